Background: an optimization exercise with open tools, aiming at small area, a short achievable clock period and few clock cycles per item. Do not read the settings as production practice. In this exercise RTL edits were held to simulation tests only and were not proved equivalent to the original. The runs stand in the order in which they began. Some may have run side by side, so a run need not build on the results above it, and the first need not be the original design. Some runs may be left out. An edit can pass the tests and still lose a function that they never use.

<file path="config.mk">
export PLATFORM = sky130hd
export DESIGN_NAME = drone_xyz_pid_velocity_controller
export DESIGN_NICKNAME = drone_xyz_pid_velocity_controller
export VERILOG_FILES = /design/flow/design.v
export SDC_FILE = /design/flow/constraint.sdc
export NUM_CORES = 4
export LEC_CHECK = 0
export CAP_MARGIN = 20
export CORE_MARGIN = 2
export CORE_UTILIZATION = 40
export SLEW_MARGIN = 20
</file>
<file path="constraint.sdc">
create_clock -name core_clock -period 11.0 [get_ports {clk}]
set_input_delay 2.2000 -clock core_clock [delete_from_list [all_inputs] [get_ports {clk}]]
set_output_delay 2.2000 -clock core_clock [all_outputs]
set_load 0.01 [all_outputs]
</file>
<file path="design.v">
`timescale 1ns / 1ps
package dxpid_pkg;
  localparam logic signed [33:0] CORDIC_GAIN = 34'sd652032874;
  localparam logic signed [17:0] PI_Q13      = 18'sd25736;
  localparam logic signed [17:0] HALF_PI_Q13 = 18'sd12868;
  localparam logic signed [17:0] TWO_PI_Q13  = 18'sd51472;
  localparam logic signed [48:0] SUM_MAX = 49'sd140737488355327;
  localparam logic signed [48:0] SUM_MIN = -49'sd140737488355328;
  localparam logic signed [49:0] TERM_SAT = 50'sd70368744177664;
  localparam logic [74:0] PROD_LIM = 75'd4611686018427387904;
  localparam int CORDIC_ITERS = 16;
  localparam int SQRT_ITERS   = 32;
  localparam int DIV_ITERS    = 56;
  function automatic logic signed [19:0] atan_q16(input logic [3:0] i);
    logic signed [19:0] v;
    case (i)
      4'd0:    v = 20'sd51472;
      4'd1:    v = 20'sd30386;
      4'd2:    v = 20'sd16055;
      4'd3:    v = 20'sd8150;
      4'd4:    v = 20'sd4091;
      4'd5:    v = 20'sd2047;
      4'd6:    v = 20'sd1024;
      4'd7:    v = 20'sd512;
      4'd8:    v = 20'sd256;
      4'd9:    v = 20'sd128;
      4'd10:   v = 20'sd64;
      4'd11:   v = 20'sd32;
      4'd12:   v = 20'sd16;
      4'd13:   v = 20'sd8;
      4'd14:   v = 20'sd4;
      default: v = 20'sd2;
    endcase
    atan_q16 = v;
  endfunction
  function automatic logic signed [31:0] sat32(input logic signed [66:0] v);
    logic signed [31:0] r;
    if (v > 67'sd2147483647) begin
      r = 32'sh7fffffff;
    end else if (v < -67'sd2147483648) begin
      r = 32'sh80000000;
    end else begin
      r = v[31:0];
    end
    sat32 = r;
  endfunction
endpackage
`timescale 1ns / 1ps
module drone_xyz_pid_velocity_controller (
  input  logic               clk,
  input  logic               rst_n,
  input  logic               in_valid,
  output logic               in_ready,
  input  logic signed [31:0] in_goal_x,
  input  logic signed [31:0] in_goal_y,
  input  logic signed [31:0] in_goal_z,
  input  logic signed [31:0] in_pos_x,
  input  logic signed [31:0] in_pos_y,
  input  logic signed [31:0] in_pos_z,
  input  logic signed [15:0] in_heading,
  input  logic        [15:0] in_elapsed,
  output logic               out_valid,
  input  logic               out_ready,
  output logic signed [31:0] out_vel_x_cmd,
  output logic signed [31:0] out_vel_y_cmd,
  output logic signed [31:0] out_vel_z_cmd,
  input  logic               cfg_we,
  input  logic        [2:0]  cfg_index,
  input  logic        [23:0] cfg_data
);
  typedef enum logic [4:0] {
    ST_IDLE, ST_CORD, ST_ROT0, ST_ROT1, ST_ROT2, ST_ROT3, ST_ROT4, ST_ROT5,
    ST_ROT6, ST_SQ0, ST_SQ1, ST_SQ2, ST_SQ3, ST_SQRT, ST_SH0, ST_SH1, ST_SH2,
    ST_SH3, ST_SH4, ST_PID0, ST_PID1, ST_TRM0, ST_TRM1, ST_TRM2, ST_TRM3,
    ST_TRM4, ST_PIDEND, ST_DIV
  } state_t;
  typedef enum logic [1:0] {AXIS_Z, AXIS_X, AXIS_Y} axis_t;
  localparam logic [2:0] REG_KP_PL = 3'd0;
  localparam logic [2:0] REG_KI_PL = 3'd1;
  localparam logic [2:0] REG_KD_PL = 3'd2;
  localparam logic [2:0] REG_KP_VT = 3'd3;
  localparam logic [2:0] REG_KI_VT = 3'd4;
  localparam logic [2:0] REG_KD_VT = 3'd5;
  localparam logic [2:0] REG_LIM_PL = 3'd6;
  localparam logic [2:0] REG_LIM_VT = 3'd7;
  logic [23:0] kp_pl_r, ki_pl_r, kd_pl_r, kp_vt_r, ki_vt_r, kd_vt_r;
  logic [23:0] lim_pl_r, lim_vt_r;
  state_t            state_r, ret_r;
  axis_t             axis_r;
  logic [1:0]        tk_r;
  logic [5:0]        cnt_r;
  logic              out_valid_r;
  logic              first_r;
  logic signed [31:0] prev_x_r, prev_y_r, prev_z_r;
  logic signed [47:0] sum_x_r, sum_y_r, sum_z_r;
  logic signed [31:0] cmd_x_r, cmd_y_r, cmd_z_r;
  logic signed [31:0] out_x_r, out_y_r, out_z_r;
  logic [15:0]        dt_r;
  logic signed [31:0] dx_r, dy_r, ez_r, ex_r, ey_r;
  logic signed [33:0] cx_r, cy_r;
  logic signed [19:0] cz_r;
  logic               neg_r;
  logic signed [32:0] c_r, s_r;
  logic signed [32:0] ma_r, mb_r;
  logic signed [65:0] prod_r;
  logic signed [66:0] acc_r;
  logic [31:0]        ax_r, ay_r;
  logic [63:0]        rad_r, res_r, bit_r;
  logic [23:0]        shx_r, shy_r;
  logic [31:0]        rem_r, dvs_r;
  logic [55:0]        quo_r;
  logic               dneg_r;
  logic signed [49:0] deriv_r;
  logic               aneg_r;
  logic [24:0]        maghi_r;
  logic [48:0]        pl_r;
  logic [74:0]        pp_r;
  logic signed [49:0] u_r;
  logic               acc_in;
  logic signed [32:0] ddx, ddy, ddz;
  logic signed [17:0] a0, a1, a2, a3;
  logic               fold;
  logic signed [33:0] xs, ys;
  logic signed [31:0] err_sel, prev_sel;
  logic signed [47:0] sum_sel;
  logic [23:0]        kp_sel, ki_sel, kd_sel, lim_sel, k_sel;
  logic signed [32:0] diff;
  logic [32:0]        dmag;
  logic signed [48:0] sum_ext, sum_cl;
  logic signed [49:0] op_a;
  logic [49:0]        op_mag;
  logic signed [63:0] pos_v;
  logic signed [63:0] tv;
  logic signed [49:0] term_v;
  logic signed [49:0] lim_ext;
  logic signed [31:0] u_cl;
  logic [32:0]        dtry;
  logic [33:0]        dsub;
  logic               dge;
  logic [63:0]        tsum;
  logic               sge;
  assign in_ready      = (state_r == ST_IDLE) && !out_valid_r;
  assign acc_in        = in_valid && in_ready;
  assign out_valid     = out_valid_r;
  assign out_vel_x_cmd = out_x_r;
  assign out_vel_y_cmd = out_y_r;
  assign out_vel_z_cmd = out_z_r;
  always_ff @(posedge clk) begin
    if (!rst_n) begin
      kp_pl_r  <= 24'd65536;
      ki_pl_r  <= 24'd0;
      kd_pl_r  <= 24'd0;
      kp_vt_r  <= 24'd65536;
      ki_vt_r  <= 24'd0;
      kd_vt_r  <= 24'd0;
      lim_pl_r <= 24'd131072;
      lim_vt_r <= 24'd32768;
    end else if (cfg_we) begin
      unique case (cfg_index)
        REG_KP_PL:  kp_pl_r  <= cfg_data;
        REG_KI_PL:  ki_pl_r  <= cfg_data;
        REG_KD_PL:  kd_pl_r  <= cfg_data;
        REG_KP_VT:  kp_vt_r  <= cfg_data;
        REG_KI_VT:  ki_vt_r  <= cfg_data;
        REG_KD_VT:  kd_vt_r  <= cfg_data;
        REG_LIM_PL: lim_pl_r <= cfg_data;
        REG_LIM_VT: lim_vt_r <= cfg_data;
        default: ;
      endcase
    end
  end
  always_ff @(posedge clk) begin
    prod_r <= ma_r * mb_r;
  end
  always_comb begin
    ddx = {in_goal_x[31], in_goal_x} - {in_pos_x[31], in_pos_x};
    ddy = {in_goal_y[31], in_goal_y} - {in_pos_y[31], in_pos_y};
    ddz = {in_goal_z[31], in_goal_z} - {in_pos_z[31], in_pos_z};
    a0 = 18'(in_heading);
    a1 = (a0 > dxpid_pkg::PI_Q13) ? a0 - dxpid_pkg::TWO_PI_Q13 : a0;
    a2 = (a1 < -dxpid_pkg::PI_Q13) ? a1 + dxpid_pkg::TWO_PI_Q13 : a1;
    fold = 1'b0;
    a3 = a2;
    if (a2 > dxpid_pkg::HALF_PI_Q13) begin
      a3 = a2 - dxpid_pkg::PI_Q13;
      fold = 1'b1;
    end else if (a2 < -dxpid_pkg::HALF_PI_Q13) begin
      a3 = a2 + dxpid_pkg::PI_Q13;
      fold = 1'b1;
    end
  end
  always_comb begin
    xs = cx_r >>> cnt_r[3:0];
    ys = cy_r >>> cnt_r[3:0];
  end
  always_comb begin
    case (axis_r)
      AXIS_Z: begin
        err_sel  = ez_r;
        prev_sel = first_r ? ez_r : prev_z_r;
        sum_sel  = sum_z_r;
        kp_sel   = kp_vt_r;
        ki_sel   = ki_vt_r;
        kd_sel   = kd_vt_r;
        lim_sel  = lim_vt_r;
      end
      AXIS_X: begin
        err_sel  = ex_r;
        prev_sel = prev_x_r;
        sum_sel  = sum_x_r;
        kp_sel   = kp_pl_r;
        ki_sel   = ki_pl_r;
        kd_sel   = kd_pl_r;
        lim_sel  = shx_r;
      end
      default: begin
        err_sel  = ey_r;
        prev_sel = prev_y_r;
        sum_sel  = sum_y_r;
        kp_sel   = kp_pl_r;
        ki_sel   = ki_pl_r;
        kd_sel   = kd_pl_r;
        lim_sel  = shy_r;
      end
    endcase
    diff = {err_sel[31], err_sel} - {prev_sel[31], prev_sel};
    dmag = diff[32] ? 33'(-diff) : 33'(diff);
    sum_ext = 49'(sum_sel) + 49'(err_sel);
    if (sum_ext > dxpid_pkg::SUM_MAX) begin
      sum_cl = dxpid_pkg::SUM_MAX;
    end else if (sum_ext < dxpid_pkg::SUM_MIN) begin
      sum_cl = dxpid_pkg::SUM_MIN;
    end else begin
      sum_cl = sum_ext;
    end
    case (tk_r)
      2'd0: begin
        op_a  = 50'(err_sel);
        k_sel = kp_sel;
      end
      2'd1: begin
        op_a  = 50'(sum_sel);
        k_sel = ki_sel;
      end
      default: begin
        op_a  = deriv_r;
        k_sel = kd_sel;
      end
    endcase
    op_mag = op_a[49] ? 50'(-op_a) : 50'(op_a);
    pos_v = {1'b0, pp_r[62:0]};
    tv = aneg_r ? ((-pos_v) >>> 16) : (pos_v >>> 16);
    if (pp_r > dxpid_pkg::PROD_LIM) begin
      term_v = aneg_r ? -dxpid_pkg::TERM_SAT : dxpid_pkg::TERM_SAT;
    end else begin
      term_v = tv[49:0];
    end
    lim_ext = {26'd0, lim_sel};
    if (u_r > lim_ext) begin
      u_cl = lim_ext[31:0];
    end else if (u_r < -lim_ext) begin
      u_cl = 32'(-lim_ext);
    end else begin
      u_cl = u_r[31:0];
    end
  end
  always_comb begin
    dtry = {rem_r, quo_r[55]};
    dsub = {1'b0, dtry} - {2'b00, dvs_r};
    dge  = !dsub[33];
    tsum = res_r + bit_r;
    sge  = rad_r >= tsum;
  end
  always_ff @(posedge clk) begin
    if (!rst_n) begin
      state_r     <= ST_IDLE;
      ret_r       <= ST_IDLE;
      axis_r      <= AXIS_Z;
      tk_r        <= 2'd0;
      cnt_r       <= 6'd0;
      out_valid_r <= 1'b0;
      first_r     <= 1'b1;
      prev_x_r    <= '0;
      prev_y_r    <= '0;
      prev_z_r    <= '0;
      sum_x_r     <= '0;
      sum_y_r     <= '0;
      sum_z_r     <= '0;
      cmd_x_r     <= '0;
      cmd_y_r     <= '0;
      cmd_z_r     <= '0;
    end else begin
      if (out_valid_r && out_ready) begin
        out_valid_r <= 1'b0;
      end
      unique case (state_r)
        ST_IDLE: begin
          if (acc_in) begin
            if (in_elapsed == 16'd0) begin
              out_x_r     <= cmd_x_r;
              out_y_r     <= cmd_y_r;
              out_z_r     <= cmd_z_r;
              out_valid_r <= 1'b1;
            end else begin
              dt_r    <= in_elapsed;
              dx_r    <= dxpid_pkg::sat32(67'(ddx));
              dy_r    <= dxpid_pkg::sat32(67'(ddy));
              ez_r    <= dxpid_pkg::sat32(67'(ddz));
              cx_r    <= dxpid_pkg::CORDIC_GAIN;
              cy_r    <= '0;
              cz_r    <= {a3[16:0], 3'b000};
              neg_r   <= fold;
              cnt_r   <= 6'd0;
              state_r <= ST_CORD;
            end
          end
        end
        ST_CORD: begin
          if (!cz_r[19]) begin
            cx_r <= cx_r - ys;
            cy_r <= cy_r + xs;
            cz_r <= cz_r - dxpid_pkg::atan_q16(cnt_r[3:0]);
          end else begin
            cx_r <= cx_r + ys;
            cy_r <= cy_r - xs;
            cz_r <= cz_r + dxpid_pkg::atan_q16(cnt_r[3:0]);
          end
          cnt_r <= cnt_r + 6'd1;
          if (cnt_r == 6'(dxpid_pkg::CORDIC_ITERS - 1)) begin
            state_r <= ST_ROT0;
          end
        end
        ST_ROT0: begin
          c_r     <= neg_r ? 33'(-cx_r) : 33'(cx_r);
          s_r     <= neg_r ? 33'(-cy_r) : 33'(cy_r);
          ma_r    <= neg_r ? 33'(-cx_r) : 33'(cx_r);
          mb_r    <= 33'(dx_r);
          state_r <= ST_ROT1;
        end
        ST_ROT1: begin
          ma_r    <= s_r;
          mb_r    <= 33'(dy_r);
          state_r <= ST_ROT2;
        end
        ST_ROT2: begin
          acc_r   <= 67'(prod_r);
          ma_r    <= c_r;
          mb_r    <= 33'(dy_r);
          state_r <= ST_ROT3;
        end
        ST_ROT3: begin
          acc_r   <= acc_r + 67'(prod_r);
          ma_r    <= s_r;
          mb_r    <= 33'(dx_r);
          state_r <= ST_ROT4;
        end
        ST_ROT4: begin
          ex_r    <= dxpid_pkg::sat32(acc_r >>> 30);
          acc_r   <= 67'(prod_r);
          state_r <= ST_ROT5;
        end
        ST_ROT5: begin
          acc_r   <= acc_r - 67'(prod_r);
          state_r <= ST_ROT6;
        end
        ST_ROT6: begin
          ey_r <= dxpid_pkg::sat32(acc_r >>> 30);
          ax_r <= ex_r[31] ? 32'(-ex_r) : 32'(ex_r);
          if (dxpid_pkg::sat32(acc_r >>> 30) == 32'sd0) begin
            shx_r   <= lim_pl_r;
            shy_r   <= 24'd0;
            axis_r  <= AXIS_Z;
            state_r <= ST_PID0;
          end else begin
            state_r <= ST_SQ0;
          end
        end
        ST_SQ0: begin
          ay_r    <= ey_r[31] ? 32'(-ey_r) : 32'(ey_r);
          ma_r    <= {1'b0, ax_r};
          mb_r    <= {1'b0, ax_r};
          state_r <= ST_SQ1;
        end
        ST_SQ1: begin
          ma_r    <= {1'b0, ay_r};
          mb_r    <= {1'b0, ay_r};
          state_r <= ST_SQ2;
        end
        ST_SQ2: begin
          acc_r   <= 67'(prod_r);
          state_r <= ST_SQ3;
        end
        ST_SQ3: begin
          rad_r   <= acc_r[63:0] + prod_r[63:0];
          res_r   <= '0;
          bit_r   <= 64'h4000_0000_0000_0000;
          cnt_r   <= 6'd0;
          state_r <= ST_SQRT;
        end
        ST_SQRT: begin
          if (sge) begin
            rad_r <= rad_r - tsum;
            res_r <= (res_r >> 1) + bit_r;
          end else begin
            res_r <= res_r >> 1;
          end
          bit_r <= bit_r >> 2;
          cnt_r <= cnt_r + 6'd1;
          if (cnt_r == 6'(dxpid_pkg::SQRT_ITERS - 1)) begin
            state_r <= ST_SH0;
          end
        end
        ST_SH0: begin
          ma_r    <= {9'd0, lim_pl_r};
          mb_r    <= {1'b0, ax_r};
          state_r <= ST_SH1;
        end
        ST_SH1: begin
          mb_r    <= {1'b0, ay_r};
          state_r <= ST_SH2;
        end
        ST_SH2: begin
          quo_r   <= prod_r[55:0];
          rem_r   <= '0;
          dvs_r   <= res_r[31:0];
          cnt_r   <= 6'd0;
          ret_r   <= ST_SH3;
          state_r <= ST_DIV;
        end
        ST_SH3: begin
          shx_r   <= quo_r[23:0];
          quo_r   <= prod_r[55:0];
          rem_r   <= '0;
          cnt_r   <= 6'd0;
          ret_r   <= ST_SH4;
          state_r <= ST_DIV;
        end
        ST_SH4: begin
          shy_r   <= quo_r[23:0];
          axis_r  <= AXIS_Z;
          state_r <= ST_PID0;
        end
        ST_PID0: begin
          dneg_r <= diff[32];
          quo_r  <= {7'd0, dmag, 16'd0};
          rem_r  <= '0;
          dvs_r  <= {16'd0, dt_r};
          cnt_r  <= 6'd0;
          case (axis_r)
            AXIS_Z: begin
              sum_z_r  <= sum_cl[47:0];
              prev_z_r <= err_sel;
              first_r  <= 1'b0;
            end
            AXIS_X: begin
              sum_x_r  <= sum_cl[47:0];
              prev_x_r <= err_sel;
            end
            default: begin
              sum_y_r  <= sum_cl[47:0];
              prev_y_r <= err_sel;
            end
          endcase
          ret_r   <= ST_PID1;
          state_r <= ST_DIV;
        end
        ST_PID1: begin
          deriv_r <= dneg_r ? -$signed({1'b0, quo_r[48:0]}) : $signed({1'b0, quo_r[48:0]});
          tk_r    <= 2'd0;
          u_r     <= '0;
          state_r <= ST_TRM0;
        end
        ST_TRM0: begin
          aneg_r  <= op_a[49];
          maghi_r <= op_mag[49:25];
          ma_r    <= {8'd0, op_mag[24:0]};
          mb_r    <= {9'd0, k_sel};
          state_r <= ST_TRM1;
        end
        ST_TRM1: begin
          ma_r    <= {8'd0, maghi_r};
          state_r <= ST_TRM2;
        end
        ST_TRM2: begin
          pl_r    <= prod_r[48:0];
          state_r <= ST_TRM3;
        end
        ST_TRM3: begin
          pp_r    <= {prod_r[49:0], 25'd0} + 75'(pl_r);
          state_r <= ST_TRM4;
        end
        ST_TRM4: begin
          u_r  <= u_r + term_v;
          tk_r <= tk_r + 2'd1;
          if (tk_r == 2'd2) begin
            state_r <= ST_PIDEND;
          end else begin
            state_r <= ST_TRM0;
          end
        end
        ST_PIDEND: begin
          case (axis_r)
            AXIS_Z: begin
              cmd_z_r <= u_cl;
              axis_r  <= AXIS_X;
              state_r <= ST_PID0;
            end
            AXIS_X: begin
              cmd_x_r <= u_cl;
              axis_r  <= AXIS_Y;
              state_r <= ST_PID0;
            end
            default: begin
              cmd_y_r     <= u_cl;
              out_x_r     <= cmd_x_r;
              out_y_r     <= u_cl;
              out_z_r     <= cmd_z_r;
              out_valid_r <= 1'b1;
              axis_r      <= AXIS_Z;
              state_r     <= ST_IDLE;
            end
          endcase
        end
        ST_DIV: begin
          rem_r <= dge ? dsub[31:0] : dtry[31:0];
          quo_r <= {quo_r[54:0], dge};
          cnt_r <= cnt_r + 6'd1;
          if (cnt_r == 6'(dxpid_pkg::DIV_ITERS - 1)) begin
            state_r <= ret_r;
          end
        end
        default: state_r <= ST_IDLE;
      endcase
    end
  end
endmodule
</file>
<file path="run.sh">
#!/bin/bash
# synth_recipe.tcl (not shown) runs the flow's synth.tcl, then flattens the netlist and writes it again
# the make line also repeats each setting of config.mk as NAME=value (left out here)
make -C /OpenROAD-flow-scripts/flow DESIGN_CONFIG=/design/flow/config.mk WORK_HOME=/design/flow/orfs CLKGATE_MAP_FILE= SYNTH_SCRIPT=/design/flow/synth_recipe.tcl finish
</file>
==> results of run 1 <==
[final cells by class]
| type | count | area, um^2 |
|---|---|---|
| Antenna cell | 12 | 30.03 |
| Clock buffer | 280 | 5857 |
| Clock inverter | 117 | 1323 |
| Fill cell | 38237 | 219800 |
| Inverter | 1572 | 5911 |
| Multi-Input combinational cell | 13172 | 101100 |
| Sequential cell | 1834 | 48780 |
| Tap cell | 5242 | 6559 |
| Timing Repair Buffer | 682 | 6083 |
[critical path: stages, from the launching register on]
cell                       delay [ns]
sky130_fd_sc_hd__edfxtp_1        1.07
sky130_fd_sc_hd__nand2_1         0.18
sky130_fd_sc_hd__fa_1            0.58
sky130_fd_sc_hd__inv_1           0.05
sky130_fd_sc_hd__fa_1            0.50
sky130_fd_sc_hd__fa_1            0.55
sky130_fd_sc_hd__inv_1           0.05
sky130_fd_sc_hd__fa_1            0.47
sky130_fd_sc_hd__fa_1            0.48
sky130_fd_sc_hd__fa_1            0.50
sky130_fd_sc_hd__inv_1           0.06
sky130_fd_sc_hd__fa_1            0.56
sky130_fd_sc_hd__inv_1           0.07
sky130_fd_sc_hd__fa_1            0.53
sky130_fd_sc_hd__inv_1           0.04
sky130_fd_sc_hd__ha_1            0.38
sky130_fd_sc_hd__nand3_1         0.22
sky130_fd_sc_hd__nor3_1          0.29
sky130_fd_sc_hd__o21a_1          0.19
sky130_fd_sc_hd__a211oi_1        0.09
sky130_fd_sc_hd__a21oi_1         0.55
sky130_fd_sc_hd__a21oi_1         0.30
sky130_fd_sc_hd__o31ai_1         0.57
sky130_fd_sc_hd__o31ai_1         0.23
sky130_fd_sc_hd__a211oi_1        0.72
sky130_fd_sc_hd__a21boi_0        0.29
sky130_fd_sc_hd__o21ai_0         0.27
sky130_fd_sc_hd__xor2_1          0.16
[logic make-up after synthesis]
group	count (synthesis)	synth area share (%)
fa+ha+maj	2113	22.13
simple gates	5426	15.95
flops	1834	30.73
mux	345	2.720
xor+xnor	1138	6.281
compound gates	4150	16.31
buf+inv	2467	5.885
[path summary, 6_finish.rpt]
path                      to  slack [ns]
setup reg to reg  prod_r[61]        0.91
setup / recovery  prod_r[61]        0.91
hold / removal      pp_r[23]        0.40
hold reg to reg     pp_r[23]        0.40
[routing by layer]
layer	vias up	share of wire, %
met1	63751	42
met2	5002	43
met5	-	0.038
met4	18	6.1
li1	60260	-
met3	906	9.0
[cell usage in the layout (no fill, tap or decap), types with 383 or more instances in the layout]
master / n
sky130_fd_sc_hd__a21o_1: 383
sky130_fd_sc_hd__a21oi_1: 1352
sky130_fd_sc_hd__and2_1: 701
sky130_fd_sc_hd__dfxtp_1: 624
sky130_fd_sc_hd__edfxtp_1: 1203
sky130_fd_sc_hd__fa_1: 1159
sky130_fd_sc_hd__ha_1: 941
sky130_fd_sc_hd__inv_1: 1561
sky130_fd_sc_hd__nand2_1: 2205
sky130_fd_sc_hd__nor2_1: 1150
sky130_fd_sc_hd__o21ai_0: 896
sky130_fd_sc_hd__xnor2_1: 648
sky130_fd_sc_hd__xor2_1: 490
[registers in the layout, indices dropped and copies added, names as in the netlist, 49 cells and up, named ones only]
| name | flops |
|---|---|
| rad_r | 64 |
| pl_r | 49 |
| acc_r | 67 |
| u_r | 50 |
| res_r | 64 |
| pp_r | 75 |
| quo_r | 56 |
| prod_r | 66 |
| deriv_r | 50 |
[Yosys cell counts, types with 68 or more instances]
| master | n | area share (%) |
|---|---|---|
| sky130_fd_sc_hd__a211oi_1 | 205 | 0.97 |
| sky130_fd_sc_hd__a31oi_1 | 184 | 0.73 |
| sky130_fd_sc_hd__nand3_1 | 243 | 0.77 |
| sky130_fd_sc_hd__buf_1 | 68 | 0.16 |
| sky130_fd_sc_hd__mux2i_1 | 222 | 1.4 |
| sky130_fd_sc_hd__nor2_1 | 1173 | 2.8 |
| sky130_fd_sc_hd__nand4_1 | 98 | 0.39 |
| sky130_fd_sc_hd__fa_1 | 1159 | 15 |
| sky130_fd_sc_hd__nor2b_1 | 123 | 0.48 |
| sky130_fd_sc_hd__and3_1 | 109 | 0.43 |
| sky130_fd_sc_hd__clkbuf_1 | 778 | 1.8 |
| sky130_fd_sc_hd__o31ai_1 | 133 | 0.63 |
| sky130_fd_sc_hd__nor3_1 | 211 | 0.67 |
| sky130_fd_sc_hd__o21ai_0 | 899 | 2.8 |
| sky130_fd_sc_hd__ha_1 | 943 | 7.4 |
| sky130_fd_sc_hd__xnor2_1 | 648 | 3.6 |
| sky130_fd_sc_hd__and2_1 | 704 | 2.8 |
| sky130_fd_sc_hd__a22oi_1 | 180 | 0.85 |
| sky130_fd_sc_hd__xor2_1 | 490 | 2.7 |
| sky130_fd_sc_hd__a21o_1 | 384 | 1.8 |
| sky130_fd_sc_hd__inv_1 | 1561 | 3.7 |
| sky130_fd_sc_hd__a21oi_1 | 1364 | 4.3 |
| sky130_fd_sc_hd__o21a_1 | 123 | 0.58 |
| sky130_fd_sc_hd__o21bai_1 | 84 | 0.40 |
| sky130_fd_sc_hd__nand2b_1 | 154 | 0.61 |
| sky130_fd_sc_hd__edfxtp_1 | 1203 | 23 |
| sky130_fd_sc_hd__o211ai_1 | 68 | 0.32 |
| sky130_fd_sc_hd__dfxtp_1 | 631 | 8.0 |
| sky130_fd_sc_hd__or3_1 | 110 | 0.43 |
| sky130_fd_sc_hd__nand2_1 | 2211 | 5.2 |
[metrics by stage]
stage          util (%)  hold WS, ns  area [um^2]  cells  setup slack (ns)
2_1_floorplan         -       0.4003       158700  17473            0.4466
3_3_place_gp      42.55       0.4012       168200  22490             1.059
3_5_place_dp      42.56       0.4045       168300  22493             1.013
4_1_cts           44.38       0.3868       175500  22890            0.8824
5_1_grt           44.41       0.3970       175600  22904            0.3815
6_report          44.42       0.3964       175600  22911            0.9119
==> run notes, run 1 <==
# TYPE chip_impl_metric gauge
chip_impl_metric{name="critical_path.max_fanout",unit=""} 26
chip_impl_metric{name="grt_pass1_vias",unit=""} 124130
chip_impl_metric{name="placed_wire_length_estimate_after_detailed_placement",unit="mm"} 424.9
chip_impl_metric{name="gr-usage-all-layers",unit="%"} 27.07
chip_impl_metric{name="setup_viol",unit=""} 0
chip_impl_info{name="grt.busiest_layer",value="met2"} 1
chip_impl_metric{name="crit_arrival",unit="ns"} 10.91
chip_impl_metric{name="fin_setup_tns",unit="ns"} 0
chip_impl_metric{name="route.detailed.drc",unit=""} 0
chip_impl_metric{name="min_path_cells",unit=""} 0
chip_impl_metric{name="ys_seq_area_share",unit="%"} 30.73
chip_impl_metric{name="nets",unit=""} 19834
chip_impl_metric{name="count_of_mapped_cells_out_of_synthesis",unit=""} 17473
chip_impl_metric{name="die_height",unit="um"} 633.8
chip_impl_metric{name="overflow",unit=""} 0
chip_impl_metric{name="grt_pass1_wl",unit="mm"} 818.9
chip_impl_metric{name="cts-root-to-sink-buffers",unit=""} 4
chip_impl_metric{name="routabilityCongestion",unit=""} 0.9960
chip_impl_metric{name="max_slew_margin",unit="%"} 9.583
chip_impl_metric{name="core_region_area",unit="um^2"} 395400
chip_impl_metric{name="finalWirelength",unit="mm"} 554.0
chip_impl_metric{name="yosysUniqueCellTypes",unit=""} 103
chip_impl_info{name="cts.root.buffer_cell",value="sky130_fd_sc_hd__clkbuf_16"} 1
chip_impl_metric{name="min_period_over_period",unit="%"} 91.71
chip_impl_metric{name="cts_made_buffers",unit=""} 214
chip_impl_metric{name="maximum_number_of_pins_on_one_net_before_global_route_repair",unit=""} 166
chip_impl_metric{name="numPortBuffers",unit=""} 353
chip_impl_info{name="cp-end-kind",value="flop"} 1
chip_impl_metric{name="syn_area_per_cell",unit="um^2"} 9.081
chip_impl_metric{name="drtPass1Iterations",unit=""} 10
chip_impl_info{name="timing.hold.worst.class",value="flop to flop"} 1
chip_impl_metric{name="antenna_found_initial",unit=""} 37
chip_impl_metric{name="hold_viol",unit=""} 0
chip_impl_metric{name="floorplan.rows",unit=""} 231
chip_impl_metric{name="r2r_cells",unit=""} 27
chip_impl_metric{name="post-cts-setup-buffer-count",unit=""} 0
chip_impl_info{name="unrepaired_setup_endpoints_after_global_routing",value="false"} 1
chip_impl_metric{name="worst_slew_pin_slew",unit="ns"} 1.356
chip_impl_info{name="r2r_start",value="mb_r[5]"} 1
chip_impl_metric{name="htreeDepth",unit=""} 4
chip_impl_metric{name="number_of_synthesized_register_bits",unit=""} 1834
chip_impl_metric{name="boundaryPins",unit=""} 354
chip_impl_metric{name="post_cts_resize_count",unit=""} 0
chip_impl_metric{name="required",unit="ns"} 11.82
chip_impl_metric{name="numClockSinks",unit=""} 1834
chip_impl_info{name="run_status",value="finished clean"} 1
chip_impl_metric{name="fmax",unit="MHz"} 99.13
chip_impl_metric{name="postSynthNetCount",unit=""} 19831
chip_impl_metric{name="avgViaCountPerCell",unit=""} 5.671
chip_impl_info{name="setup.worst_path.start_class",value="flop"} 1
chip_impl_info{name="ys.flop_type",value="sky130_fd_sc_hd__edfxtp_1"} 1
chip_impl_metric{name="hold_fix_buffers_at_cts",unit=""} 0
chip_impl_metric{name="postRouteAntennaNets",unit=""} 0
chip_impl_metric{name="netlist_area",unit="um^2"} 158700
chip_impl_metric{name="final.setup_skew",unit="ns"} 0.1168
chip_impl_metric{name="drv_cap",unit=""} 0
chip_impl_metric{name="drive_gt1_share",unit="%"} 5.658
chip_impl_info{name="cts_tree",value="built"} 1
chip_impl_info{name="critPathLaunch",value="mb_r[5]"} 1
chip_impl_metric{name="layout_min_cycle_time",unit="ns"} 10.09
chip_impl_metric{name="initialDrtViolationCount",unit=""} 13109
chip_impl_info{name="worstSetupPathType",value="flop to flop"} 1
chip_impl_metric{name="synth_warnings",unit=""} 1
chip_impl_metric{name="met2_capacity_usage_during_global_routing",unit="%"} 40.88
chip_impl_metric{name="die_width",unit="um"} 633.8
chip_impl_info{name="worst_hold_startpoint",value="pl_r[23]"} 1
chip_impl_metric{name="maxSlewViolCount",unit=""} 0
chip_impl_metric{name="layout-area-overhead-vs-synth",unit="%"} 10.68
chip_impl_metric{name="synth_async_sr_flop_share",unit="%"} 0
chip_impl_metric{name="vias",unit=""} 129937
chip_impl_metric{name="synth_enable_flop_cells",unit=""} 1203
chip_impl_metric{name="worstSkewPairLatency",unit="ns"} 0.99
chip_impl_metric{name="start_util",unit="%"} 40.13
chip_impl_metric{name="grt_use_met3",unit="%"} 5.964
chip_impl_metric{name="routedWlPerCell",unit="um"} 24.18
chip_impl_metric{name="clock_pin_slew_of_the_registers_on_the_worst_case_setup_and_hold_paths",unit="ns"} 0.06
chip_impl_metric{name="groute.layer.met1.usage",unit="%"} 36.30
chip_impl_metric{name="fp.dieArea",unit="um^2"} 401800
Testbench counts, summed over its fixed seeds: cycles 911,573, items 2,400.
Power of run 1 is not shown: default switching activity piles up to over one toggle a cycle in this logic, so the estimate is an artifact.
==> inputs of run 2 (changes only) <==
==> design.v (replaced) <==
`timescale 1ns / 1ps
package dxpid_pkg;
  localparam logic signed [33:0] CORDIC_GAIN = 34'sd652032874;
  localparam logic signed [17:0] PI_Q13      = 18'sd25736;
  localparam logic signed [17:0] HALF_PI_Q13 = 18'sd12868;
  localparam logic signed [17:0] TWO_PI_Q13  = 18'sd51472;
  localparam logic signed [48:0] SUM_MAX = 49'sd140737488355327;
  localparam logic signed [48:0] SUM_MIN = -49'sd140737488355328;
  localparam logic signed [49:0] TERM_SAT = 50'sd70368744177664;
  localparam logic [74:0] PROD_LIM = 75'd4611686018427387904;
  localparam int CORDIC_ITERS = 16;
  localparam int SQRT_ITERS   = 32;
  localparam int DIV_ITERS    = 56;
  function automatic logic signed [19:0] atan_q16(input logic [3:0] i);
    logic signed [19:0] v;
    case (i)
      4'd0:    v = 20'sd51472;
      4'd1:    v = 20'sd30386;
      4'd2:    v = 20'sd16055;
      4'd3:    v = 20'sd8150;
      4'd4:    v = 20'sd4091;
      4'd5:    v = 20'sd2047;
      4'd6:    v = 20'sd1024;
      4'd7:    v = 20'sd512;
      4'd8:    v = 20'sd256;
      4'd9:    v = 20'sd128;
      4'd10:   v = 20'sd64;
      4'd11:   v = 20'sd32;
      4'd12:   v = 20'sd16;
      4'd13:   v = 20'sd8;
      4'd14:   v = 20'sd4;
      default: v = 20'sd2;
    endcase
    atan_q16 = v;
  endfunction
  function automatic logic signed [31:0] sat32(input logic signed [66:0] v);
    logic signed [31:0] r;
    if (v > 67'sd2147483647) begin
      r = 32'sh7fffffff;
    end else if (v < -67'sd2147483648) begin
      r = 32'sh80000000;
    end else begin
      r = v[31:0];
    end
    sat32 = r;
  endfunction
endpackage
`timescale 1ns / 1ps
module drone_xyz_pid_velocity_controller (
  input  logic               clk,
  input  logic               rst_n,
  input  logic               in_valid,
  output logic               in_ready,
  input  logic signed [31:0] in_goal_x,
  input  logic signed [31:0] in_goal_y,
  input  logic signed [31:0] in_goal_z,
  input  logic signed [31:0] in_pos_x,
  input  logic signed [31:0] in_pos_y,
  input  logic signed [31:0] in_pos_z,
  input  logic signed [15:0] in_heading,
  input  logic        [15:0] in_elapsed,
  output logic               out_valid,
  input  logic               out_ready,
  output logic signed [31:0] out_vel_x_cmd,
  output logic signed [31:0] out_vel_y_cmd,
  output logic signed [31:0] out_vel_z_cmd,
  input  logic               cfg_we,
  input  logic        [2:0]  cfg_index,
  input  logic        [23:0] cfg_data
);
  localparam int T = 18;
  localparam logic [4:0] PH_LAST = 5'(T - 1);
  localparam logic [2:0] REG_KP_PL = 3'd0;
  localparam logic [2:0] REG_KI_PL = 3'd1;
  localparam logic [2:0] REG_KD_PL = 3'd2;
  localparam logic [2:0] REG_KP_VT = 3'd3;
  localparam logic [2:0] REG_KI_VT = 3'd4;
  localparam logic [2:0] REG_KD_VT = 3'd5;
  localparam logic [2:0] REG_LIM_PL = 3'd6;
  localparam logic [2:0] REG_LIM_VT = 3'd7;
  logic [23:0] kp_pl_r, ki_pl_r, kd_pl_r, kp_vt_r, ki_vt_r, kd_vt_r;
  logic [23:0] lim_pl_r, lim_vt_r;
  logic               first_r;
  logic signed [31:0] prev_x_r, prev_y_r, prev_z_r;
  logic signed [47:0] sum_x_r, sum_y_r, sum_z_r;
  logic signed [31:0] cmd_x_r, cmd_y_r, cmd_z_r;
  logic               out_valid_r;
  logic [4:0] ph;
  logic       last, empty, blk, adv, run, acc_in;
  logic       va, vb, vc, vd;
  assign last      = (ph == PH_LAST);
  assign empty     = !va && !vb && !vc && !vd;
  assign blk       = vd && out_valid_r;
  assign adv       = (last && !blk) || empty;
  assign run       = !last || adv;
  assign in_ready  = adv;
  assign acc_in    = in_valid && adv;
  assign out_valid = out_valid_r;
  assign out_vel_x_cmd = cmd_x_r;
  assign out_vel_y_cmd = cmd_y_r;
  assign out_vel_z_cmd = cmd_z_r;
  always_ff @(posedge clk) begin
    if (!rst_n) begin
      ph <= 5'd0;
      va <= 1'b0;
      vb <= 1'b0;
      vc <= 1'b0;
      vd <= 1'b0;
    end else if (adv) begin
      ph <= 5'd0;
      va <= acc_in;
      vb <= va;
      vc <= vb;
      vd <= vc;
    end else if (!last) begin
      ph <= ph + 5'd1;
    end
  end
  always_ff @(posedge clk) begin
    if (!rst_n) begin
      kp_pl_r  <= 24'd65536;
      ki_pl_r  <= 24'd0;
      kd_pl_r  <= 24'd0;
      kp_vt_r  <= 24'd65536;
      ki_vt_r  <= 24'd0;
      kd_vt_r  <= 24'd0;
      lim_pl_r <= 24'd131072;
      lim_vt_r <= 24'd32768;
    end else if (cfg_we) begin
      unique case (cfg_index)
        REG_KP_PL:  kp_pl_r  <= cfg_data;
        REG_KI_PL:  ki_pl_r  <= cfg_data;
        REG_KD_PL:  kd_pl_r  <= cfg_data;
        REG_KP_VT:  kp_vt_r  <= cfg_data;
        REG_KI_VT:  ki_vt_r  <= cfg_data;
        REG_KD_VT:  kd_vt_r  <= cfg_data;
        REG_LIM_PL: lim_pl_r <= cfg_data;
        REG_LIM_VT: lim_vt_r <= cfg_data;
        default: ;
      endcase
    end
  end
  function automatic logic signed [31:0] sat34(input logic signed [33:0] v);
    if (v[33:31] == 3'b000 || v[33:31] == 3'b111) sat34 = v[31:0];
    else if (v[33]) sat34 = 32'sh80000000;
    else sat34 = 32'sh7fffffff;
  endfunction
  logic               za, nega;
  logic signed [31:0] dxa, dya, eza;
  logic [15:0]        dta;
  logic signed [30:0] cx, cy;
  logic signed [17:0] cz;
  logic signed [32:0] ddx, ddy, ddz;
  logic signed [17:0] a0, a1, a2, a3;
  logic               fold;
  logic signed [30:0] xs, ys;
  logic signed [17:0] at;
  always_comb begin
    ddx = {in_goal_x[31], in_goal_x} - {in_pos_x[31], in_pos_x};
    ddy = {in_goal_y[31], in_goal_y} - {in_pos_y[31], in_pos_y};
    ddz = {in_goal_z[31], in_goal_z} - {in_pos_z[31], in_pos_z};
    a0 = 18'(in_heading);
    a1 = (a0 > dxpid_pkg::PI_Q13) ? a0 - dxpid_pkg::TWO_PI_Q13 : a0;
    a2 = (a1 < -dxpid_pkg::PI_Q13) ? a1 + dxpid_pkg::TWO_PI_Q13 : a1;
    fold = 1'b0;
    a3 = a2;
    if (a2 > dxpid_pkg::HALF_PI_Q13) begin
      a3 = a2 - dxpid_pkg::PI_Q13;
      fold = 1'b1;
    end else if (a2 < -dxpid_pkg::HALF_PI_Q13) begin
      a3 = a2 + dxpid_pkg::PI_Q13;
      fold = 1'b1;
    end
    xs = cx >>> ph[3:0];
    ys = cy >>> ph[3:0];
    at = 18'(dxpid_pkg::atan_q16(ph[3:0]));
  end
  always_ff @(posedge clk) begin
    if (acc_in) begin
      za   <= (in_elapsed == 16'd0);
      dta  <= in_elapsed;
      dxa  <= sat34(34'(ddx));
      dya  <= sat34(34'(ddy));
      eza  <= sat34(34'(ddz));
      nega <= fold;
      cx   <= 31'(dxpid_pkg::CORDIC_GAIN);
      cy   <= '0;
      cz   <= {a3[14:0], 3'b000};
    end else if (!ph[4]) begin
      cx <= cx + (cz[17] ? ys : -ys);
      cy <= cy + (cz[17] ? -xs : xs);
      cz <= cz + (cz[17] ? at : -at);
    end
  end
  logic               zb, negb;
  logic signed [31:0] cb, sb, dxb, dyb, ezb, exb, eyb;
  logic [15:0]        dtb;
  logic signed [31:0] ma;
  logic signed [16:0] mb;
  logic signed [48:0] prod1;
  logic signed [63:0] acc1;
  function automatic logic signed [16:0] lo17(input logic signed [31:0] v);
    lo17 = {1'b0, v[15:0]};
  endfunction
  function automatic logic signed [16:0] hi17(input logic signed [31:0] v);
    hi17 = {v[31], v[31:16]};
  endfunction
  always_ff @(posedge clk) begin
    if (adv) begin
      zb   <= za;
      negb <= nega;
      cb   <= 32'(cx);
      sb   <= 32'(cy);
      dxb  <= dxa;
      dyb  <= dya;
      ezb  <= eza;
      dtb  <= dta;
    end
  end
  always_ff @(posedge clk) begin
    case (ph)
      5'd0:  begin ma <= cb;  mb <= lo17(dxb); end
      5'd1:  begin ma <= cb;  mb <= hi17(dxb); end
      5'd2:  begin ma <= sb;  mb <= lo17(dyb); end
      5'd3:  begin ma <= sb;  mb <= hi17(dyb); end
      5'd4:  begin ma <= cb;  mb <= lo17(dyb); end
      5'd5:  begin ma <= cb;  mb <= hi17(dyb); end
      5'd6:  begin ma <= sb;  mb <= lo17(dxb); end
      5'd7:  begin ma <= sb;  mb <= hi17(dxb); end
      5'd8:  begin ma <= exb; mb <= lo17(exb); end
      5'd9:  begin ma <= exb; mb <= hi17(exb); end
      5'd11: begin ma <= eyb; mb <= lo17(eyb); end
      5'd12: begin ma <= eyb; mb <= hi17(eyb); end
      default: ;
    endcase
    prod1 <= ma * mb;
  end
  logic        a1ld, a1sub, a1sh, a1en;
  logic [63:0] a1op;
  always_comb begin
    a1ld  = 1'b0;
    a1sub = 1'b0;
    a1sh  = 1'b0;
    a1en  = 1'b1;
    case (ph)
      5'd2:  begin a1ld = 1'b1; a1sub = negb; end
      5'd3:  begin a1sh = 1'b1; a1sub = negb; end
      5'd4:  begin a1sub = negb; end
      5'd5:  begin a1sh = 1'b1; a1sub = negb; end
      5'd6:  begin a1ld = 1'b1; a1sub = negb; end
      5'd7:  begin a1sh = 1'b1; a1sub = negb; end
      5'd8:  begin a1sub = !negb; end
      5'd9:  begin a1sh = 1'b1; a1sub = !negb; end
      5'd10: begin a1ld = 1'b1; end
      5'd11: begin a1sh = 1'b1; end
      5'd13: ;
      5'd14: begin a1sh = 1'b1; end
      default: a1en = 1'b0;
    endcase
    a1op = a1sh ? {prod1[47:0], 16'd0} : 64'(prod1);
  end
  always_ff @(posedge clk) begin
    if (a1en) acc1 <= (a1ld ? 64'd0 : acc1) + (a1sub ? ~a1op : a1op) + 64'(a1sub);
    if (ph == 5'd6) exb <= sat34(acc1[63:30]);
    if (ph == 5'd10) eyb <= sat34(acc1[63:30]);
  end
  logic signed [31:0] dv_err, dv_prev;
  logic signed [32:0] dv_diff;
  logic [32:0]        dv_mag;
  logic [51:0]        qx, qy, qz;
  logic [15:0]        rx, ry, rz;
  logic [15:0]        tx, ty, tz;
  logic               dnx, dny, dnz;
  logic [51:0]        qx_n, qy_n, qz_n;
  logic [15:0]        rx_n, ry_n, rz_n;
  logic               stz, stx, sty;
  always_comb begin
    case (ph)
      5'd3:    begin dv_err = ezb; dv_prev = first_r ? ezb : prev_z_r; end
      5'd7:    begin dv_err = exb; dv_prev = prev_x_r; end
      default: begin dv_err = eyb; dv_prev = prev_y_r; end
    endcase
    dv_diff = {dv_err[31], dv_err} - {dv_prev[31], dv_prev};
    dv_mag  = dv_diff[32] ? 33'(-dv_diff) : 33'(dv_diff);
  end
  task automatic div4(input logic [51:0] qi, input logic [15:0] ri, input logic [15:0] d,
                      output logic [51:0] qo, output logic [15:0] ro);
    logic [51:0] q;
    logic [15:0] r;
    logic [16:0] t;
    logic [17:0] s;
    q = qi;
    r = ri;
    for (int k = 0; k < 4; k++) begin
      t = {r, q[51]};
      s = {1'b0, t} - {2'b0, d};
      if (!s[17]) begin
        r = s[15:0];
        q = {q[50:0], 1'b1};
      end else begin
        r = t[15:0];
        q = {q[50:0], 1'b0};
      end
    end
    qo = q;
    ro = r;
  endtask
  always_comb begin
    div4(qx, rx, tx, qx_n, rx_n);
    div4(qy, ry, ty, qy_n, ry_n);
    div4(qz, rz, tz, qz_n, rz_n);
    stz = (ph >= 5'd4) && (ph <= 5'd16);
    stx = ((ph >= 5'd8) && run) || (ph <= 5'd2);
    sty = ((ph >= 5'd12) && run) || (ph <= 5'd6);
  end
  always_ff @(posedge clk) begin
    if (ph == 5'd3) begin
      qz  <= {3'd0, dv_mag, 16'd0};
      rz  <= '0;
      tz  <= dtb;
      dnz <= dv_diff[32];
    end else if (stz) begin
      qz <= qz_n;
      rz <= rz_n;
    end
    if (ph == 5'd7) begin
      qx  <= {3'd0, dv_mag, 16'd0};
      rx  <= '0;
      tx  <= dtb;
      dnx <= dv_diff[32];
    end else if (stx) begin
      qx <= qx_n;
      rx <= rx_n;
    end
    if (ph == 5'd11) begin
      qy  <= {3'd0, dv_mag, 16'd0};
      ry  <= '0;
      ty  <= dtb;
      dny <= dv_diff[32];
    end else if (sty) begin
      qy <= qy_n;
      ry <= ry_n;
    end
  end
  logic               zc;
  logic signed [31:0] exc, eyc, ezc;
  logic [63:0] radsh;
  logic [31:0] srem, sroot;
  logic [31:0] srem_n, sroot_n;
  always_comb begin
    logic [33:0] t, tr;
    logic [34:0] d;
    logic [31:0] r, q;
    r = srem;
    q = sroot;
    for (int k = 0; k < 2; k++) begin
      t  = {r, radsh[63 - 2 * k], radsh[62 - 2 * k]};
      tr = {q, 2'b01};
      d  = {1'b0, t} - {1'b0, tr};
      if (!d[34]) begin
        r = d[31:0];
        q = {q[30:0], 1'b1};
      end else begin
        r = t[31:0];
        q = {q[30:0], 1'b0};
      end
    end
    srem_n  = r;
    sroot_n = q;
  end
  always_ff @(posedge clk) begin
    if (adv) begin
      zc    <= zb;
      exc   <= exb;
      eyc   <= eyb;
      ezc   <= ezb;
      radsh <= acc1;
      srem  <= '0;
      sroot <= '0;
    end else if (!ph[4]) begin
      radsh <= {radsh[59:0], 4'b0};
      srem  <= srem_n;
      sroot <= sroot_n;
    end
  end
  logic signed [31:0] up_err;
  logic signed [47:0] up_sum;
  logic signed [48:0] up_s;
  logic signed [47:0] up_cl;
  always_comb begin
    case (ph)
      5'd0:    begin up_err = ezc; up_sum = sum_z_r; end
      5'd1:    begin up_err = exc; up_sum = sum_x_r; end
      default: begin up_err = eyc; up_sum = sum_y_r; end
    endcase
    up_s = 49'(up_sum) + 49'(up_err);
    if (up_s[48] == up_s[47]) up_cl = up_s[47:0];
    else if (up_s[48]) up_cl = 48'(dxpid_pkg::SUM_MIN);
    else up_cl = 48'(dxpid_pkg::SUM_MAX);
  end
  always_ff @(posedge clk) begin
    if (!rst_n) begin
      first_r  <= 1'b1;
      prev_x_r <= '0;
      prev_y_r <= '0;
      prev_z_r <= '0;
      sum_x_r  <= '0;
      sum_y_r  <= '0;
      sum_z_r  <= '0;
    end else if (vc && !zc && !adv) begin
      case (ph)
        5'd0: begin first_r <= 1'b0; prev_z_r <= ezc; sum_z_r <= up_cl; end
        5'd1: begin prev_x_r <= exc; sum_x_r <= up_cl; end
        5'd2: begin prev_y_r <= eyc; sum_y_r <= up_cl; end
        default: ;
      endcase
    end
  end
  logic [31:0] m2a;
  logic [23:0] m2k;
  logic        m2add;
  logic [55:0] prod2;
  logic [55:0] phold;
  logic [73:0] ppr;
  logic        psg;
  logic signed [48:0] u_x, u_y, u_z;
  function automatic logic [31:0] cinv(input logic [31:0] v, input logic n);
    cinv = n ? ~v : v;
  endfunction
  always_ff @(posedge clk) begin
    case (ph)
      5'd0:  begin m2a <= {15'd0, qz[48:32]}; m2k <= kd_vt_r; m2add <= 1'b0; end
      5'd1:  begin m2a <= qz[31:0]; m2k <= kd_vt_r; m2add <= 1'b0; end
      5'd2:  begin m2a <= cinv(ezc, ezc[31]); m2k <= kp_vt_r; m2add <= ezc[31]; end
      5'd3:  begin m2a <= {15'd0, qx[48:32]}; m2k <= kd_pl_r; m2add <= 1'b0; end
      5'd4:  begin m2a <= qx[31:0]; m2k <= kd_pl_r; m2add <= 1'b0; end
      5'd5:  begin m2a <= cinv(exc, exc[31]); m2k <= kp_pl_r; m2add <= exc[31]; end
      5'd6:  begin m2a <= cinv(eyc, eyc[31]); m2k <= kp_pl_r; m2add <= eyc[31]; end
      5'd7:  begin m2a <= {15'd0, qy[48:32]}; m2k <= kd_pl_r; m2add <= 1'b0; end
      5'd8:  begin m2a <= qy[31:0]; m2k <= kd_pl_r; m2add <= 1'b0; end
      5'd9:  begin m2a <= {16'd0, sum_z_r[47:32] ^ {16{sum_z_r[47]}}}; m2k <= ki_vt_r; m2add <= 1'b0; end
      5'd10: begin m2a <= cinv(sum_z_r[31:0], sum_z_r[47]); m2k <= ki_vt_r; m2add <= sum_z_r[47]; end
      5'd11: begin m2a <= {16'd0, sum_x_r[47:32] ^ {16{sum_x_r[47]}}}; m2k <= ki_pl_r; m2add <= 1'b0; end
      5'd12: begin m2a <= cinv(sum_x_r[31:0], sum_x_r[47]); m2k <= ki_pl_r; m2add <= sum_x_r[47]; end
      5'd13: begin m2a <= {16'd0, sum_y_r[47:32] ^ {16{sum_y_r[47]}}}; m2k <= ki_pl_r; m2add <= 1'b0; end
      5'd14: begin m2a <= cinv(sum_y_r[31:0], sum_y_r[47]); m2k <= ki_pl_r; m2add <= sum_y_r[47]; end
      5'd15: begin m2a <= cinv(exc, exc[31]); m2k <= lim_pl_r; m2add <= exc[31]; end
      5'd16: begin m2a <= cinv(eyc, eyc[31]); m2k <= lim_pl_r; m2add <= eyc[31]; end
      default: ;
    endcase
    if (run) prod2 <= m2a * m2k + (m2add ? 56'(m2k) : 56'd0);
  end
  logic pp_single, pp_pair, pp_hold;
  always_comb begin
    pp_single = (ph == 5'd4) || (ph == 5'd7) || (ph == 5'd8);
    pp_pair   = (ph == 5'd3) || (ph == 5'd6) || (ph == 5'd10) || (ph == 5'd12) ||
                (ph == 5'd14) || (ph == 5'd16);
    pp_hold   = (ph == 5'd2) || (ph == 5'd5) || (ph == 5'd9) || (ph == 5'd11) ||
                (ph == 5'd13) || (ph == 5'd15);
  end
  always_ff @(posedge clk) begin
    if (pp_single || pp_pair) begin
      ppr <= (pp_pair ? {phold[41:0], 32'd0} : 74'd0) + 74'(prod2);
    end
    if (pp_hold) phold <= prod2;
    case (ph)
      5'd3:  psg <= dnz;
      5'd4:  psg <= ezc[31];
      5'd6:  psg <= dnx;
      5'd7:  psg <= exc[31];
      5'd8:  psg <= eyc[31];
      5'd10: psg <= dny;
      5'd12: psg <= sum_z_r[47];
      5'd14: psg <= sum_x_r[47];
      5'd16: psg <= sum_y_r[47];
      default: ;
    endcase
  end
  logic        tsat;
  logic [48:0] tadd;
  logic        tcin;
  logic signed [48:0] u_base, u_new;
  always_comb begin
    tsat = (ppr[73:63] != 11'd0) || (ppr[62] && (ppr[61:0] != 62'd0));
    if (tsat) begin
      tadd = psg ? -49'sd70368744177664 : 49'sd70368744177664;
      tcin = 1'b0;
    end else begin
      tadd = psg ? ~{2'b00, ppr[62:16]} : {2'b00, ppr[62:16]};
      tcin = psg && (ppr[15:0] == 16'd0);
    end
    case (ph)
      5'd4, 5'd7, 5'd9: u_base = '0;
      5'd5, 5'd13:      u_base = u_z;
      5'd8, 5'd15:      u_base = u_x;
      default:          u_base = u_y;
    endcase
    u_new = u_base + $signed(tadd) + 49'(tcin);
  end
  always_ff @(posedge clk) begin
    case (ph)
      5'd4, 5'd5, 5'd13: u_z <= u_new;
      5'd7, 5'd8, 5'd15: u_x <= u_new;
      5'd9, 5'd11:       u_y <= u_new;
      default: ;
    endcase
  end
  logic               zd, eyzd;
  logic [31:0]        rd;
  logic [31:0]        rmx, rmy;
  logic [23:0]        smx, smy;
  logic signed [25:0] uxd, uyd;
  logic signed [31:0] czd;
  logic [31:0]        rmx_n, rmy_n;
  logic [23:0]        smx_n, smy_n;
  function automatic logic signed [25:0] sat26(input logic signed [48:0] v);
    if (v[48:25] == 24'd0 || v[48:25] == 24'hffffff) sat26 = v[25:0];
    else if (v[48]) sat26 = -26'sd33554432;
    else sat26 = 26'sd33554431;
  endfunction
  function automatic logic signed [31:0] clamp26(input logic signed [25:0] v, input logic [23:0] lim);
    logic [25:0] m;
    logic [26:0] d;
    m = v[25] ? ~v : v;
    d = {1'b0, m} - {3'b0, lim} - 27'(!v[25]);
    if (d[26]) clamp26 = 32'(v);
    else if (v[25]) clamp26 = -(32'({8'd0, lim}));
    else clamp26 = 32'({8'd0, lim});
  endfunction
  task automatic dv2(input logic [31:0] ri, input logic [23:0] si, input logic [31:0] dd,
                     output logic [31:0] ro, output logic [23:0] so);
    logic [31:0] r;
    logic [23:0] q;
    logic [32:0] t;
    logic [33:0] d;
    r = ri;
    q = si;
    for (int k = 0; k < 2; k++) begin
      t = {r, q[23]};
      d = {1'b0, t} - {2'b0, dd};
      if (!d[33]) begin
        r = d[31:0];
        q = {q[22:0], 1'b1};
      end else begin
        r = t[31:0];
        q = {q[22:0], 1'b0};
      end
    end
    ro = r;
    so = q;
  endtask
  always_comb begin
    dv2(rmx, smx, rd, rmx_n, smx_n);
    dv2(rmy, smy, rd, rmy_n, smy_n);
  end
  always_ff @(posedge clk) begin
    if (adv) begin
      zd   <= zc;
      eyzd <= (eyc == 32'sd0);
      rd   <= sroot;
      uxd  <= sat26(u_x);
      czd  <= clamp26(sat26(u_z), lim_vt_r);
      rmx  <= prod2[55:24];
      smx  <= prod2[23:0];
    end else begin
      if (ph == 5'd0) begin
        uyd <= sat26(u_new);
        rmy <= prod2[55:24];
        smy <= prod2[23:0];
      end else if (ph <= 5'd12) begin
        rmy <= rmy_n;
        smy <= smy_n;
      end
      if (ph < 5'd12) begin
        rmx <= rmx_n;
        smx <= smx_n;
      end else if (ph == 5'd13) begin
        uxd <= 26'(clamp26(uxd, eyzd ? lim_pl_r : smx));
        uyd <= 26'(clamp26(uyd, eyzd ? 24'd0 : smy));
      end
    end
  end
  always_ff @(posedge clk) begin
    if (!rst_n) begin
      out_valid_r <= 1'b0;
      cmd_x_r     <= '0;
      cmd_y_r     <= '0;
      cmd_z_r     <= '0;
    end else begin
      if (out_valid_r && out_ready) begin
        out_valid_r <= 1'b0;
      end
      if (adv && vd) begin
        out_valid_r <= 1'b1;
        if (!zd) begin
          cmd_x_r <= 32'(uxd);
          cmd_y_r <= 32'(uyd);
          cmd_z_r <= czd;
        end
      end
    end
  end
endmodule
--- a/config.mk
+++ b/config.mk
@@ -9,3 +9,3 @@
 export CORE_MARGIN = 2
-export CORE_UTILIZATION = 40
+export CORE_UTILIZATION = 50
 export SLEW_MARGIN = 20
==> run notes, run 2 <==
# TYPE chip_impl_metric gauge
chip_impl_metric{name="place_ws",unit="ns"} -0.5953
chip_impl_info{name="grt.busiest_layer",value="met2"} 1
chip_impl_info{name="setup.worst_path.start_class",value="flop"} 1
chip_impl_metric{name="drv_cap",unit=""} 0
chip_impl_metric{name="numClockSinks",unit=""} 2226
chip_impl_metric{name="postRouteAntennaNets",unit=""} 0
chip_impl_metric{name="finalWirelength",unit="mm"} 614.6
chip_impl_info{name="mostFrequentLayoutCells",value="3216 x sky130_fd_sc_hd__nand2_1, 1875 x sky130_fd_sc_hd__inv_1, 1400 x sky130_fd_sc_hd__edfxtp_1"} 1
chip_impl_metric{name="fp.dieArea",unit="um^2"} 374100
chip_impl_metric{name="cts-root-to-sink-buffers",unit=""} 4
chip_impl_metric{name="maximum_number_of_pins_on_one_net_before_global_route_repair",unit=""} 266
chip_impl_metric{name="layout-area-overhead-vs-synth",unit="%"} 10.72
chip_impl_info{name="worstSetupPathType",value="flop to flop"} 1
chip_impl_metric{name="hold_fix_buffers_at_cts",unit=""} 0
chip_impl_metric{name="numPortBuffers",unit=""} 353
chip_impl_info{name="r2r_start",value="tx[1]"} 1
chip_impl_metric{name="netlist_area",unit="um^2"} 184600
chip_impl_metric{name="clock_pin_slew_of_the_registers_on_the_worst_case_setup_and_hold_paths",unit="ns"} 0.06
chip_impl_metric{name="overflow",unit=""} 0
chip_impl_metric{name="fin_setup_tns",unit="ns"} 0
chip_impl_metric{name="r2r_cells",unit=""} 50
chip_impl_metric{name="route.detailed.drc",unit=""} 0
chip_impl_metric{name="setup.reg_to_reg.worst_slack",unit="ns"} 0.57
chip_impl_metric{name="yosysUniqueCellTypes",unit=""} 133
chip_impl_info{name="cts.root.buffer_cell",value="sky130_fd_sc_hd__clkbuf_16"} 1
chip_impl_metric{name="post-route-util",unit="%"} 55.50
chip_impl_metric{name="fmax",unit="MHz"} 95.90
chip_impl_metric{name="syn_area_per_cell",unit="um^2"} 9.188
chip_impl_metric{name="crit_arrival",unit="ns"} 11.28
chip_impl_info{name="endpoint_of_the_worst_hold_timing_path",value="ezb[7]"} 1
chip_impl_metric{name="drtPass1Iterations",unit=""} 15
chip_impl_metric{name="min_period_over_period",unit="%"} 94.79
chip_impl_metric{name="grt_use_met3",unit="%"} 5.756
chip_impl_info{name="largest_register",value="ppr"} 1
chip_impl_metric{name="worst_slew_pin_slew",unit="ns"} 1.310
chip_impl_info{name="cp-end-kind",value="flop"} 1
chip_impl_metric{name="placed_wire_length_estimate_after_detailed_placement",unit="mm"} 460.4
chip_impl_info{name="synth_top_cells_by_count",value="3227 x sky130_fd_sc_hd__nand2_1, 1879 x sky130_fd_sc_hd__inv_1, 1400 x sky130_fd_sc_hd__edfxtp_1"} 1
chip_impl_metric{name="synth_async_sr_flop_share",unit="%"} 0
chip_impl_info{name="worst_hold_startpoint",value="eza[7]"} 1
chip_impl_metric{name="htreeDepth",unit=""} 5
chip_impl_metric{name="setup_viol",unit=""} 0
chip_impl_metric{name="drive_gt1_share",unit="%"} 7.079
chip_impl_info{name="ys.flop_type",value="sky130_fd_sc_hd__edfxtp_1"} 1
chip_impl_metric{name="hold_ws",unit="ns"} 0.4076
chip_impl_metric{name="routedWlPerCell",unit="um"} 24.27
chip_impl_metric{name="postSynthNetCount",unit=""} 22823
chip_impl_metric{name="routabilityCongestion",unit=""} 0.9672
chip_impl_metric{name="nets",unit=""} 22976
chip_impl_metric{name="start_util",unit="%"} 50.13
chip_impl_metric{name="maxSlewViolCount",unit=""} 0
chip_impl_metric{name="avgViaCountPerCell",unit=""} 5.945
chip_impl_metric{name="largest_register_ff_count",unit=""} 74
chip_impl_metric{name="hold_viol",unit=""} 0
chip_impl_info{name="critPathLaunch",value="tx[1]"} 1
chip_impl_info{name="cts_tree",value="built"} 1
chip_impl_metric{name="antenna_found_initial",unit=""} 26
chip_impl_metric{name="gr-usage-all-layers",unit="%"} 32.23
chip_impl_metric{name="synth_warnings",unit=""} 1
chip_impl_metric{name="worstSkewPairLatency",unit="ns"} 0.95
chip_impl_metric{name="layout_min_cycle_time",unit="ns"} 10.43
chip_impl_metric{name="synth_enable_flop_cells",unit=""} 1400
chip_impl_info{name="timing.hold.worst.class",value="flop to flop"} 1
chip_impl_info{name="mostFrequentLayoutCell",value="sky130_fd_sc_hd__nand2_1"} 1
chip_impl_metric{name="die_width",unit="um"} 611.6
chip_impl_metric{name="core_region_area",unit="um^2"} 368300
chip_impl_info{name="worst_r2r_endpoint",value="rx[1]"} 1
chip_impl_metric{name="post-synth-top-area-fraction",unit="%"} 22.77
chip_impl_metric{name="max_slew_margin",unit="%"} 12.26
chip_impl_metric{name="met2_capacity_usage_during_global_routing",unit="%"} 50.40
chip_impl_info{name="reg.largest.list",value="ppr: 74 flops, acc1: 64 flops, radsh: 64 flops"} 1
chip_impl_metric{name="count_of_mapped_cells_out_of_synthesis",unit=""} 20092
chip_impl_metric{name="number_of_synthesized_register_bits",unit=""} 2226
chip_impl_metric{name="critical_path.max_fanout",unit=""} 17
chip_impl_metric{name="grt_pass1_wl",unit="mm"} 921.6
chip_impl_metric{name="required",unit="ns"} 11.86
chip_impl_metric{name="boundaryPins",unit=""} 354
chip_impl_info{name="post-synth-top-count-cell",value="sky130_fd_sc_hd__nand2_1"} 1
chip_impl_metric{name="cts_made_buffers",unit=""} 270
chip_impl_metric{name="min_path_cells",unit=""} 0
chip_impl_info{name="critPathSlowestCell",value="sky130_fd_sc_hd__mux2_2"} 1
chip_impl_info{name="run_status",value="finished clean"} 1
chip_impl_info{name="yosysTopAreaCell",value="sky130_fd_sc_hd__edfxtp_1"} 1
chip_impl_metric{name="ys_seq_area_share",unit="%"} 31.73
chip_impl_metric{name="floorplan.rows",unit=""} 223
chip_impl_metric{name="initialDrtViolationCount",unit=""} 15368
chip_impl_metric{name="final.setup_skew",unit="ns"} 0.07863
chip_impl_metric{name="grt_pass1_vias",unit=""} 145509
chip_impl_info{name="netlist_top_cells_area",value="sky130_fd_sc_hd__edfxtp_1 23%, sky130_fd_sc_hd__fa_1 13%, sky130_fd_sc_hd__dfxtp_1 9.0%, sky130_fd_sc_hd__ha_1 8.4%, sky130_fd_sc_hd__nand2_1 6.6%"} 1
chip_impl_metric{name="vias",unit=""} 150570
chip_impl_metric{name="worst_slack",unit="ns"} 0.5727
chip_impl_metric{name="die_height",unit="um"} 611.6
chip_impl_metric{name="groute.layer.met1.usage",unit="%"} 43.31
chip_impl_metric{name="cp_slowest_stage_delay",unit="ns"} 0.37
run 2: timing repair:
action,in CTS,in global routing
gates cloned,0,1
setup buffers,2,21
resized for setup,30,79
pin swaps,8,44
setup endpoints to repair,51,51
run 2: layer usage:
metal	part of all wire [%]	vias up
met4	5.6	8
li1	-	69439
met3	8.3	1194
met5	0.0076	-
met2	44	6351
met1	42	73578
run 2: worst max path at each step:
stage	endpoint	slack, ns
after floorplan	ry[12]	0.009
after global placement	rx[0]	-0.41
after detailed placement	rx[0]	-0.60
after CTS	rz[12]	0.004
after global routing	rx[1]	-0.09
final	rx[1]	0.57
run 2: logic make-up (layout without fill, tap and decap cells):
| kind of cell | after synthesis | in the layout | share of synthesized area (%) |
|---|---|---|---|
| AO/OA/AOI/OAI | 4344 | 4344 | 15.64 |
| multiplexers | 456 | 456 | 2.964 |
| AND/OR/NAND/NOR | 6347 | 6347 | 15.45 |
| XOR/XNOR | 1234 | 1234 | 5.878 |
| flip-flops | 2226 | 2226 | 31.73 |
| buffers and inverters | 2908 | 3284 | 6.018 |
| other | 0 | 22 | 0 |
| adder cells (fa/ha/maj) | 2577 | 2577 | 22.32 |
run 2: worst max-delay path, delay by kind of cell (launching register included):
family	cells	cell delay, ns
AO/OA/AOI/OAI	29	5.44
adder cells (fa/ha/maj)	4	1.18
buffers and inverters	7	1.13
flip-flops	1	0.34
multiplexers	4	1.29
AND/OR/NAND/NOR	6	0.90
run 2: cell type report:
class	count	area (um^2)
fillers	33415	163900
multi-input cells	14958	115800
flip-flops and latches	2226	58590
repair buffers	901	7864
clock buffers	356	7562
inverters	1888	7103
well taps	4837	6052
clock inverters	139	1380
diodes	22	55.05
run 2: per-stage QoR:
stage / area [um^2] / instances
2_1_floorplan: 184600 / 20092
3_3_place_gp: 194800 / 24782
3_5_place_dp: 194800 / 24783
4_1_cts: 203900 / 25280
5_1_grt: 204400 / 25319
6_report: 204400 / 25327
Testbench counts for the RTL of run 2, summed over its fixed seeds: cycles 43,648, items 2,400.
Power of run 2 is left out for the same reason.
==> inputs of run 3 (changes only) <==
--- a/design.v
+++ b/design.v
@@ -70,3 +70,3 @@
 );
-  localparam int T = 18;
+  localparam int T = 17;
   localparam logic [4:0] PH_LAST = 5'(T - 1);
@@ -148,2 +148,3 @@
   logic               za, nega;
+  logic signed [15:0] hda;
   logic signed [31:0] dxa, dya, eza;
@@ -161,3 +162,3 @@
     ddz = {in_goal_z[31], in_goal_z} - {in_pos_z[31], in_pos_z};
-    a0 = 18'(in_heading);
+    a0 = 18'(hda);
     a1 = (a0 > dxpid_pkg::PI_Q13) ? a0 - dxpid_pkg::TWO_PI_Q13 : a0;
@@ -184,7 +185,9 @@
       eza  <= sat34(34'(ddz));
+      hda  <= in_heading;
+    end else if (ph == 5'd0) begin
       nega <= fold;
       cx   <= 31'(dxpid_pkg::CORDIC_GAIN);
-      cy   <= '0;
-      cz   <= {a3[14:0], 3'b000};
-    end else if (!ph[4]) begin
+      cy   <= a3[17] ? -31'sd652032874 : 31'sd652032874;
+      cz   <= {a3[14:0], 3'b000} + (a3[17] ? 18'sd51472 : -18'sd51472);
+    end else if (ph <= 5'd15) begin
       cx <= cx + (cz[17] ? ys : -ys);
@@ -199,3 +202,4 @@
   logic signed [16:0] mb;
-  logic signed [48:0] prod1;
+  logic signed [41:0] pa1;
+  logic signed [39:0] pb1;
   logic signed [63:0] acc1;
@@ -235,6 +239,7 @@
     endcase
-    prod1 <= ma * mb;
+    pa1 <= ma * $signed({1'b0, mb[8:0]});
+    pb1 <= ma * $signed(mb[16:9]);
   end
   logic        a1ld, a1sub, a1sh, a1en;
-  logic [63:0] a1op;
+  logic [63:0] a1op, a1oq;
   always_comb begin
@@ -259,6 +264,8 @@
     endcase
-    a1op = a1sh ? {prod1[47:0], 16'd0} : 64'(prod1);
+    a1op = a1sh ? (64'(pa1) << 16) : 64'(pa1);
+    a1oq = a1sh ? (64'(pb1) << 25) : (64'(pb1) << 9);
   end
   always_ff @(posedge clk) begin
-    if (a1en) acc1 <= (a1ld ? 64'd0 : acc1) + (a1sub ? ~a1op : a1op) + 64'(a1sub);
+    if (a1en) acc1 <= (a1ld ? 64'd0 : acc1) + (a1sub ? ~a1op : a1op) + (a1sub ? ~a1oq : a1oq) +
+                      {62'd0, a1sub, 1'b0};
     if (ph == 5'd6) exb <= sat34(acc1[63:30]);
@@ -267,37 +274,73 @@
   logic signed [31:0] dv_err, dv_prev;
+  logic signed [47:0] dv_sum;
   logic signed [32:0] dv_diff;
   logic [32:0]        dv_mag;
-  logic [51:0]        qx, qy, qz;
+  logic signed [32:0] dvd;
+  logic signed [48:0] up_s;
+  logic signed [47:0] up_cl;
+  logic [50:0]        qx, qy, qz;
   logic [15:0]        rx, ry, rz;
   logic [15:0]        tx, ty, tz;
+  logic [17:0]        t3x, t3y, t3z, d3b;
   logic               dnx, dny, dnz;
-  logic [51:0]        qx_n, qy_n, qz_n;
+  logic [50:0]        qx_n, qy_n, qz_n;
   logic [15:0]        rx_n, ry_n, rz_n;
   logic               stz, stx, sty;
+  logic               q48;
   always_comb begin
     case (ph)
-      5'd3:    begin dv_err = ezb; dv_prev = first_r ? ezb : prev_z_r; end
-      5'd7:    begin dv_err = exb; dv_prev = prev_x_r; end
-      default: begin dv_err = eyb; dv_prev = prev_y_r; end
+      5'd3:    begin dv_err = ezb; dv_prev = first_r ? ezb : prev_z_r; dv_sum = sum_z_r; end
+      5'd7:    begin dv_err = exb; dv_prev = prev_x_r; dv_sum = sum_x_r; end
+      default: begin dv_err = eyb; dv_prev = prev_y_r; dv_sum = sum_y_r; end
     endcase
     dv_diff = {dv_err[31], dv_err} - {dv_prev[31], dv_prev};
-    dv_mag  = dv_diff[32] ? 33'(-dv_diff) : 33'(dv_diff);
+    dv_mag  = dvd[32] ? 33'(-dvd) : 33'(dvd);
+    up_s = 49'(dv_sum) + 49'(dv_err);
+    if (up_s[48] == up_s[47]) up_cl = up_s[47:0];
+    else if (up_s[48]) up_cl = 48'(dxpid_pkg::SUM_MIN);
+    else up_cl = 48'(dxpid_pkg::SUM_MAX);
   end
-  task automatic div4(input logic [51:0] qi, input logic [15:0] ri, input logic [15:0] d,
-                      output logic [51:0] qo, output logic [15:0] ro);
-    logic [51:0] q;
+  always_ff @(posedge clk) begin
+    if (!rst_n) begin
+      first_r  <= 1'b1;
+      prev_x_r <= '0;
+      prev_y_r <= '0;
+      prev_z_r <= '0;
+      sum_x_r  <= '0;
+      sum_y_r  <= '0;
+      sum_z_r  <= '0;
+    end else if (vb && !zb && !adv) begin
+      case (ph)
+        5'd3:  begin first_r <= 1'b0; prev_z_r <= ezb; sum_z_r <= up_cl; end
+        5'd7:  begin prev_x_r <= exb; sum_x_r <= up_cl; end
+        5'd11: begin prev_y_r <= eyb; sum_y_r <= up_cl; end
+        default: ;
+      endcase
+    end
+  end
+  task automatic div4(input logic [50:0] qi, input logic [15:0] ri, input logic [15:0] d,
+                      input logic [17:0] d3, output logic [50:0] qo, output logic [15:0] ro);
+    logic [50:0] q;
     logic [15:0] r;
-    logic [16:0] t;
-    logic [17:0] s;
+    logic [17:0] t;
+    logic [18:0] c1, c2, c3;
     q = qi;
     r = ri;
-    for (int k = 0; k < 4; k++) begin
-      t = {r, q[51]};
-      s = {1'b0, t} - {2'b0, d};
-      if (!s[17]) begin
-        r = s[15:0];
-        q = {q[50:0], 1'b1};
+    for (int k = 0; k < 2; k++) begin
+      t  = {r, q[50:49]};
+      c1 = {1'b0, t} - {3'b0, d};
+      c2 = {1'b0, t} - {2'b0, d, 1'b0};
+      c3 = {1'b0, t} - {1'b0, d3};
+      if (!c3[18]) begin
+        r = c3[15:0];
+        q = {q[48:0], 2'd3};
+      end else if (!c2[18]) begin
+        r = c2[15:0];
+        q = {q[48:0], 2'd2};
+      end else if (!c1[18]) begin
+        r = c1[15:0];
+        q = {q[48:0], 2'd1};
       end else begin
         r = t[15:0];
-        q = {q[50:0], 1'b0};
+        q = {q[48:0], 2'd0};
       end
@@ -308,15 +351,19 @@
   always_comb begin
-    div4(qx, rx, tx, qx_n, rx_n);
-    div4(qy, ry, ty, qy_n, ry_n);
-    div4(qz, rz, tz, qz_n, rz_n);
-    stz = (ph >= 5'd4) && (ph <= 5'd16);
-    stx = ((ph >= 5'd8) && run) || (ph <= 5'd2);
-    sty = ((ph >= 5'd12) && run) || (ph <= 5'd6);
+    div4(qx, rx, tx, t3x, qx_n, rx_n);
+    div4(qy, ry, ty, t3y, qy_n, ry_n);
+    div4(qz, rz, tz, t3z, qz_n, rz_n);
+    stz = (ph >= 5'd5) && run;
+    stx = (ph <= 5'd3) || ((ph >= 5'd9) && run);
+    sty = (ph <= 5'd7) || ((ph >= 5'd13) && run);
+    q48 = dv_mag[32] && (dtb == 16'd1);
   end
   always_ff @(posedge clk) begin
-    if (ph == 5'd3) begin
-      qz  <= {3'd0, dv_mag, 16'd0};
-      rz  <= '0;
+    if (ph == 5'd3 || ph == 5'd7 || ph == 5'd11) dvd <= dv_diff;
+    if (ph == 5'd0) d3b <= 18'(dtb) + {1'b0, dtb, 1'b0};
+    if (ph == 5'd4 && !adv) begin
+      qz  <= {dv_mag[31:0], 16'd0, 2'd0, q48};
+      rz  <= {15'd0, dv_mag[32] && !q48};
       tz  <= dtb;
-      dnz <= dv_diff[32];
+      t3z <= d3b;
+      dnz <= dvd[32];
     end else if (stz) begin
@@ -325,7 +372,8 @@
     end
-    if (ph == 5'd7) begin
-      qx  <= {3'd0, dv_mag, 16'd0};
-      rx  <= '0;
+    if (ph == 5'd8 && !adv) begin
+      qx  <= {dv_mag[31:0], 16'd0, 2'd0, q48};
+      rx  <= {15'd0, dv_mag[32] && !q48};
       tx  <= dtb;
-      dnx <= dv_diff[32];
+      t3x <= d3b;
+      dnx <= dvd[32];
     end else if (stx) begin
@@ -334,7 +382,8 @@
     end
-    if (ph == 5'd11) begin
-      qy  <= {3'd0, dv_mag, 16'd0};
-      ry  <= '0;
+    if (ph == 5'd12 && !adv) begin
+      qy  <= {dv_mag[31:0], 16'd0, 2'd0, q48};
+      ry  <= {15'd0, dv_mag[32] && !q48};
       ty  <= dtb;
-      dny <= dv_diff[32];
+      t3y <= d3b;
+      dny <= dvd[32];
     end else if (sty) begin
@@ -385,42 +434,8 @@
   end
-  logic signed [31:0] up_err;
-  logic signed [47:0] up_sum;
-  logic signed [48:0] up_s;
-  logic signed [47:0] up_cl;
-  always_comb begin
-    case (ph)
-      5'd0:    begin up_err = ezc; up_sum = sum_z_r; end
-      5'd1:    begin up_err = exc; up_sum = sum_x_r; end
-      default: begin up_err = eyc; up_sum = sum_y_r; end
-    endcase
-    up_s = 49'(up_sum) + 49'(up_err);
-    if (up_s[48] == up_s[47]) up_cl = up_s[47:0];
-    else if (up_s[48]) up_cl = 48'(dxpid_pkg::SUM_MIN);
-    else up_cl = 48'(dxpid_pkg::SUM_MAX);
-  end
-  always_ff @(posedge clk) begin
-    if (!rst_n) begin
-      first_r  <= 1'b1;
-      prev_x_r <= '0;
-      prev_y_r <= '0;
-      prev_z_r <= '0;
-      sum_x_r  <= '0;
-      sum_y_r  <= '0;
-      sum_z_r  <= '0;
-    end else if (vc && !zc && !adv) begin
-      case (ph)
-        5'd0: begin first_r <= 1'b0; prev_z_r <= ezc; sum_z_r <= up_cl; end
-        5'd1: begin prev_x_r <= exc; sum_x_r <= up_cl; end
-        5'd2: begin prev_y_r <= eyc; sum_y_r <= up_cl; end
-        default: ;
-      endcase
-    end
-  end
   logic [31:0] m2a;
   logic [23:0] m2k;
-  logic        m2add;
-  logic [55:0] prod2;
+  logic        m2add, m2sg, sg1;
+  logic [43:0] pl1, ph1;
+  logic [55:0] psum;
   logic [55:0] phold;
-  logic [73:0] ppr;
-  logic        psg;
   logic signed [48:0] u_x, u_y, u_z;
@@ -431,67 +446,54 @@
     case (ph)
-      5'd0:  begin m2a <= {15'd0, qz[48:32]}; m2k <= kd_vt_r; m2add <= 1'b0; end
-      5'd1:  begin m2a <= qz[31:0]; m2k <= kd_vt_r; m2add <= 1'b0; end
-      5'd2:  begin m2a <= cinv(ezc, ezc[31]); m2k <= kp_vt_r; m2add <= ezc[31]; end
-      5'd3:  begin m2a <= {15'd0, qx[48:32]}; m2k <= kd_pl_r; m2add <= 1'b0; end
-      5'd4:  begin m2a <= qx[31:0]; m2k <= kd_pl_r; m2add <= 1'b0; end
-      5'd5:  begin m2a <= cinv(exc, exc[31]); m2k <= kp_pl_r; m2add <= exc[31]; end
-      5'd6:  begin m2a <= cinv(eyc, eyc[31]); m2k <= kp_pl_r; m2add <= eyc[31]; end
-      5'd7:  begin m2a <= {15'd0, qy[48:32]}; m2k <= kd_pl_r; m2add <= 1'b0; end
-      5'd8:  begin m2a <= qy[31:0]; m2k <= kd_pl_r; m2add <= 1'b0; end
-      5'd9:  begin m2a <= {16'd0, sum_z_r[47:32] ^ {16{sum_z_r[47]}}}; m2k <= ki_vt_r; m2add <= 1'b0; end
-      5'd10: begin m2a <= cinv(sum_z_r[31:0], sum_z_r[47]); m2k <= ki_vt_r; m2add <= sum_z_r[47]; end
-      5'd11: begin m2a <= {16'd0, sum_x_r[47:32] ^ {16{sum_x_r[47]}}}; m2k <= ki_pl_r; m2add <= 1'b0; end
-      5'd12: begin m2a <= cinv(sum_x_r[31:0], sum_x_r[47]); m2k <= ki_pl_r; m2add <= sum_x_r[47]; end
-      5'd13: begin m2a <= {16'd0, sum_y_r[47:32] ^ {16{sum_y_r[47]}}}; m2k <= ki_pl_r; m2add <= 1'b0; end
-      5'd14: begin m2a <= cinv(sum_y_r[31:0], sum_y_r[47]); m2k <= ki_pl_r; m2add <= sum_y_r[47]; end
-      5'd15: begin m2a <= cinv(exc, exc[31]); m2k <= lim_pl_r; m2add <= exc[31]; end
-      5'd16: begin m2a <= cinv(eyc, eyc[31]); m2k <= lim_pl_r; m2add <= eyc[31]; end
+      5'd0:  begin m2a <= {16'd0, sum_z_r[47:32] ^ {16{sum_z_r[47]}}}; m2k <= ki_vt_r; m2add <= 1'b0; m2sg <= 1'b0; end
+      5'd1:  begin m2a <= cinv(sum_z_r[31:0], sum_z_r[47]); m2k <= ki_vt_r; m2add <= sum_z_r[47]; m2sg <= sum_z_r[47]; end
+      5'd2:  begin m2a <= cinv(ezc, ezc[31]); m2k <= kp_vt_r; m2add <= ezc[31]; m2sg <= ezc[31]; end
+      5'd3:  begin m2a <= {15'd0, qz[48:32]}; m2k <= kd_vt_r; m2add <= 1'b0; m2sg <= 1'b0; end
+      5'd4:  begin m2a <= qz[31:0]; m2k <= kd_vt_r; m2add <= 1'b0; m2sg <= dnz; end
+      5'd5:  begin m2a <= {16'd0, sum_x_r[47:32] ^ {16{sum_x_r[47]}}}; m2k <= ki_pl_r; m2add <= 1'b0; m2sg <= 1'b0; end
+      5'd6:  begin m2a <= cinv(sum_x_r[31:0], sum_x_r[47]); m2k <= ki_pl_r; m2add <= sum_x_r[47]; m2sg <= sum_x_r[47]; end
+      5'd7:  begin m2a <= {15'd0, qx[48:32]}; m2k <= kd_pl_r; m2add <= 1'b0; m2sg <= 1'b0; end
+      5'd8:  begin m2a <= qx[31:0]; m2k <= kd_pl_r; m2add <= 1'b0; m2sg <= dnx; end
+      5'd9:  begin m2a <= {16'd0, sum_y_r[47:32] ^ {16{sum_y_r[47]}}}; m2k <= ki_pl_r; m2add <= 1'b0; m2sg <= 1'b0; end
+      5'd10: begin m2a <= cinv(sum_y_r[31:0], sum_y_r[47]); m2k <= ki_pl_r; m2add <= sum_y_r[47]; m2sg <= sum_y_r[47]; end
+      5'd11: begin m2a <= {15'd0, qy[48:32]}; m2k <= kd_pl_r; m2add <= 1'b0; m2sg <= 1'b0; end
+      5'd12: begin m2a <= qy[31:0]; m2k <= kd_pl_r; m2add <= 1'b0; m2sg <= dny; end
+      5'd13: begin m2a <= cinv(exc, exc[31]); m2k <= kp_pl_r; m2add <= exc[31]; m2sg <= exc[31]; end
+      5'd14: begin m2a <= cinv(eyc, eyc[31]); m2k <= kp_pl_r; m2add <= eyc[31]; m2sg <= eyc[31]; end
+      5'd15: begin m2a <= cinv(exc, exc[31]); m2k <= lim_pl_r; m2add <= exc[31]; m2sg <= 1'b0; end
+      5'd16: if (run) begin m2a <= cinv(eyc, eyc[31]); m2k <= lim_pl_r; m2add <= eyc[31]; m2sg <= 1'b0; end
       default: ;
     endcase
-    if (run) prod2 <= m2a * m2k + (m2add ? 56'(m2k) : 56'd0);
-  end
-  logic pp_single, pp_pair, pp_hold;
-  always_comb begin
-    pp_single = (ph == 5'd4) || (ph == 5'd7) || (ph == 5'd8);
-    pp_pair   = (ph == 5'd3) || (ph == 5'd6) || (ph == 5'd10) || (ph == 5'd12) ||
-                (ph == 5'd14) || (ph == 5'd16);
-    pp_hold   = (ph == 5'd2) || (ph == 5'd5) || (ph == 5'd9) || (ph == 5'd11) ||
-                (ph == 5'd13) || (ph == 5'd15);
-  end
-  always_ff @(posedge clk) begin
-    if (pp_single || pp_pair) begin
-      ppr <= (pp_pair ? {phold[41:0], 32'd0} : 74'd0) + 74'(prod2);
+    if (run) begin
+      pl1 <= m2a * m2k[11:0] + (m2add ? 44'(m2k[11:0]) : 44'd0);
+      ph1 <= m2a * m2k[23:12] + (m2add ? 44'(m2k[23:12]) : 44'd0);
+      sg1 <= m2sg;
     end
-    if (pp_hold) phold <= prod2;
-    case (ph)
-      5'd3:  psg <= dnz;
-      5'd4:  psg <= ezc[31];
-      5'd6:  psg <= dnx;
-      5'd7:  psg <= exc[31];
-      5'd8:  psg <= eyc[31];
-      5'd10: psg <= dny;
-      5'd12: psg <= sum_z_r[47];
-      5'd14: psg <= sum_x_r[47];
-      5'd16: psg <= sum_y_r[47];
-      default: ;
-    endcase
   end
+  assign psum = 56'(pl1) + {ph1, 12'd0};
+  logic        pp_term, pp_pair, pp_hold;
+  logic [73:0] pp;
   logic        tsat;
-  logic [48:0] tadd;
-  logic        tcin;
+  logic [48:0] tadd_n, tadd;
+  logic        tcin_n, tcin;
   logic signed [48:0] u_base, u_new;
   always_comb begin
-    tsat = (ppr[73:63] != 11'd0) || (ppr[62] && (ppr[61:0] != 62'd0));
+    pp_pair = (ph == 5'd3) || (ph == 5'd6) || (ph == 5'd8) || (ph == 5'd10) ||
+              (ph == 5'd12) || (ph == 5'd14);
+    pp_term = pp_pair || (ph == 5'd4) || (ph == 5'd15) || (ph == 5'd16);
+    pp_hold = (ph == 5'd2) || (ph == 5'd5) || (ph == 5'd7) || (ph == 5'd9) ||
+              (ph == 5'd11) || (ph == 5'd13);
+    pp = (pp_pair ? {phold[41:0], 32'd0} : 74'd0) + 74'(pl1) + {18'd0, ph1, 12'd0};
+    tsat = (pp[73:63] != 11'd0) || (pp[62] && (pp[61:0] != 62'd0));
     if (tsat) begin
-      tadd = psg ? -49'sd70368744177664 : 49'sd70368744177664;
-      tcin = 1'b0;
+      tadd_n = sg1 ? -49'sd70368744177664 : 49'sd70368744177664;
+      tcin_n = 1'b0;
     end else begin
-      tadd = psg ? ~{2'b00, ppr[62:16]} : {2'b00, ppr[62:16]};
-      tcin = psg && (ppr[15:0] == 16'd0);
+      tadd_n = sg1 ? ~{2'b00, pp[62:16]} : {2'b00, pp[62:16]};
+      tcin_n = sg1 && (pp[15:0] == 16'd0);
     end
     case (ph)
-      5'd4, 5'd7, 5'd9: u_base = '0;
-      5'd5, 5'd13:      u_base = u_z;
-      5'd8, 5'd15:      u_base = u_x;
-      default:          u_base = u_y;
+      5'd4, 5'd9, 5'd13: u_base = '0;
+      5'd5, 5'd7:        u_base = u_z;
+      5'd11, 5'd16:      u_base = u_x;
+      default:           u_base = u_y;
     endcase
@@ -500,6 +502,11 @@
   always_ff @(posedge clk) begin
+    if (pp_term && run) begin
+      tadd <= tadd_n;
+      tcin <= tcin_n;
+    end
+    if (pp_hold) phold <= psum;
     case (ph)
-      5'd4, 5'd5, 5'd13: u_z <= u_new;
-      5'd7, 5'd8, 5'd15: u_x <= u_new;
-      5'd9, 5'd11:       u_y <= u_new;
+      5'd4, 5'd5, 5'd7:   u_z <= u_new;
+      5'd9, 5'd11:        u_x <= u_new;
+      5'd13, 5'd15:       u_y <= u_new;
       default: ;
@@ -529,27 +536,28 @@
   endfunction
-  task automatic dv2(input logic [31:0] ri, input logic [23:0] si, input logic [31:0] dd,
-                     output logic [31:0] ro, output logic [23:0] so);
-    logic [31:0] r;
-    logic [23:0] q;
-    logic [32:0] t;
-    logic [33:0] d;
-    r = ri;
-    q = si;
-    for (int k = 0; k < 2; k++) begin
-      t = {r, q[23]};
-      d = {1'b0, t} - {2'b0, dd};
-      if (!d[33]) begin
-        r = d[31:0];
-        q = {q[22:0], 1'b1};
-      end else begin
-        r = t[31:0];
-        q = {q[22:0], 1'b0};
-      end
+  task automatic dv4(input logic [31:0] ri, input logic [23:0] si, input logic [31:0] d1,
+                     input logic [33:0] d3, output logic [31:0] ro, output logic [23:0] so);
+    logic [33:0] t;
+    logic [34:0] c1, c2, c3;
+    t  = {ri, si[23:22]};
+    c1 = {1'b0, t} - {3'b0, d1};
+    c2 = {1'b0, t} - {2'b0, d1, 1'b0};
+    c3 = {1'b0, t} - {1'b0, d3};
+    if (!c3[34]) begin
+      ro = c3[31:0];
+      so = {si[21:0], 2'd3};
+    end else if (!c2[34]) begin
+      ro = c2[31:0];
+      so = {si[21:0], 2'd2};
+    end else if (!c1[34]) begin
+      ro = c1[31:0];
+      so = {si[21:0], 2'd1};
+    end else begin
+      ro = t[31:0];
+      so = {si[21:0], 2'd0};
     end
-    ro = r;
-    so = q;
   endtask
+  logic [33:0] rd3;
   always_comb begin
-    dv2(rmx, smx, rd, rmx_n, smx_n);
-    dv2(rmy, smy, rd, rmy_n, smy_n);
+    dv4(rmx, smx, rd, rd3, rmx_n, smx_n);
+    dv4(rmy, smy, rd, rd3, rmy_n, smy_n);
   end
@@ -560,6 +568,4 @@
       rd   <= sroot;
-      uxd  <= sat26(u_x);
+      uxd  <= sat26(u_new);
       czd  <= clamp26(sat26(u_z), lim_vt_r);
-      rmx  <= prod2[55:24];
-      smx  <= prod2[23:0];
     end else begin
@@ -567,5 +573,13 @@
         uyd <= sat26(u_new);
-        rmy <= prod2[55:24];
-        smy <= prod2[23:0];
+        rmx <= psum[55:24];
+        smx <= psum[23:0];
+        rd3 <= {2'b0, rd} + {1'b0, rd, 1'b0};
       end else if (ph <= 5'd12) begin
+        rmx <= rmx_n;
+        smx <= smx_n;
+      end
+      if (ph == 5'd1) begin
+        rmy <= psum[55:24];
+        smy <= psum[23:0];
+      end else if (ph >= 5'd2 && ph <= 5'd13) begin
         rmy <= rmy_n;
@@ -573,6 +587,3 @@
       end
-      if (ph < 5'd12) begin
-        rmx <= rmx_n;
-        smx <= smx_n;
-      end else if (ph == 5'd13) begin
+      if (ph == 5'd14) begin
         uxd <= 26'(clamp26(uxd, eyzd ? lim_pl_r : smx));
--- a/config.mk
+++ b/config.mk
@@ -9,3 +9,4 @@
 export CORE_MARGIN = 2
-export CORE_UTILIZATION = 50
+export CORE_UTILIZATION = 55
+export SETUP_SLACK_MARGIN = 4
 export SLEW_MARGIN = 20
==> run notes, run 3 <==
# TYPE chip_impl_metric gauge
chip_impl_metric{name="start_util",unit="%"} 55.15
chip_impl_info{name="unrepaired_setup_endpoints_after_global_routing",value="true"} 1
chip_impl_metric{name="fin_setup_tns",unit="ns"} 0
chip_impl_metric{name="cts-root-to-sink-buffers",unit=""} 4
chip_impl_metric{name="yosysUniqueCellTypes",unit=""} 105
chip_impl_metric{name="initialDrtViolationCount",unit=""} 18321
chip_impl_metric{name="maximum_number_of_pins_on_one_net_before_global_route_repair",unit=""} 201
chip_impl_metric{name="postSynthNetCount",unit=""} 25302
chip_impl_metric{name="syn_area_per_cell",unit="um^2"} 9.053
chip_impl_metric{name="gr-usage-all-layers",unit="%"} 36.74
chip_impl_metric{name="drv_cap",unit=""} 0
chip_impl_metric{name="final.setup_skew",unit="ns"} 0.06277
chip_impl_metric{name="synth_warnings",unit=""} 1
chip_impl_metric{name="netlist_area",unit="um^2"} 201500
chip_impl_metric{name="antenna_found_initial",unit=""} 34
chip_impl_info{name="cp-end-kind",value="flop"} 1
chip_impl_metric{name="critical_path.max_fanout",unit=""} 6
chip_impl_metric{name="sequential_cell_area",unit="um^2"} 64780
chip_impl_metric{name="routedWlPerCell",unit="um"} 25.34
chip_impl_metric{name="grt_pass1_vias",unit=""} 161754
chip_impl_metric{name="clock_pin_slew_of_the_registers_on_the_worst_case_setup_and_hold_paths",unit="ns"} 0.07
chip_impl_metric{name="fp.dieArea",unit="um^2"} 371100
chip_impl_info{name="cts_tree",value="built"} 1
chip_impl_info{name="post-synth-top-count-cell",value="sky130_fd_sc_hd__nand2_1"} 1
chip_impl_info{name="timing.hold.worst.class",value="flop to flop"} 1
chip_impl_metric{name="worst_slew_pin_slew",unit="ns"} 1.279
chip_impl_metric{name="multi_input_comb_area",unit="um^2"} 128800
chip_impl_metric{name="floorplan.rows",unit=""} 222
chip_impl_metric{name="avgViaCountPerCell",unit=""} 6.092
chip_impl_metric{name="required",unit="ns"} 11.87
chip_impl_metric{name="cts_made_buffers",unit=""} 289
chip_impl_info{name="run_status",value="finished clean"} 1
chip_impl_metric{name="max_slew_margin",unit="%"} 14.10
chip_impl_metric{name="min_period_over_period",unit="%"} 64.21
chip_impl_info{name="netlist_top_cells_area",value="sky130_fd_sc_hd__edfxtp_1 24%, sky130_fd_sc_hd__fa_1 12%, sky130_fd_sc_hd__ha_1 10%, sky130_fd_sc_hd__dfxtp_1 7.8%, sky130_fd_sc_hd__nand2_1 5.9%"} 1
chip_impl_metric{name="hold_ws",unit="ns"} 0.3934
chip_impl_info{name="yosysTopAreaCell",value="sky130_fd_sc_hd__edfxtp_1"} 1
chip_impl_info{name="critPathSlowestCell",value="sky130_fd_sc_hd__or4b_4"} 1
chip_impl_metric{name="layout_min_cycle_time",unit="ns"} 7.063
chip_impl_metric{name="hold_fix_buffers_at_cts",unit=""} 0
chip_impl_metric{name="numClockSinks",unit=""} 2419
chip_impl_metric{name="cp_slowest_stage_delay",unit="ns"} 0.55
chip_impl_metric{name="vias",unit=""} 169660
chip_impl_metric{name="dp_cells",unit=""} 26721
chip_impl_metric{name="drive_gt1_share",unit="%"} 9.673
chip_impl_metric{name="hold_viol",unit=""} 0
chip_impl_metric{name="fmax",unit="MHz"} 141.6
chip_impl_metric{name="postRouteAntennaNets",unit=""} 0
chip_impl_metric{name="synth_enable_flop_cells",unit=""} 1631
chip_impl_metric{name="grt_pass1_wl",unit="mm"} 1035
chip_impl_info{name="synth_top_cells_by_count",value="3158 x sky130_fd_sc_hd__nand2_1, 2158 x sky130_fd_sc_hd__inv_1, 1631 x sky130_fd_sc_hd__edfxtp_1"} 1
chip_impl_metric{name="drtPass1Iterations",unit=""} 9
chip_impl_metric{name="count_of_mapped_cells_out_of_synthesis",unit=""} 22252
chip_impl_metric{name="route.detailed.drc",unit=""} 0
chip_impl_metric{name="number_of_synthesized_register_bits",unit=""} 2419
chip_impl_info{name="setup.worst_path.start_class",value="flop"} 1
chip_impl_metric{name="setup_viol",unit=""} 0
chip_impl_metric{name="placed_wire_length_estimate_after_detailed_placement",unit="mm"} 517.1
chip_impl_metric{name="boundaryPins",unit=""} 354
chip_impl_info{name="cpMostUsedCell",value="sky130_fd_sc_hd__o21ai_2"} 1
chip_impl_metric{name="htreeDepth",unit=""} 5
chip_impl_info{name="ys.flop_type",value="sky130_fd_sc_hd__edfxtp_1"} 1
chip_impl_metric{name="die_width",unit="um"} 609.2
chip_impl_metric{name="nets",unit=""} 25824
chip_impl_metric{name="routabilityCongestion",unit=""} 1.009
chip_impl_info{name="cts.root.buffer_cell",value="sky130_fd_sc_hd__clkbuf_16"} 1
chip_impl_metric{name="overflow",unit=""} 0
chip_impl_info{name="mostFrequentLayoutCells",value="3125 x sky130_fd_sc_hd__nand2_1, 2121 x sky130_fd_sc_hd__inv_1, 1631 x sky130_fd_sc_hd__edfxtp_1"} 1
chip_impl_info{name="mostFrequentLayoutCell",value="sky130_fd_sc_hd__nand2_1"} 1
chip_impl_metric{name="maxSlewViolCount",unit=""} 0
chip_impl_metric{name="crit_arrival",unit="ns"} 7.93
chip_impl_metric{name="worstSkewPairLatency",unit="ns"} 0.97
chip_impl_metric{name="core_region_area",unit="um^2"} 365300
chip_impl_metric{name="finalWirelength",unit="mm"} 705.7
chip_impl_metric{name="synth_async_sr_flop_share",unit="%"} 0
chip_impl_metric{name="post-synth-top-area-fraction",unit="%"} 24.31
chip_impl_metric{name="die_height",unit="um"} 609.2
chip_impl_metric{name="ys_seq_area_share",unit="%"} 32.14
chip_impl_info{name="reg.largest.list",value="acc1: 64 flops, radsh: 64 flops"} 1
chip_impl_metric{name="layout-area-overhead-vs-synth",unit="%"} 13.83
chip_impl_metric{name="numPortBuffers",unit=""} 353
chip_impl_metric{name="final.fill_count",unit=""} 31168
chip_impl_info{name="worstSetupPathType",value="flop to flop"} 1
chip_impl_metric{name="fin_cells",unit=""} 27848
## run 3: layout make-up
class	count	share of cell area (%)
multi-input combinational	16664	56.15
clock buffer	375	3.466
tap	4816	2.628
timing repair buffer	1233	5.149
sequential	2419	28.25
antenna	20	0.02183
inverter	2167	3.577
clock inverter	154	0.7633
## run 3: repair_timing
item | CTS | global route
endpoints found under the setup margin | 506 | 486
pin swaps | 199 | 343
cloned | 20 | 17
gates resized for setup | 458 | 574
setup buffers | 326 | 214
## run 3: final timing paths
path	start	endpoint	slack (ns)	depth (start not counted)
min	dxa[4]	dxb[4]	0.39	0
min reg2reg	dxa[4]	dxb[4]	0.39	0
max reg2reg	qy[49]	ry[2]	3.94	39
max	qy[49]	ry[2]	3.94	39
## run 3: metal layers
metal  vias to the layer above  track usage, %  part of all wire (%)  routed length [um]
met5                         -               0                 0.012                  86
met4                        12           19.64                   6.5               45590
met3                      1592           5.518                   8.1               57280
met2                      7305           58.43                    45              317700
met1                     82768           48.47                    40              285100
li1                      77983               -                     -                   -
## run 3: metrics by stage
stage | worst slack [ns] | instance area (um^2) | utilization (%)
floorplan | 2.691 | 202000 | -
global placement | 2.200 | 210300 | 57.57
detailed placement | 2.087 | 210300 | 57.59
CTS | 3.836 | 224800 | 61.54
global route | 3.578 | 229300 | 62.77
finish | 3.937 | 229300 | 62.78
## run 3: logic make-up after synthesis
group / share of synthesized area (%)
buf+inv: 5.977
fa+ha+maj: 21.80
simple gates: 15.62
flops: 32.14
xor+xnor: 6.369
compound gates: 15.81
mux: 2.276
## run 3: worst max-delay path, delay by kind of cell, from the launching register on
family | cells | cell delay, ns
fa+ha+maj | 3 | 0.75
mux | 2 | 0.53
buf+inv | 4 | 0.40
simple gates | 4 | 0.89
flops | 1 | 0.38
compound gates | 26 | 4.06
Testbench counts for the RTL of run 3, summed over its fixed seeds: cycles 41,224, items 2,400.
Power of run 3 is not shown: the default activity estimate is doubtful for this run.
==> inputs of run 4 (changes only) <==
--- a/design.v
+++ b/design.v
@@ -149,3 +149,3 @@
   logic signed [15:0] hda;
-  logic signed [31:0] dxa, dya, eza;
+  logic signed [32:0] dxa, dya, eza;
   logic [15:0]        dta;
@@ -182,5 +182,5 @@
       dta  <= in_elapsed;
-      dxa  <= sat34(34'(ddx));
-      dya  <= sat34(34'(ddy));
-      eza  <= sat34(34'(ddz));
+      dxa  <= ddx;
+      dya  <= ddy;
+      eza  <= ddz;
       hda  <= in_heading;
@@ -217,5 +217,5 @@
       sb   <= 32'(cy);
-      dxb  <= dxa;
-      dyb  <= dya;
-      ezb  <= eza;
+      dxb  <= sat34(34'(dxa));
+      dyb  <= sat34(34'(dya));
+      ezb  <= sat34(34'(eza));
       dtb  <= dta;
==> run notes, run 4 <==
# TYPE chip_impl_metric gauge
chip_impl_info{name="run_status",value="failed layout checks"} 1
chip_impl_info{name="violatedChecks",value="max-slew violations"} 1
chip_impl_metric{name="floorplan.rows",unit=""} 223
chip_impl_metric{name="min_period_over_period",unit="%"} 63.15
chip_impl_metric{name="clock_pin_slew_of_the_registers_on_the_worst_case_setup_and_hold_paths",unit="ns"} 0.06
chip_impl_metric{name="fin_setup_tns",unit="ns"} 0
chip_impl_metric{name="drv_cap",unit=""} 0
chip_impl_metric{name="crit_arrival",unit="ns"} 7.69
chip_impl_metric{name="routedWlPerCell",unit="um"} 24.76
chip_impl_metric{name="syn_area_per_cell",unit="um^2"} 9.096
chip_impl_info{name="cts.root.buffer_cell",value="sky130_fd_sc_hd__clkbuf_16"} 1
chip_impl_metric{name="layout_min_cycle_time",unit="ns"} 6.947
chip_impl_metric{name="r2r_cells",unit=""} 21
chip_impl_metric{name="max_slew_margin",unit="%"} -10.50
chip_impl_metric{name="maximum_number_of_pins_on_one_net_before_global_route_repair",unit=""} 242
chip_impl_info{name="ys.flop_type",value="sky130_fd_sc_hd__edfxtp_1"} 1
chip_impl_metric{name="core_region_area",unit="um^2"} 369100
chip_impl_metric{name="postRouteAntennaNets",unit=""} 0
chip_impl_metric{name="ys_seq_area_share",unit="%"} 31.78
chip_impl_metric{name="post-synth-top-area-fraction",unit="%"} 24.05
chip_impl_metric{name="synth_async_sr_flop_share",unit="%"} 0
chip_impl_metric{name="drtPass1Iterations",unit=""} 10
chip_impl_metric{name="critical_path.max_fanout",unit=""} 55
chip_impl_info{name="cpMostUsedCell",value="sky130_fd_sc_hd__o21ai_0"} 1
chip_impl_metric{name="numPortBuffers",unit=""} 353
chip_impl_metric{name="worstSkewPairLatency",unit="ns"} 0.96
chip_impl_metric{name="worst_slack",unit="ns"} 4.053
chip_impl_metric{name="die_width",unit="um"} 613.0
chip_impl_metric{name="initialDrtViolationCount",unit=""} 17836
chip_impl_metric{name="fmax",unit="MHz"} 144.0
chip_impl_metric{name="die_height",unit="um"} 613.0
chip_impl_info{name="yosysTopAreaCell",value="sky130_fd_sc_hd__edfxtp_1"} 1
chip_impl_info{name="reg.largest.list",value="acc1: 64 flops, radsh: 64 flops"} 1
chip_impl_metric{name="route.detailed.drc",unit=""} 0
chip_impl_info{name="timing.hold.worst.class",value="flop to flop"} 1
chip_impl_metric{name="layout-area-overhead-vs-synth",unit="%"} 12.70
chip_impl_metric{name="hold_viol",unit=""} 0
chip_impl_metric{name="grt_pass1_vias",unit=""} 161086
chip_impl_metric{name="antenna_found_initial",unit=""} 51
chip_impl_info{name="cp_top_family",value="compound AO/OA/AOI/OAI gates"} 1
chip_impl_info{name="unrepaired_setup_endpoints_after_global_routing",value="true"} 1
chip_impl_info{name="worst_r2r_endpoint",value="sum_y_r[7]"} 1
chip_impl_metric{name="routabilityCongestion",unit=""} 0.9909
chip_impl_metric{name="number_of_synthesized_register_bits",unit=""} 2422
chip_impl_metric{name="min_path_cells",unit=""} 0
chip_impl_metric{name="netlist_area",unit="um^2"} 204000
chip_impl_metric{name="final.setup_skew",unit="ns"} 0.07834
chip_impl_metric{name="start_util",unit="%"} 55.27
chip_impl_info{name="cp-end-kind",value="flop"} 1
chip_impl_info{name="r2r_start",value="ph[4]"} 1
chip_impl_metric{name="hold_fix_buffers_at_cts",unit=""} 0
chip_impl_info{name="mostFrequentLayoutCell",value="sky130_fd_sc_hd__nand2_1"} 1
chip_impl_metric{name="finalWirelength",unit="mm"} 692.5
chip_impl_metric{name="grt_pass1_wl",unit="mm"} 1018
chip_impl_metric{name="worst_slew_pin_slew",unit="ns"} 1.657
chip_impl_metric{name="maxSlewViolCount",unit=""} 148
chip_impl_info{name="worst_hold_startpoint",value="dta[0]"} 1
chip_impl_metric{name="setup.reg_to_reg.worst_slack",unit="ns"} 4.05
chip_impl_info{name="crit_path_cell_trace",value="nor2_4 -> nand2_8 -> buf_12 -> o21ai_0 -> ha_1 -> nand4_1 -> a21oi_1 -> o21a_1 -> or3_1 -> o41ai_2 -> o21ai_0 -> buf_4 -> a41o_1 -> o41ai_4 -> o2111ai_2 -> a31oi_2 -> a21oi_1 -> or4b_2 -> a21o_4 -> o21ai_0 -> o21ai_0"} 1
chip_impl_metric{name="htreeDepth",unit=""} 5
chip_impl_metric{name="numClockSinks",unit=""} 2422
chip_impl_metric{name="drive_gt1_share",unit="%"} 8.446
chip_impl_metric{name="avgViaCountPerCell",unit=""} 6.079
chip_impl_metric{name="postSynthNetCount",unit=""} 25485
chip_impl_metric{name="place_ws",unit="ns"} 1.746
chip_impl_info{name="setup.worst_path.start_class",value="flop"} 1
chip_impl_metric{name="placed_wire_length_estimate_after_detailed_placement",unit="mm"} 510.5
chip_impl_metric{name="synth_enable_flop_cells",unit=""} 1634
chip_impl_info{name="synth_top_cells_by_count",value="3209 x sky130_fd_sc_hd__nand2_1, 2165 x sky130_fd_sc_hd__inv_1, 1634 x sky130_fd_sc_hd__edfxtp_1"} 1
chip_impl_metric{name="vias",unit=""} 170003
chip_impl_metric{name="cts-root-to-sink-buffers",unit=""} 4
chip_impl_metric{name="overflow",unit=""} 0
chip_impl_metric{name="cp_slowest_stage_delay",unit="ns"} 0.74
chip_impl_metric{name="gr-usage-all-layers",unit="%"} 35.73
chip_impl_info{name="post-synth-top-count-cell",value="sky130_fd_sc_hd__nand2_1"} 1
chip_impl_info{name="netlist_top_cells_area",value="sky130_fd_sc_hd__edfxtp_1 24%, sky130_fd_sc_hd__fa_1 12%, sky130_fd_sc_hd__ha_1 9.9%, sky130_fd_sc_hd__dfxtp_1 7.7%, sky130_fd_sc_hd__nand2_1 5.9%"} 1
chip_impl_metric{name="setup_viol",unit=""} 0
chip_impl_info{name="worstSetupPathType",value="flop to flop"} 1
chip_impl_metric{name="synth_warnings",unit=""} 1
chip_impl_metric{name="cts_made_buffers",unit=""} 291
chip_impl_info{name="endpoint_of_the_worst_hold_timing_path",value="dtb[0]"} 1
chip_impl_metric{name="boundaryPins",unit=""} 354
chip_impl_info{name="critPathSlowestCell",value="sky130_fd_sc_hd__o21ai_0"} 1
chip_impl_metric{name="nets",unit=""} 25804
chip_impl_info{name="cts_tree",value="built"} 1
chip_impl_metric{name="hold_ws",unit="ns"} 0.4030
chip_impl_metric{name="count_of_mapped_cells_out_of_synthesis",unit=""} 22429
chip_impl_info{name="mostFrequentLayoutCells",value="3185 x sky130_fd_sc_hd__nand2_1, 2142 x sky130_fd_sc_hd__inv_1, 1634 x sky130_fd_sc_hd__edfxtp_1"} 1
chip_impl_metric{name="required",unit="ns"} 11.74
chip_impl_metric{name="worst-path-buf-inv",unit=""} 2
chip_impl_metric{name="fp.dieArea",unit="um^2"} 375800
chip_impl_metric{name="yosysUniqueCellTypes",unit=""} 112
run 4: cell count changes after synthesis, sizes merged, moves of 48 or more:
cell,before,now
a21oi,1626,1166
a21boi,170,537
o21ai,1280,1204
a21o,289,361
nor2,1315,1252
and3,112,171
nand2,3158,3209
a31oi,128,176
run 4: layout make-up:
cell class	count	area, um^2
timing repair inverter	1	7.507
antenna	21	52.55
fill	31863	139200
multi-input combinational	16817	130500
clock buffer	367	7984
clock inverter	172	2160
sequential	2422	64870
tap	4950	6193
timing repair buffer	1037	9905
inverter	2178	8237
run 4: how the worst max path moves through the flow:
stage / start / to / slack (ns) / depth (start not counted)
finish: ph[4] / sum_y_r[7] / 4.05 / 21
CTS: qz[49] / rz[0] / 3.93 / 39
global route: qz[49] / rz[4] / 3.73 / 41
detailed placement: ph[0] / uyd[7] / 1.75 / 28
global placement: ph[0] / uyd[7] / 1.79 / 28
floorplan: qx[49] / rx[13] / 4.00 / 39
run 4: metrics by stage:
step                      area (um^2)  instances  util (%)
after global placement         213200      27051     57.76
final                          229900      27965     62.29
after floorplan                204300      22429         -
after global routing           229900      27954     62.28
after CTS                      226800      27819     61.44
after detailed placement       213200      27052     57.76
run 4: timing repair:
action                                  CTS  global route
endpoints found under the hold margin     0             0
setup buffers                           214           106
pin swaps                               125           230
endpoints found under the setup margin  441           380
cloned                                   14            17
resized for setup                       410           499
run 4: logic make-up after synthesis:
family          Yosys count  synth area share, %
xor+xnor               1442                6.205
simple gates           7082                15.90
fa+ha+maj              2805                21.53
buf+inv                3205                5.942
mux                     371                2.084
flops                  2422                31.78
compound gates         5102                16.55
run 4: worst reg2reg max path, delay by kind of cell (launching register included):
| family | cells | cell delay [ns] |
|---|---|---|
| fa+ha+maj | 1 | 0.44 |
| simple gates | 5 | 1.87 |
| compound gates | 13 | 3.49 |
| flops | 1 | 0.47 |
| buf+inv | 2 | 0.48 |
run 4: routing by layer:
layer / global-route usage (%) / share of wire, % / vias up
met5: 0 / 0.017 / -
met4: 18.89 / 6.3 / 18
met3: 5.606 / 8.2 / 1531
met2: 56.34 / 45 / 7390
met1: 47.40 / 41 / 82593
li1: - / - / 78471
Testbench counts for the RTL of run 4, summed over its fixed seeds: cycles 41,224, items 2,400.
Power of run 4 is not shown: the default activity estimate is doubtful for this run.

## afterwards: timing with drivers on the ports
Ports are ideal in the flow. The routed layouts listed here were re-timed in OpenROAD.
Step 1 assumes that a clkbuf_16 drives the clock port and a buf_2 every other input.
Step 2, shift: input delay + t, output delay - t, t = (earliest + latest rising clock arrival at the registers) / 2. This alone moves slack from input paths to output paths.
a / b / c = ideal ports / drivers / drivers and shift; a / b = the first two.
run	shift t [ns]	setup WS [ns]	latest minus earliest clock arrival (ns)	slew at the worst register clock pin (ns)	worst slew at a driven data input, ns
run 1	1.042	0.912 / 0.912 / 0.912	0.120 / 0.120	0.08 / 0.08	0.14
run 2	1.038	0.573 / 0.573 / 0.573	0.095 / 0.095	0.09 / 0.09	0.15
run 3	1.070	3.937 / 3.937 / 3.447	0.073 / 0.073	0.07 / 0.07	0.13
run 4	1.043	4.053 / 4.053 / 3.458	0.080 / 0.081	0.07 / 0.07	0.22
For run 4, which loses most, drivers alone change the setup slack by 0.000 ns; drivers and shift together by -0.595 ns.
